What follows belongs to an exercise in optimizing a design on an open flow for small area, a short achievable clock period and few clock cycles; a production flow would make more cautious choices.
In this exercise RTL edits were held to simulation tests only and were not proved equivalent to the original.
Runs are listed by start time; runs that overlapped did not see each other's results, and the first one shown may already differ from the original design.
Some runs may be left out. An edit can pass the tests and still lose a function that they never use.
Power and IR drop assume default switching activity.

**flow/constraint.sdc**
```tcl
create_clock -name core_clock -period 5.0 [get_ports {i_clk}]
set_input_delay 1.0000 -clock core_clock [delete_from_list [all_inputs] [get_ports {i_clk}]]
set_output_delay 1.0000 -clock core_clock [all_outputs]
set_load 0.01 [all_outputs]
```
**flow/config.mk**
```make
export PLATFORM = sky130hd
export DESIGN_NAME = mtf_rank_context_binarizer
export DESIGN_NICKNAME = mtf_rank_context_binarizer
export VERILOG_FILES = /design/flow/design.v
export SDC_FILE = /design/flow/constraint.sdc
export NUM_CORES = 4
export LEC_CHECK = 0
export CAP_MARGIN = 20
export CORE_MARGIN = 2
export CORE_UTILIZATION = 40
export SLEW_MARGIN = 20
```
**flow/run.sh**
```bash
#!/bin/bash
# synth_recipe.tcl (not shown) runs the flow's synth.tcl, then flattens the netlist and writes it again
# the make line also repeats each setting of config.mk as NAME=value (left out here)
make -C /OpenROAD-flow-scripts/flow DESIGN_CONFIG=/design/flow/config.mk WORK_HOME=/design/flow/orfs CLKGATE_MAP_FILE= SYNTH_SCRIPT=/design/flow/synth_recipe.tcl finish
```
**flow/design.v**
```verilog
package mtfrcb_pkg;
    localparam int TABLE_SIZE  = 256;
    localparam int SYM_W       = 8;
    localparam int RANK_W      = 9;
    localparam int CTX_W       = 9;
    localparam int SIZE_BITS   = 30;
    localparam int CNT_W       = 5;
    localparam int GROUP_LEN   = 16;
    localparam int NUM_GROUPS  = TABLE_SIZE / GROUP_LEN;
    localparam int NODE_W      = 7;
    localparam logic [RANK_W-1:0] MARKER_RANK = 9'd256;
    localparam logic [RANK_W-1:0] CTX_CLAMP   = 9'd3;
    localparam logic [CTX_W-1:0]  CTX_RANK1   = 9'd4;
    localparam logic [CTX_W-1:0]  CTX_GROUP   = 9'd6;
    localparam logic [2:0]        LAST_GROUP  = 3'd7;
    typedef struct packed {
        logic               init;
        logic               shift;
        logic [SYM_W-1:0]   key;
        logic [SYM_W-1:0]   rank;
    } t_cell_ctl;
    typedef struct packed {
        logic                 start;
        logic                 hdr;
        logic [RANK_W-1:0]    rank;
        logic [1:0]           ctx_c;
        logic [SIZE_BITS-1:0] bsize;
    } t_emit_cmd;
    typedef enum logic [2:0] {
        PH_IDLE,
        PH_FLAG0,
        PH_FLAG1,
        PH_GROUP,
        PH_OFFSET,
        PH_SIZE
    } t_phase;
    typedef enum logic [2:0] {
        ST_IDLE,
        ST_LOOK1,
        ST_LOOK2,
        ST_START,
        ST_EMIT
    } t_state;
endpackage
module mtfrcb_cell
(
    input  logic             i_clk,
    input  logic             i_rst_n,
    input  logic [mtfrcb_pkg::SYM_W-1:0] i_pos,
    input  mtfrcb_pkg::t_cell_ctl        i_ctl,
    input  logic [mtfrcb_pkg::SYM_W-1:0] i_prev,
    output logic [mtfrcb_pkg::SYM_W-1:0] o_val,
    output logic             o_match
);
    logic [mtfrcb_pkg::SYM_W-1:0] r_val;
    always_ff @(posedge i_clk) begin
        if (!i_rst_n || i_ctl.init) begin
            r_val <= i_pos;
        end else if (i_ctl.shift && (i_pos <= i_ctl.rank)) begin
            r_val <= i_prev;
        end
    end
    assign o_val   = r_val;
    assign o_match = (r_val == i_ctl.key);
endmodule
module mtfrcb_table
(
    input  logic             i_clk,
    input  logic             i_rst_n,
    input  mtfrcb_pkg::t_cell_ctl        i_ctl,
    output logic [mtfrcb_pkg::SYM_W-1:0] o_rank
);
    logic [mtfrcb_pkg::SYM_W-1:0] w_val [mtfrcb_pkg::TABLE_SIZE];
    logic             w_match [mtfrcb_pkg::TABLE_SIZE];
    logic [mtfrcb_pkg::SYM_W-1:0] r_grp [mtfrcb_pkg::NUM_GROUPS];
    logic [mtfrcb_pkg::SYM_W-1:0] n_grp [mtfrcb_pkg::NUM_GROUPS];
    logic [mtfrcb_pkg::SYM_W-1:0] r_rank;
    logic [mtfrcb_pkg::SYM_W-1:0] n_rank;
    for (genvar k = 0; k < mtfrcb_pkg::TABLE_SIZE; k++) begin : g_cell
        logic [mtfrcb_pkg::SYM_W-1:0] w_prev;
        if (k == 0) begin : g_head
            assign w_prev = i_ctl.key;
        end else begin : g_body
            assign w_prev = w_val[k-1];
        end
        mtfrcb_cell u_cell (
            .i_clk   (i_clk),
            .i_rst_n (i_rst_n),
            .i_pos   (mtfrcb_pkg::SYM_W'(k)),
            .i_ctl   (i_ctl),
            .i_prev  (w_prev),
            .o_val   (w_val[k]),
            .o_match (w_match[k])
        );
    end
    always_comb begin
        for (int j = 0; j < mtfrcb_pkg::NUM_GROUPS; j++) begin
            n_grp[j] = '0;
            for (int i = 0; i < mtfrcb_pkg::GROUP_LEN; i++) begin
                if (w_match[j*mtfrcb_pkg::GROUP_LEN + i]) begin
                    n_grp[j] = n_grp[j] | mtfrcb_pkg::SYM_W'(j*mtfrcb_pkg::GROUP_LEN + i);
                end
            end
        end
        n_rank = '0;
        for (int j = 0; j < mtfrcb_pkg::NUM_GROUPS; j++) begin
            n_rank = n_rank | r_grp[j];
        end
    end
    always_ff @(posedge i_clk) begin
        for (int j = 0; j < mtfrcb_pkg::NUM_GROUPS; j++) begin
            r_grp[j] <= n_grp[j];
        end
        r_rank <= n_rank;
    end
    assign o_rank = r_rank;
endmodule
module mtfrcb_emit
(
    input  logic             i_clk,
    input  logic             i_rst_n,
    input  mtfrcb_pkg::t_emit_cmd        i_cmd,
    output logic             o_busy,
    output logic             o_valid,
    input  logic             i_ready,
    output logic             o_decision_bit,
    output logic [mtfrcb_pkg::CTX_W-1:0] o_context_index,
    output logic             o_raw_bit,
    output logic             o_last_of_item
);
    mtfrcb_pkg::t_phase               r_phase, n_phase;
    logic [mtfrcb_pkg::RANK_W-1:0]    r_rank;
    logic [1:0]           r_ctx_c;
    logic [2:0]           r_g, n_g;
    logic [2:0]           r_bidx, n_bidx;
    logic [mtfrcb_pkg::NODE_W-1:0]    r_node, n_node;
    logic [mtfrcb_pkg::SIZE_BITS-1:0] r_size, n_size;
    logic [mtfrcb_pkg::CNT_W-1:0]     r_cnt, n_cnt;
    logic                 r_ovalid;
    logic                 r_obit, n_obit;
    logic [mtfrcb_pkg::CTX_W-1:0]     r_octx, n_octx;
    logic                 r_oraw, n_oraw;
    logic                 r_olast, n_olast;
    logic                 w_adv;
    logic                 w_in_group;
    logic [mtfrcb_pkg::CTX_W-1:0]     w_gbase;
    logic [mtfrcb_pkg::SYM_W-1:0]     w_rank_lo;
    assign w_adv      = (r_phase != mtfrcb_pkg::PH_IDLE) && (!r_ovalid || i_ready);
    assign w_in_group = ((r_rank >> ({1'b0, r_g} + 4'd1)) == '0);
    assign w_gbase    = mtfrcb_pkg::CTX_GROUP + (mtfrcb_pkg::CTX_W'(1) << r_g);
    assign w_rank_lo  = r_rank[mtfrcb_pkg::SYM_W-1:0];
    always_comb begin
        n_phase = r_phase;
        n_g     = r_g;
        n_bidx  = r_bidx;
        n_node  = r_node;
        n_size  = r_size;
        n_cnt   = r_cnt;
        n_obit  = 1'b0;
        n_octx  = '0;
        n_oraw  = 1'b0;
        n_olast = 1'b0;
        unique case (r_phase)
            mtfrcb_pkg::PH_IDLE: begin
            end
            mtfrcb_pkg::PH_FLAG0: begin
                n_obit  = (r_rank == '0);
                n_octx  = mtfrcb_pkg::CTX_W'(r_ctx_c);
                n_olast = (r_rank == '0);
                n_phase = (r_rank == '0) ? mtfrcb_pkg::PH_IDLE : mtfrcb_pkg::PH_FLAG1;
            end
            mtfrcb_pkg::PH_FLAG1: begin
                n_obit  = (r_rank == mtfrcb_pkg::RANK_W'(1));
                n_octx  = mtfrcb_pkg::CTX_RANK1 + mtfrcb_pkg::CTX_W'(r_ctx_c);
                n_olast = (r_rank == mtfrcb_pkg::RANK_W'(1));
                n_phase = (r_rank == mtfrcb_pkg::RANK_W'(1)) ? mtfrcb_pkg::PH_IDLE : mtfrcb_pkg::PH_GROUP;
                n_g     = 3'd1;
            end
            mtfrcb_pkg::PH_GROUP: begin
                n_obit = w_in_group;
                n_octx = w_gbase;
                if (w_in_group) begin
                    n_phase = mtfrcb_pkg::PH_OFFSET;
                    n_bidx  = r_g - 3'd1;
                    n_node  = mtfrcb_pkg::NODE_W'(1);
                end else if (r_g == mtfrcb_pkg::LAST_GROUP) begin
                    n_olast = 1'b1;
                    n_phase = mtfrcb_pkg::PH_IDLE;
                end else begin
                    n_g = r_g + 3'd1;
                end
            end
            mtfrcb_pkg::PH_OFFSET: begin
                n_obit  = w_rank_lo[r_bidx];
                n_octx  = w_gbase + mtfrcb_pkg::CTX_W'(r_node);
                n_node  = {r_node[mtfrcb_pkg::NODE_W-2:0], w_rank_lo[r_bidx]};
                n_olast = (r_bidx == '0);
                if (r_bidx == '0) begin
                    n_phase = mtfrcb_pkg::PH_IDLE;
                end else begin
                    n_bidx = r_bidx - 3'd1;
                end
            end
            mtfrcb_pkg::PH_SIZE: begin
                n_obit  = r_size[mtfrcb_pkg::SIZE_BITS-1];
                n_oraw  = 1'b1;
                n_size  = {r_size[mtfrcb_pkg::SIZE_BITS-2:0], 1'b0};
                n_olast = (r_cnt == mtfrcb_pkg::CNT_W'(mtfrcb_pkg::SIZE_BITS - 1));
                n_cnt   = r_cnt + mtfrcb_pkg::CNT_W'(1);
                if (r_cnt == mtfrcb_pkg::CNT_W'(mtfrcb_pkg::SIZE_BITS - 1)) begin
                    n_phase = mtfrcb_pkg::PH_IDLE;
                end
            end
            default: begin
                n_phase = mtfrcb_pkg::PH_IDLE;
            end
        endcase
    end
    always_ff @(posedge i_clk) begin
        if (!i_rst_n) begin
            r_phase  <= mtfrcb_pkg::PH_IDLE;
            r_ovalid <= 1'b0;
        end else if (i_cmd.start) begin
            r_phase <= i_cmd.hdr ? mtfrcb_pkg::PH_SIZE : mtfrcb_pkg::PH_FLAG0;
            r_rank  <= i_cmd.rank;
            r_ctx_c <= i_cmd.ctx_c;
            r_size  <= i_cmd.bsize;
            r_cnt   <= '0;
            if (i_ready) begin
                r_ovalid <= 1'b0;
            end
        end else if (w_adv) begin
            r_phase  <= n_phase;
            r_g      <= n_g;
            r_bidx   <= n_bidx;
            r_node   <= n_node;
            r_size   <= n_size;
            r_cnt    <= n_cnt;
            r_ovalid <= 1'b1;
            r_obit   <= n_obit;
            r_octx   <= n_octx;
            r_oraw   <= n_oraw;
            r_olast  <= n_olast;
        end else if (i_ready) begin
            r_ovalid <= 1'b0;
        end
    end
    assign o_busy          = (r_phase != mtfrcb_pkg::PH_IDLE);
    assign o_valid         = r_ovalid;
    assign o_decision_bit  = r_obit;
    assign o_context_index = r_octx;
    assign o_raw_bit       = r_oraw;
    assign o_last_of_item  = r_olast;
endmodule
module mtf_rank_context_binarizer
(
    input  logic                 i_clk,
    input  logic                 i_rst_n,
    input  logic                 i_valid,
    output logic                 o_ready,
    input  logic                 i_op,
    input  logic [mtfrcb_pkg::SYM_W-1:0]     i_symbol,
    input  logic                 i_is_marker,
    input  logic [mtfrcb_pkg::SIZE_BITS-1:0] i_block_size,
    output logic                 o_valid,
    input  logic                 i_ready,
    output logic                 o_decision_bit,
    output logic [mtfrcb_pkg::CTX_W-1:0]     o_context_index,
    output logic                 o_raw_bit,
    output logic                 o_last_of_item
);
    mtfrcb_pkg::t_state               r_state, n_state;
    logic                 r_op;
    logic [mtfrcb_pkg::SYM_W-1:0]     r_sym;
    logic                 r_marker;
    logic [mtfrcb_pkg::SIZE_BITS-1:0] r_bsize;
    logic [mtfrcb_pkg::RANK_W-1:0]    r_prev_rank, n_prev_rank;
    logic                 w_accept;
    logic                 w_busy;
    logic [mtfrcb_pkg::SYM_W-1:0]     w_rank;
    logic [mtfrcb_pkg::RANK_W-1:0]    w_item_rank;
    mtfrcb_pkg::t_cell_ctl            w_ctl;
    mtfrcb_pkg::t_emit_cmd            w_cmd;
    assign w_accept    = i_valid && o_ready;
    assign w_item_rank = r_marker ? mtfrcb_pkg::MARKER_RANK : mtfrcb_pkg::RANK_W'(w_rank);
    always_comb begin
        n_state     = r_state;
        n_prev_rank = r_prev_rank;
        o_ready     = 1'b0;
        w_ctl.init  = 1'b0;
        w_ctl.shift = 1'b0;
        w_ctl.key   = r_sym;
        w_ctl.rank  = w_rank;
        w_cmd.start = 1'b0;
        w_cmd.hdr   = r_op;
        w_cmd.rank  = w_item_rank;
        w_cmd.ctx_c = (r_prev_rank > mtfrcb_pkg::CTX_CLAMP) ? mtfrcb_pkg::CTX_CLAMP[1:0] : r_prev_rank[1:0];
        w_cmd.bsize = r_bsize;
        unique case (r_state)
            mtfrcb_pkg::ST_IDLE: begin
                o_ready = 1'b1;
                if (i_valid) begin
                    if (i_op) begin
                        w_ctl.init  = 1'b1;
                        n_prev_rank = mtfrcb_pkg::CTX_CLAMP;
                        n_state     = mtfrcb_pkg::ST_START;
                    end else begin
                        n_state = mtfrcb_pkg::ST_LOOK1;
                    end
                end
            end
            mtfrcb_pkg::ST_LOOK1: begin
                n_state = mtfrcb_pkg::ST_LOOK2;
            end
            mtfrcb_pkg::ST_LOOK2: begin
                n_state = mtfrcb_pkg::ST_START;
            end
            mtfrcb_pkg::ST_START: begin
                w_cmd.start = 1'b1;
                if (!r_op) begin
                    n_prev_rank = w_item_rank;
                    w_ctl.shift = !r_marker;
                end
                n_state = mtfrcb_pkg::ST_EMIT;
            end
            mtfrcb_pkg::ST_EMIT: begin
                if (!w_busy) begin
                    n_state = mtfrcb_pkg::ST_IDLE;
                end
            end
            default: begin
                n_state = mtfrcb_pkg::ST_IDLE;
            end
        endcase
    end
    always_ff @(posedge i_clk) begin
        if (!i_rst_n) begin
            r_state     <= mtfrcb_pkg::ST_IDLE;
            r_prev_rank <= mtfrcb_pkg::CTX_CLAMP;
        end else begin
            r_state     <= n_state;
            r_prev_rank <= n_prev_rank;
        end
    end
    always_ff @(posedge i_clk) begin
        if (w_accept) begin
            r_op     <= i_op;
            r_sym    <= i_symbol;
            r_marker <= i_is_marker;
            r_bsize  <= i_block_size;
        end
    end
    mtfrcb_table u_table (
        .i_clk   (i_clk),
        .i_rst_n (i_rst_n),
        .i_ctl   (w_ctl),
        .o_rank  (w_rank)
    );
    mtfrcb_emit u_emit (
        .i_clk           (i_clk),
        .i_rst_n         (i_rst_n),
        .i_cmd           (w_cmd),
        .o_busy          (w_busy),
        .o_valid         (o_valid),
        .i_ready         (i_ready),
        .o_decision_bit  (o_decision_bit),
        .o_context_index (o_context_index),
        .o_raw_bit       (o_raw_bit),
        .o_last_of_item  (o_last_of_item)
    );
endmodule
```
==> key figures, run 1 <==
Status
  • Outcome: complete, no violations

Global routing
  • Initial antenna violation count: 8
  • Vias in the first global route: between 80000 and 90000
  • Global-route wire length before repair: between 500 and 600 mm
  • GRT Util Overall: 0.232
  • Grt ovf: 0
  • Largest net degree at the start of global routing: around 200

Power and ir drop
  • Sw Ratio: 0.286
  • Reg power frac: 0.435
  • P_int: 31.0 mW
  • PD cells: between 300 and 400 mW/mm2
  • Switching pwr: approximately 12 mW
  • Peak supply drop: roughly 0.00032 V
  • Comb power frac: 0.136
  • Clock share of power: 0.429
  • Static leakage: 44.3 nW

Timing
  • Setup-failing EPs final: 0
  • Final setup TNS: 0 ps
  • Final-report hold violation count: 0
  • Tmin final: roughly 3600 ps
  • Worst slew pin tran: 1180 ps
  • Setup WS post-layout: 1390 ps
  • Pins Over Slew Limit: 0
  • Max Clk Rate: between 0.2 and 0.3 GHz
  • Slew Limit Headroom: 0.209
  • RSZ-0062 raised after global routing: false
  • Setup Skew: about 66 ps
  • Fin crit share: 0.723

Setup path
  • Critical path type: register to primary output
  • Critical Path Fanout Max: 9
  • CP Data Arrival Time: approximately 2600 ps
  • Worst setup EP type: primary output
  • Worst R2R Path Depth: 7
  • CP required: about 4000 ps
  • CP startpoint kind: register

Clocking
  • Post-cts repair resize count: 0
  • TritonCTS clock tree: done
  • Root Buffer: clkbuf_16
  • Setup bufs post-CTS: 0
  • CTS sink count: roughly 2300
  • Total number of H-tree levels: 4
  • Clock Latency Late Sink: about 930 ps
  • Num CTS Buffers: around 240
  • Reg clk slew, reported paths: approximately 70 ps
  • Max clock buf depth: 4
  • Hold buffer count at cts: 0

Detailed routing
  • Remaining DRCs: 0
  • Vias per cell: 5.49
  • DRT antenna net count: 0
  • Iter 0 DRT Violations: around 7400
  • Pre-antenna DRT Iters: 8
  • DR vias: roughly 84000
  • Final WL: about 330 mm
  • WL/cell: approximately 21 um

Yosys
  • Leading area contributor after synthesis: dfxtp_1
  • Syn Area/Cell: roughly 9.1 um2
  • Seq cells post-synth: approximately 2300
  • Synth cell types: 112
  • Most instantiated cells after synthesis: 2151 x dfxtp_1, 1659 x nand2_1, 1601 x xnor2_1, 1261 x mux2i_1, 1099 x nor2_1
  • Seq/Total Area, Yosys: 0.429
  • Yosys warns: 10
  • Primary FF master, synth: dfxtp_1
  • FFs w/ async S/R, synth: 0
  • EDFF count, synth: about 110
  • Post-Syn Nets: around 12000
  • Top cells by area, synth: dfxtp_1 40%, xnor2_1 13%, mux2i_1 12%
  • Synthesized area: 0.108 mm2
  • Most common cell in the netlist: dfxtp_1
  • Gate Count Post-Synth: 11800
  • Synth top area share: 0.398

Floorplanning
  • Core box area: ~0.27 mm2
  • Rows: 190
  • Chip height: approximately 520 um
  • # IOs: between 50 and 60
  • Die Area: 0.274 mm2
  • Die W: 524 um
  • Initial Util: 0.403

Place
  • Final HPWL DP: approximately 230 mm
  • Gpl congestion: ~0.94
  • Place WS: between 1000 and 1500 ps
  • IO buf count: 57

Min path
  • Worst hold path cell count: 2
  • Worst hold path class: register to register

Run
  • Max-cap violations: 0

Final layout
  • Ratio of cells with drive above 1 in the final layout: 0.0749
  • Area of the multi-input gates: roughly 0.058 mm2
  • NumNets Final: approximately 12000
  • Register area: 0.0464 mm2
  • Synth-to-Final Area Change: 11.2%
  • FILL cells: 25500
## path summary, 6_finish.rpt
path / from / end / slack, ps
hold / removal: u_table.r_grp[2][5]$_SDFF_PP1_ / u_table.r_rank[5]$_DFF_P_ / 440
setup reg to reg: u_table.r_rank[1]$_DFF_P_ / u_table.g_cell[137].u_cell.r_val[3]$_SDFFE_PP1P_ / 1400
setup / recovery: r_state[0]$_SDFFE_PN0P_ / o_ready / 1390
hold reg to reg: u_table.r_grp[2][5]$_SDFF_PP1_ / u_table.r_rank[5]$_DFF_P_ / 440
## per-stage QoR
| step | power (mW) | hold WS (ps) | cell area, um2 | instances | util |
|---|---|---|---|---|---|
| after floorplan | 22.8 | 395 | 108000 | 11800 | - |
| after global placement | 24.9 | 419 | 112000 | 14900 | 0.417 |
| after detailed placement | 25.0 | 426 | 112000 | 14900 | 0.417 |
| after CTS | 43.5 | 441 | 120000 | 15300 | 0.447 |
| after global routing | 44.6 | 468 | 120000 | 15300 | 0.448 |
| final | 43.4 | 436 | 120000 | 15300 | 0.448 |
## state kept, by name (all words and copies together), names as in the netlist
register                     flops
u_emit.r_ovalid                  1
r_state                          3
r_marker                         1
r_op                             1
u_table.r_rank                   8
u_emit.r_ctx_c                   2
u_emit.r_obit                    1
u_emit.r_oraw                    1
u_emit.r_phase                   3
u_emit.r_octx                    9
u_table.g_cell.u_cell.r_val   2048
r_prev_rank                      9
u_emit.r_node                    7
u_emit.r_size                   30
r_sym                            8
u_emit.r_cnt                     5
u_table.r_grp                   79
u_emit.r_olast                   1
r_bsize                         30
u_emit.r_g                       3
u_emit.r_bidx                    3
u_emit.r_rank                    9
## power by group through the flow
stage                     registers, mW  logic [mW]  clock network [mW]
after detailed placement           19.2        5.73                   0
after global placement             19.2        5.69                   0
after CTS                          18.8        5.76                18.9
after global routing               18.9        6.12                19.6
after floorplan                    18.8        4.00                   0
final                              18.9        5.89                18.6
## final cells by class
| type | instances | share of cell area |
|---|---|---|
| antenna | 7 | 0.000146 |
| clock buffer | 345 | 0.0588 |
| clock inverter | 87 | 0.00927 |
| inverter | 20 | 0.000625 |
| multi-input combinational | 8761 | 0.481 |
| sequential | 2262 | 0.386 |
| tap | 3552 | 0.0370 |
| timing repair buffer | 308 | 0.0267 |
## critical path: stages, from the launching register on
cell             delay (ps)
dfxtp_1                 400
or3_1                   470
inv_1                   210
clkdlybuf4s50_1         590
## cell usage in the layout, fill, tap and decap left out, types with 57 or more instances in the layout
| cell | netlist | routed |
|---|---|---|
| a21oi_1 | 434 | 434 |
| buf_12 | 0 | 57 |
| xor2_1 | 452 | 452 |
| clkbuf_16 | 0 | 243 |
| o21ai_0 | 351 | 351 |
| dfxtp_1 | 2151 | 2143 |
| nand2_1 | 1659 | 1659 |
| nor2_1 | 1099 | 1096 |
| mux2i_1 | 1261 | 1261 |
| xnor2_1 | 1601 | 1601 |
| clkbuf_8 | 0 | 60 |
| edfxtp_1 | 111 | 111 |
| nor3_1 | 152 | 151 |
| buf_4 | 99 | 191 |
| clkdlybuf4s50_1 | 0 | 57 |
| nand4_1 | 437 | 437 |
| nor4_1 | 173 | 171 |
| nand3_1 | 569 | 568 |
## routing by layer
| layer | share of wire | GRT usage |
|---|---|---|
| met5 | 0.000082 | 0 |
| met1 | 0.45 | 0.313 |
| met3 | 0.065 | 0.0373 |
| met2 | 0.44 | 0.365 |
| met4 | 0.045 | 0.102 |
## logic make-up (layout without fill, tap and decap cells)
logic type | Yosys count | after routing | synth area share
flip-flops | 2262 | 2262 | 0.429
XOR/XNOR | 2053 | 2053 | 0.166
multiplexers | 1265 | 1265 | 0.117
AND/OR/NAND/NOR | 4253 | 4253 | 0.178
other | 0 | 7 | 0
buffers and inverters | 793 | 760 | 0.0370
AO/OA/AOI/OAI | 1172 | 1172 | 0.0702
adder cells (fa/ha/maj) | 18 | 18 | 0.00215
Testbench counts, summed over its fixed seeds: cycles 111,988.
==> run 2, diff against run 1 <==
==> flow/design.v (replaced) <==
package mtfrcb_pkg;
    localparam int TABLE_SIZE  = 256;
    localparam int SYM_W       = 8;
    localparam int RANK_W      = 9;
    localparam int CTX_W       = 9;
    localparam int SIZE_BITS   = 30;
    localparam int GROUP_LEN   = 16;
    localparam int NUM_GROUPS  = TABLE_SIZE / GROUP_LEN;
endpackage
module mtfrcb_cell #(
    parameter logic [7:0] POS = 8'd0
)
(
    input  logic       i_clk,
    input  logic       i_shift,    
    input  logic       i_hold,     
    input  logic [7:0] i_key,      
    input  logic [7:0] i_prev,     
    output logic [7:0] o_val,      
    output logic       o_match
);
    logic [7:0] r_enc;
    logic [7:0] w_prev_enc;
    assign w_prev_enc = i_prev ^ POS;
    always_ff @(posedge i_clk) begin
        r_enc <= ({8{i_shift}} & w_prev_enc) | ({8{i_hold}} & r_enc);
    end
    assign o_val   = r_enc ^ POS;
    assign o_match = (r_enc == (i_key ^ POS));
endmodule
module mtfrcb_table
(
    input  logic       i_clk,
    input  logic       i_init,       
    input  logic       i_act,        
    input  logic [7:0] i_key,        
    output logic       o_hit0,       
    output logic [7:0] o_rank        
);
    localparam int N  = mtfrcb_pkg::TABLE_SIZE;
    localparam int GL = mtfrcb_pkg::GROUP_LEN;
    localparam int NG = mtfrcb_pkg::NUM_GROUPS;
    logic [7:0]   w_val [N];
    logic [N-1:0] w_match;
    logic [N-1:0] w_lsuf;        
    logic [N-1:0] r_lsuf;
    logic [7:0]   r_key;
    logic [NG-1:0] w_gsuf;       
    logic [N-1:0] w_sh;
    logic [N-1:0] w_shift;
    logic [N-1:0] w_hold;
    for (genvar k = 0; k < N; k++) begin : g_cell
        logic [7:0] w_prev;
        if (k == 0) begin : g_head
            assign w_prev = r_key;
        end else begin : g_body
            assign w_prev = w_val[k-1];
        end
        mtfrcb_cell #(.POS(8'(k))) u_cell (
            .i_clk   (i_clk),
            .i_shift (w_shift[k]),
            .i_hold  (w_hold[k]),
            .i_key   (i_key),
            .i_prev  (w_prev),
            .o_val   (w_val[k]),
            .o_match (w_match[k])
        );
    end
    assign o_hit0 = w_match[0];
    for (genvar k = 0; k < N; k++) begin : g_lsuf
        localparam int GE = (k / GL) * GL + GL - 1;
        assign w_lsuf[k] = |w_match[GE:k];
    end
    always_ff @(posedge i_clk) begin
        r_lsuf <= w_lsuf;
        r_key  <= i_key;
    end
    logic [NG-1:0] w_gany;
    logic [N-1:0]  w_one;
    for (genvar g = 0; g < NG; g++) begin : g_grp
        assign w_gany[g] = r_lsuf[g*GL];
        if (g == NG-1) begin : g_last
            assign w_gsuf[g] = 1'b0;
        end else begin : g_more
            assign w_gsuf[g] = |w_gany[NG-1:g+1];
        end
    end
    for (genvar k = 0; k < N; k++) begin : g_upd
        assign w_sh[k]    = r_lsuf[k] | w_gsuf[k / GL];
        assign w_shift[k] = w_sh[k] & i_act;
        assign w_hold[k]  = !w_shift[k] & !i_init;
        if (k % GL == GL-1) begin : g_end
            assign w_one[k] = r_lsuf[k];
        end else begin : g_mid
            assign w_one[k] = r_lsuf[k] & !r_lsuf[k+1];
        end
    end
    for (genvar b = 0; b < 8; b++) begin : g_rank
        logic [N-1:0] w_mask;
        for (genvar k = 0; k < N; k++) begin : g_m
            assign w_mask[k] = k[b];
        end
        assign o_rank[b] = |(w_one & w_mask);
    end
endmodule
module mtfrcb_emit
(
    input  logic        i_clk,
    input  logic        i_rst_n,
    input  logic        i_push,           
    input  logic        i_push_hdr,
    input  logic        i_push_mk,
    input  logic [7:0]  i_push_rank,
    input  logic [29:0] i_bsize,          
    output logic [1:0]  o_cnt_keep,       
    output logic [1:0]  o_cnt_pop,        
    output logic        o_pop,            
    output logic        o_hdr_done,       
    output logic        o_valid,
    input  logic        i_ready,
    output logic        o_decision_bit,
    output logic [8:0]  o_context_index,
    output logic        o_raw_bit,
    output logic        o_last_of_item
);
    localparam logic [2:0] PH_FIRST  = 3'd0;
    localparam logic [2:0] PH_FLAG1  = 3'd1;
    localparam logic [2:0] PH_GROUP  = 3'd2;
    localparam logic [2:0] PH_OFFSET = 3'd3;
    localparam logic [2:0] PH_SIZE   = 3'd4;
    logic [9:0] r_q [3];              
    logic [1:0] r_cnt;
    logic [2:0] r_phase, n_phase;
    logic [2:0] r_g, n_g;
    logic [2:0] r_i, n_i;
    logic [4:0] r_j, n_j;
    logic [1:0] r_c, n_c;
    logic       r_ovalid;
    logic       r_obit, n_obit;
    logic [8:0] r_octx, n_octx;
    logic       r_oraw, n_oraw;
    logic       n_last;
    logic       r_olast;
    logic       w_hdr, w_mk;
    logic [7:0] w_r;
    logic       w_have, w_adv, w_pop;
    logic [8:0] w_rank9;
    logic       w_in_group;
    logic [8:0] w_gbase;
    logic [7:0] w_node;
    assign w_hdr  = r_q[0][9];
    assign w_mk   = r_q[0][8];
    assign w_r    = r_q[0][7:0];
    assign w_rank9 = {w_mk, w_r};
    assign w_have = (r_cnt != 2'd0);
    assign w_adv  = !r_ovalid || i_ready;
    assign w_pop  = w_adv && w_have && n_last;
    assign w_in_group = ((w_rank9 >> ({1'b0, r_g} + 4'd1)) == 9'd0);
    assign w_gbase    = 9'd6 + (9'd1 << r_g);
    assign w_node     = w_r >> ({1'b0, r_i} + 4'd1);
    always_comb begin
        n_phase = r_phase;
        n_g     = r_g;
        n_i     = r_i;
        n_j     = r_j;
        n_obit  = 1'b0;
        n_octx  = '0;
        n_oraw  = 1'b0;
        n_last  = 1'b0;
        case (r_phase)
            PH_FIRST: begin
                if (w_hdr) begin
                    n_obit  = i_bsize[29];
                    n_oraw  = 1'b1;
                    n_phase = PH_SIZE;
                    n_j     = 5'd1;
                end else begin
                    n_obit  = (w_rank9 == 9'd0);
                    n_octx  = 9'(r_c);
                    n_last  = (w_rank9 == 9'd0);
                    n_phase = n_last ? PH_FIRST : PH_FLAG1;
                end
            end
            PH_FLAG1: begin
                n_obit  = (w_rank9 == 9'd1);
                n_octx  = 9'd4 + 9'(r_c);
                n_last  = (w_rank9 == 9'd1);
                n_phase = n_last ? PH_FIRST : PH_GROUP;
                n_g     = 3'd1;
            end
            PH_GROUP: begin
                n_obit = w_in_group;
                n_octx = w_gbase;
                if (w_in_group) begin
                    n_phase = PH_OFFSET;
                    n_i     = r_g - 3'd1;
                end else if (r_g == 3'd7) begin
                    n_last  = 1'b1;
                    n_phase = PH_FIRST;
                end else begin
                    n_g = r_g + 3'd1;
                end
            end
            PH_OFFSET: begin
                n_obit  = w_r[r_i];
                n_octx  = w_gbase + 9'(w_node);
                n_last  = (r_i == 3'd0);
                n_phase = n_last ? PH_FIRST : PH_OFFSET;
                n_i     = r_i - 3'd1;
            end
            PH_SIZE: begin
                n_obit  = i_bsize[5'd29 - r_j];
                n_oraw  = 1'b1;
                n_last  = (r_j == 5'd29);
                n_phase = n_last ? PH_FIRST : PH_SIZE;
                n_j     = r_j + 5'd1;
            end
            default: begin
                n_phase = PH_FIRST;
            end
        endcase
    end
    always_comb begin
        if (w_hdr || w_mk || (w_r > 8'd3)) begin
            n_c = 2'd3;
        end else begin
            n_c = w_r[1:0];
        end
    end
    logic [9:0] w_new;
    logic [9:0] w_q_keep [3];
    logic [9:0] w_q_pop [3];
    logic [1:0] w_cnt_keep, w_cnt_pop;
    assign w_new      = {i_push_hdr, i_push_mk, i_push_rank};
    assign w_cnt_keep = r_cnt + 2'(i_push);
    assign w_cnt_pop  = r_cnt - 2'd1 + 2'(i_push);
    assign o_cnt_keep = w_cnt_keep;
    assign o_cnt_pop  = w_cnt_pop;
    assign o_pop      = w_pop;
    always_comb begin
        for (int s = 0; s < 3; s++) begin
            w_q_keep[s] = (i_push && (r_cnt == 2'(s))) ? w_new : r_q[s];
            w_q_pop[s]  = (i_push && (r_cnt == 2'(s+1))) ? w_new : r_q[(s < 2) ? s+1 : s];
        end
    end
    always_ff @(posedge i_clk) begin
        for (int s = 0; s < 3; s++) begin
            r_q[s] <= w_pop ? w_q_pop[s] : w_q_keep[s];
        end
    end
    always_ff @(posedge i_clk) begin
        if (!i_rst_n) begin
            r_cnt    <= 2'd0;
            r_phase  <= PH_FIRST;
            r_c      <= 2'd3;
            r_ovalid <= 1'b0;
        end else begin
            r_cnt <= w_pop ? w_cnt_pop : w_cnt_keep;
            if (w_adv) begin
                r_ovalid <= w_have;
                if (w_have) begin
                    r_phase <= n_phase;
                    if (n_last) begin
                        r_c <= n_c;
                    end
                end
            end
        end
    end
    always_ff @(posedge i_clk) begin
        if (w_adv && w_have) begin
            r_g     <= n_g;
            r_i     <= n_i;
            r_j     <= n_j;
            r_obit  <= n_obit;
            r_octx  <= n_octx;
            r_oraw  <= n_oraw;
            r_olast <= n_last;
        end
    end
    assign o_hdr_done      = w_pop && w_hdr;
    assign o_valid         = r_ovalid;
    assign o_decision_bit  = r_obit;
    assign o_context_index = r_octx;
    assign o_raw_bit       = r_oraw;
    assign o_last_of_item  = r_olast;
endmodule
module mtf_rank_context_binarizer
(
    input  logic                 i_clk,
    input  logic                 i_rst_n,
    input  logic                 i_valid,
    output logic                 o_ready,
    input  logic                 i_op,
    input  logic [mtfrcb_pkg::SYM_W-1:0]     i_symbol,
    input  logic                 i_is_marker,
    input  logic [mtfrcb_pkg::SIZE_BITS-1:0] i_block_size,
    output logic                 o_valid,
    input  logic                 i_ready,
    output logic                 o_decision_bit,
    output logic [mtfrcb_pkg::CTX_W-1:0]     o_context_index,
    output logic                 o_raw_bit,
    output logic                 o_last_of_item
);
    logic        r_iv;
    logic        r_op;
    logic [7:0]  r_sym;
    logic        r_mk;
    logic [29:0] r_bsize;
    logic        r_lock;        
    logic        r_stall;       
    logic        r_uv;
    logic        r_uop;
    logic        r_umk;
    logic        r_init;        
    logic        r_act;         
    logic        w_go;
    logic        w_hit0;
    logic [7:0]  w_rank;
    logic [1:0]  w_cnt_keep, w_cnt_pop;
    logic        w_pop;
    logic        w_hdr_done;
    logic        w_blk_next;
    logic        w_full_keep, w_full_pop;
    assign o_ready = !r_lock && (!r_iv || !r_stall);
    assign w_go    = r_iv && !r_stall;
    assign w_blk_next  = w_go && (r_op || (!r_mk && !w_hit0));
    assign w_full_keep = (w_cnt_keep == 2'd3) || ((w_cnt_keep == 2'd2) && w_go);
    assign w_full_pop  = (w_cnt_pop == 2'd3) || ((w_cnt_pop == 2'd2) && w_go);
    always_ff @(posedge i_clk) begin
        if (!i_rst_n) begin
            r_iv    <= 1'b0;
            r_lock  <= 1'b0;
            r_stall <= 1'b0;
            r_uv    <= 1'b0;
            r_act   <= 1'b0;
            r_init  <= 1'b1;
        end else begin
            r_iv    <= o_ready ? i_valid : (r_iv && !w_go);
            r_lock  <= (o_ready && i_valid && i_op) || (r_lock && !w_hdr_done);
            r_stall <= w_blk_next || (w_pop ? w_full_pop : w_full_keep);
            r_uv    <= w_go;
            r_act   <= w_go && !r_op && !r_mk;
            r_init  <= w_go && r_op;
        end
    end
    always_ff @(posedge i_clk) begin
        r_uop <= r_op;
        r_umk <= r_mk;
        if (o_ready) begin
            r_op    <= i_op;
            r_sym   <= i_symbol;
            r_mk    <= i_is_marker;
            r_bsize <= i_block_size;
        end
    end
    mtfrcb_table u_table (
        .i_clk    (i_clk),
        .i_init   (r_init),
        .i_act    (r_act),
        .i_key    (r_sym),
        .o_hit0   (w_hit0),
        .o_rank   (w_rank)
    );
    mtfrcb_emit u_emit (
        .i_clk           (i_clk),
        .i_rst_n         (i_rst_n),
        .i_push          (r_uv),
        .i_push_hdr      (r_uop),
        .i_push_mk       (r_umk),
        .i_push_rank     (w_rank),
        .i_bsize         (r_bsize),
        .o_cnt_keep      (w_cnt_keep),
        .o_cnt_pop       (w_cnt_pop),
        .o_pop           (w_pop),
        .o_hdr_done      (w_hdr_done),
        .o_valid         (o_valid),
        .i_ready         (i_ready),
        .o_decision_bit  (o_decision_bit),
        .o_context_index (o_context_index),
        .o_raw_bit       (o_raw_bit),
        .o_last_of_item  (o_last_of_item)
    );
endmodule
==> key figures, run 2 <==
Final layout
  • Core Util, Final: 0.452
  • Top reg by flops: u_table.g_cell.u_cell.r_enc
  • Largest registers: u_table.g_cell.u_cell.r_enc: 2048 flops, u_table.r_lsuf: 256 flops
  • NumNets Final: approximately 12000
  • Synth-to-Final Area Change: 12.2%
  • Max reg flops: between 2000 and 2500
  • Ratio of cells with drive above 1 in the final layout: 0.0534
  • Post-route cell area: between 0.1 and 0.15 mm2
  • Most frequent cells in the layout: 2438 x nand2_1, 2336 x dfxtp_1, 1162 x xor2_1
  • Area of the multi-input gates: about 0.053 mm2
  • Register area: ~0.049 mm2
  • Most common cell after layout, fill and taps aside: nand2_1
  • FILL cells: 24900

Global routing
  • Initial antenna violation count: 5
  • GR Util met1: 0.298
  • GRT Util Overall: 0.223
  • M3 GR Usage: 0.0342
  • Gr busiest metal: met2
  • Vias in the first global route: approximately 80000
  • Routing usage on met2: 0.363
  • Global-route wire length before repair: 486 mm
  • Largest net degree at the start of global routing: around 240
  • Grt ovf: 0

Yosys
  • Yosys warns: 263
  • EDFF count, synth: 83
  • Post-Syn Nets: about 12000
  • Gate Count Post-Synth: roughly 12000
  • Most instantiated cells after synthesis: 2438 x nand2_1, 2338 x dfxtp_1, 1162 x xor2_1, 964 x o21ai_0, 900 x xnor2_1
  • Synthesized area: between 0.1 and 0.15 mm2
  • Seq cells post-synth: between 2000 and 2500
  • Most common cell in the netlist: nand2_1
  • Top cells by area, synth: dfxtp_1 44%, xor2_1 9.6%, nand2_1 8.6%
  • Primary FF master, synth: dfxtp_1
  • FFs w/ async S/R, synth: 0
  • Synth top area share: 0.442
  • Syn Area/Cell: a little under 9 um2
  • Seq/Total Area, Yosys: 0.466
  • Synth cell types: 78
  • Leading area contributor after synthesis: dfxtp_1

Timing
  • Worst slew pin tran: approximately 1300 ps
  • Setup WS post-layout: ~780 ps
  • Setup Skew: 58.9 ps
  • Fin crit share: 0.844
  • RSZ-0062 raised after global routing: false
  • Final setup TNS: 0 ps
  • Max Clk Rate: roughly 0.24 GHz
  • Tmin final: approximately 4200 ps
  • Setup-failing EPs final: 0
  • Pins Over Slew Limit: 0
  • Final-report hold violation count: 0
  • Slew Limit Headroom: 0.111

Floorplanning
  • # IOs: a little under 60
  • Core box area: between 0.2 and 0.3 mm2
  • Chip height: between 500 and 600 um
  • Die W: ~520 um
  • Die Area: between 0.2 and 0.3 mm2
  • Initial Util: 0.403
  • Rows: ~190

Power and ir drop
  • Overall power: around 45 mW
  • Peak supply drop: 0.000262 V
  • Static leakage: approximately 47 nW
  • PD cells: 375 mW/mm2

Place
  • IO buf count: 57
  • Place WS: roughly 860 ps
  • Final HPWL DP: approximately 220 mm
  • Gpl congestion: approximately 0.98
  • Dpl cell area: around 0.11 mm2

Detailed routing
  • Vias per cell: between 5 and 6
  • Final WL: approximately 310 mm
  • Remaining DRCs: 0
  • DR vias: between 80000 and 90000
  • DRT antenna net count: 0
  • Pre-antenna DRT Iters: 8
  • WL/cell: 20.1 um
  • Iter 0 DRT Violations: between 6000 and 7000

Clocking
  • Max clock buf depth: 4
  • Reg clk slew, reported paths: 60 ps
  • Total number of H-tree levels: 5
  • CTS sink count: around 2400
  • Hold buffer count at cts: 0
  • Clock Latency Late Sink: about 870 ps
  • Post-cts repair resize count: 0
  • Root Buffer: clkbuf_16
  • Setup bufs post-CTS: 0
  • Num CTS Buffers: between 200 and 300
  • TritonCTS clock tree: done

Setup path
  • Crit path from: u_table.r_lsuf[208]$_DFF_P_
  • Reg-to-reg endpoint: u_table.g_cell[46].u_cell.r_enc[0]$_DFF_P_
  • Worst R2R Path Depth: 7
  • Critical path type: register to register
  • Critical Path Fanout Max: 16
  • Worst setup EP type: register
  • CP Data Arrival Time: about 5000 ps
  • CP required: between 5000 and 6000 ps
  • Flop2flop setup slack: around 780 ps
  • Worst r2r src: u_table.r_lsuf[208]$_DFF_P_
  • CP startpoint kind: register

Run
  • Max-cap violations: 0

Min path
  • Worst hold path class: register to register
  • Hold path startpoint: r_op$_DFFE_PP_
  • Worst hold path cell count: 0
  • Hold endpoint: r_uop$_DFF_P_

Status
  • Outcome: complete, no violations
==> run 2: cells by family (layout without fill, tap and decap cells) <==
logic type                 after synthesis  in the layout  share of synthesized area
AOI/OAI and AO/OA                     2535           2535                      0.152
buffers and inverters                  798            867                     0.0321
muxes                                   41             41                    0.00519
other                                    0              8                          0
DFF                                   2421           2421                      0.466
xor gates and xnor gates              2062           2062                      0.171
and+or+nand+nor                       4040           4040                      0.172
adders and majority gates               23             23                    0.00279
==> run 2: critical path, cell delays in order (launching register included) <==
cell and delay, ps:
dfxtp_1 370, or4_1 880, o41ai_4 890, nand2_1 230, a21oi_2 770, nand2_1 540
a21oi_1 280, a21oi_1 60
==> run 2: area by class of cell <==
type | count | area share
well taps | 3515 | 0.0370
repair buffers | 188 | 0.0163
diodes | 8 | 0.000169
clock buffers | 396 | 0.0679
clock inverters | 85 | 0.00882
flip-flops and latches | 2421 | 0.415
multi-input cells | 8701 | 0.448
inverters | 198 | 0.00632
==> run 2: where the power goes <==
group	leakage (nW)	switching, mW	total (mW)	internal [mW]
Combinational	22.5	2.66	4.03	1.37
Sequential	19.6	0.494	20.2	19.8
Clock	4.50	8.28	20.3	12.0
Total	46.7	11.4	44.6	33.1
==> run 2: how the worst max path moves through the flow <==
stage / slack [ps] / cells past startpoint / endpoint
2_1_floorplan: 1500 / 1 / o_ready
3_3_place_gp: 950 / 9 / u_table.r_lsuf[178]$_DFF_P_
3_5_place_dp: 860 / 7 / u_emit.r_q[2][8]$_DFFE_PP_
4_1_cts: 830 / 7 / u_table.g_cell[47].u_cell.r_enc[0]$_DFF_P_
5_1_grt: 520 / 7 / u_table.g_cell[45].u_cell.r_enc[0]$_DFF_P_
6_report: 780 / 7 / u_table.g_cell[46].u_cell.r_enc[0]$_DFF_P_
==> run 2: per-layer routing <==
layer	share of wire	up-vias
li1	-	40800
met1	0.45	40900
met2	0.45	2324
met3	0.056	567
met4	0.039	0
met5	0	-
==> run 2: per-stage QoR <==
stage | std cells | hold WS, ps
floorplan | 11900 | 346
global placement | 15000 | 415
detailed placement | 15000 | 425
CTS | 15500 | 427
global route | 15500 | 450
finish | 15500 | 426
Testbench counts for the RTL of run 2, summed over its fixed seeds: cycles 52,315.
==> run 3, diff against run 2 <==
--- a/flow/design.v
+++ b/flow/design.v
@@ -43,9 +43,5 @@
     logic [7:0]   w_val [N];
     logic [N-1:0] w_match;
-    logic [N-1:0] w_lsuf;        
-    logic [N-1:0] r_lsuf;
     logic [7:0]   r_key;
-    logic [NG-1:0] w_gsuf;       
-    logic [N-1:0] w_sh;
     logic [N-1:0] w_shift;
     logic [N-1:0] w_hold;
@@ -68,38 +64,31 @@
     end
     assign o_hit0 = w_match[0];
-    for (genvar k = 0; k < N; k++) begin : g_lsuf
-        localparam int GE = (k / GL) * GL + GL - 1;
-        assign w_lsuf[k] = |w_match[GE:k];
+    logic [7:0] w_enc;
+    for (genvar b = 0; b < 8; b++) begin : g_enc
+        logic [N-1:0] w_mask;
+        for (genvar k = 0; k < N; k++) begin : g_m
+            assign w_mask[k] = k[b];
+        end
+        assign w_enc[b] = |(w_match & w_mask);
     end
+    logic [7:0] r_rank;
     always_ff @(posedge i_clk) begin
-        r_lsuf <= w_lsuf;
+        r_rank <= w_enc;
         r_key  <= i_key;
     end
-    logic [NG-1:0] w_gany;
-    logic [N-1:0]  w_one;
-    for (genvar g = 0; g < NG; g++) begin : g_grp
-        assign w_gany[g] = r_lsuf[g*GL];
-        if (g == NG-1) begin : g_last
-            assign w_gsuf[g] = 1'b0;
-        end else begin : g_more
-            assign w_gsuf[g] = |w_gany[NG-1:g+1];
-        end
+    assign o_rank = r_rank;
+    logic [NG-1:0] w_hi_gt;      
+    logic [NG-1:0] w_hi_eq;      
+    logic [GL-1:0] w_lo_ge;      
+    for (genvar g = 0; g < NG; g++) begin : g_hi
+        assign w_hi_gt[g] = i_act && (r_rank[7:4] > 4'(g));
+        assign w_hi_eq[g] = i_act && (r_rank[7:4] == 4'(g));
+    end
+    for (genvar i = 0; i < GL; i++) begin : g_lo
+        assign w_lo_ge[i] = (r_rank[3:0] >= 4'(i));
     end
     for (genvar k = 0; k < N; k++) begin : g_upd
-        assign w_sh[k]    = r_lsuf[k] | w_gsuf[k / GL];
-        assign w_shift[k] = w_sh[k] & i_act;
+        assign w_shift[k] = w_hi_gt[k / GL] | (w_hi_eq[k / GL] & w_lo_ge[k % GL]);
         assign w_hold[k]  = !w_shift[k] & !i_init;
-        if (k % GL == GL-1) begin : g_end
-            assign w_one[k] = r_lsuf[k];
-        end else begin : g_mid
-            assign w_one[k] = r_lsuf[k] & !r_lsuf[k+1];
-        end
-    end
-    for (genvar b = 0; b < 8; b++) begin : g_rank
-        logic [N-1:0] w_mask;
-        for (genvar k = 0; k < N; k++) begin : g_m
-            assign w_mask[k] = k[b];
-        end
-        assign o_rank[b] = |(w_one & w_mask);
     end
 endmodule
==> key figures, run 3 <==
Clocking
  • Root Buffer: clkbuf_16
  • TritonCTS clock tree: done
  • Post-cts repair resize count: 0
  • Total number of H-tree levels: 4
  • Reg clk slew, reported paths: roughly 60 ps
  • Clock Latency Late Sink: 920 ps
  • CTS sink count: 2173
  • Hold buffer count at cts: 0
  • Max clock buf depth: 3
  • Setup bufs post-CTS: 0
  • Num CTS Buffers: 227

Setup path
  • Reg-to-reg endpoint: u_table.r_rank[1]$_DFF_P_
  • CP Data Arrival Time: around 5400 ps
  • Worst r2r src: r_sym[2]$_DFFE_PP_
  • Flop2flop setup slack: 340 ps
  • Critical path type: register to register
  • Worst R2R Path Depth: 11
  • Worst Setup EP: u_table.r_rank[1]$_DFF_P_
  • CP required: roughly 5700 ps
  • Crit path from: r_sym[2]$_DFFE_PP_
  • Critical Path Fanout Max: 13
  • Worst setup EP type: register
  • CP startpoint kind: register

Timing
  • Max Clk Rate: about 0.21 GHz
  • Tmin final: 4660 ps
  • Worst slew pin tran: around 1200 ps
  • Final-report hold violation count: 0
  • RSZ-0062 raised after global routing: false
  • Pins Over Slew Limit: 0
  • Fin crit share: 0.931
  • Setup Skew: between 90 and 100 ps
  • Slew Limit Headroom: 0.173
  • Setup-failing EPs final: 0
  • Final setup TNS: 0 ps

Place
  • IO buf count: between 50 and 60
  • Post-Place Cells: 14700
  • Final HPWL DP: 254 mm
  • Gpl congestion: around 1

Yosys
  • Synth cell types: between 80 and 90
  • Yosys warns: 263
  • Xor and xnor area share after synthesis: 0.180
  • Syn Area/Cell: about 8.5 um2
  • EDFF count, synth: 83
  • FFs w/ async S/R, synth: 0
  • Synthesized area: between 0.1 and 0.15 mm2
  • Most instantiated cells after synthesis: 2705 x nand2_1, 2090 x dfxtp_1, 1346 x o21ai_0, 1058 x xor2_1, 1005 x xnor2_1
  • Post-Syn Nets: roughly 12000
  • Largest family of logic cells by synthesized area: XOR/XNOR gates
  • Most common cell in the netlist: nand2_1
  • Seq/Total Area, Yosys: 0.443
  • Simple-gate share of the synthesized area: 0.180
  • Seq cells post-synth: between 2000 and 2500
  • Gate Count Post-Synth: between 10000 and 15000
  • Leading area contributor after synthesis: dfxtp_1
  • Primary FF master, synth: dfxtp_1
  • Post-synthesis adder-cell area fraction: 0.00295
  • Compound-Gate Fraction of Synth Area: 0.137
  • Top cells by area, synth: dfxtp_1 42%, nand2_1 10%, xor2_1 9.2%
  • Mux contribution to synthesized area: 0.0103
  • Synth top area share: 0.418

Detailed routing
  • DRT antenna net count: 0
  • WL/cell: around 24 um
  • Pre-antenna DRT Iters: 9
  • Remaining DRCs: 0
  • Final WL: approximately 360 mm
  • Iter 0 DRT Violations: around 9000
  • DR vias: roughly 85000
  • Vias per cell: between 5 and 6

Global routing
  • Largest net degree at the start of global routing: 227
  • Vias in the first global route: between 80000 and 90000
  • Global-route wire length before repair: between 500 and 600 mm
  • Grt ovf: 0
  • Initial antenna violation count: 30
  • GRT Util Overall: 0.270

Min path
  • Worst hold path class: register to register

Floorplanning
  • Rows: between 150 and 200
  • Chip height: between 500 and 600 um
  • Initial Util: 0.403
  • # IOs: slightly below 60
  • Die W: a little over 500 um
  • Core box area: between 0.2 and 0.25 mm2
  • Die Area: around 0.25 mm2

Status
  • Outcome: complete, no violations

Final layout
  • Most frequent cells in the layout: 2705 x nand2_1, 2087 x dfxtp_1, 1337 x o21ai_0
  • Register area: roughly 0.044 mm2
  • Synth-to-Final Area Change: 11.5%
  • FILL cells: 24200
  • Non-filler cells, final: approximately 15000
  • Most common cell after layout, fill and taps aside: nand2_1
  • Ratio of cells with drive above 1 in the final layout: 0.0673
  • Top reg by flops: u_table.g_cell.u_cell.r_enc
  • Largest registers: u_table.g_cell.u_cell.r_enc: 2048 flops, r_bsize: 30 flops, u_emit.r_q: 30 flops
  • Max reg flops: 2048
  • NumNets Final: around 12000
  • Area of the multi-input gates: slightly above 0.05 mm2

Power and ir drop
  • Static leakage: 41.8 nW
  • PD cells: about 380 mW/mm2
  • Peak supply drop: between 0.0003 and 0.0004 V

Run
  • Max-cap violations: 0
[run 3: cell count changes after synthesis, moves of 112 or more]
cell and delta:
dfxtp_1 -248, nand2b_1 -115, a22o_1 -423, o21ai_0 +382, nand2_1 +267, nand3_1 +126
o21ai_1 +112, buf_2 -152, buf_6 +146
[run 3: routing by layer]
metal	GRT usage	wire [um]	up-vias
met2	0.415	155000	3324
li1	-	-	39700
met5	0	97	-
met1	0.364	156000	40900
met4	0.129	18600	16
met3	0.0501	27800	785
[run 3: worst max-delay path: stages, from the launching register on]
cell      delay, ps
edfxtp_1        890
buf_16          230
buf_4           350
buf_4           250
xor2_1          150
nor4_1           60
nand2_1         400
o21ai_0         370
nor3_1          780
nand3_1         420
nor3_1          380
nand3_1         140
[run 3: stage by stage]
| stage | hold WS (ps) | area, um2 | utilization | power [mW] | setup slack, ps |
|---|---|---|---|---|---|
| finish | 428 | 112000 | 0.449 | 42.5 | 344 |
| global route | 456 | 112000 | 0.449 | 43.5 | 461 |
| floorplan | 349 | 100000 | - | 21.7 | 1500 |
| detailed placement | 431 | 104000 | 0.417 | 25.1 | 505 |
| global placement | 433 | 104000 | 0.417 | 25.0 | 160 |
| CTS | 418 | 112000 | 0.449 | 42.4 | 471 |
[run 3: final cells by class]
cell class,count,area share
tap,3330,0.0373
sequential,2173,0.397
inverter,96,0.00329
clock inverter,82,0.00873
timing repair buffer,373,0.0321
antenna,12,0.000269
multi-input combinational,8774,0.461
clock buffer,337,0.0605
[run 3: power by group]
group / internal, mW / switching, mW / total, mW
clock network: 10.0 / 7.48 / 17.5
registers: 17.8 / 0.353 / 18.1
logic: 1.76 / 5.09 / 6.85
[run 3: cells by family after synthesis]
kind of cell / Yosys count
AOI/OAI and AO/OA: 2450
xor gates and xnor gates: 2063
adders and majority gates: 23
buffers and inverters: 789
DFF: 2173
muxes: 89
and+or+nand+nor: 4149
[run 3: worst min path at each step]
| stage | depth (start not counted) | endpoint | slack, ps | start |
|---|---|---|---|---|
| 2_1_floorplan | 0 | u_table.r_key[3]$_DFF_P_ | 350 | r_sym[3]$_DFFE_PP_ |
| 3_3_place_gp | 0 | r_umk$_DFF_P_ | 430 | r_mk$_DFFE_PP_ |
| 3_5_place_dp | 0 | r_umk$_DFF_P_ | 430 | r_mk$_DFFE_PP_ |
| 4_1_cts | 1 | u_table.g_cell[146].u_cell.r_enc[1]$_DFF_P_ | 420 | u_table.g_cell[145].u_cell.r_enc[1]$_DFF_P_ |
| 5_1_grt | 1 | u_table.g_cell[146].u_cell.r_enc[1]$_DFF_P_ | 460 | u_table.g_cell[145].u_cell.r_enc[1]$_DFF_P_ |
| 6_report | 2 | u_table.g_cell[215].u_cell.r_enc[5]$_DFF_P_ | 430 | u_table.g_cell[214].u_cell.r_enc[5]$_DFF_P_ |
Testbench counts for the RTL of run 3, summed over its fixed seeds: cycles 52,315.
==> run 4, diff against run 3 <==
--- a/flow/design.v
+++ b/flow/design.v
@@ -64,31 +64,50 @@
     end
     assign o_hit0 = w_match[0];
-    logic [7:0] w_enc;
-    for (genvar b = 0; b < 8; b++) begin : g_enc
-        logic [N-1:0] w_mask;
-        for (genvar k = 0; k < N; k++) begin : g_m
-            assign w_mask[k] = k[b];
+    logic [NG-1:0] w_gany;
+    logic [3:0]    w_gpos [NG];
+    for (genvar g = 0; g < NG; g++) begin : g_genc
+        logic [GL-1:0] w_m;
+        assign w_m = w_match[g*GL +: GL];
+        assign w_gany[g] = |w_m;
+        for (genvar b = 0; b < 4; b++) begin : g_bit
+            logic [GL-1:0] w_mask;
+            for (genvar i = 0; i < GL; i++) begin : g_m
+                assign w_mask[i] = i[b];
+            end
+            assign w_gpos[g][b] = |(w_m & w_mask);
         end
-        assign w_enc[b] = |(w_match & w_mask);
     end
-    logic [7:0] r_rank;
+    logic [NG-1:0] r_gany;
+    logic [3:0]    r_gpos [NG];
     always_ff @(posedge i_clk) begin
-        r_rank <= w_enc;
-        r_key  <= i_key;
+        for (int g = 0; g < NG; g++) begin
+            r_gany[g] <= w_gany[g];
+            r_gpos[g] <= w_gpos[g];
+        end
+        r_key <= i_key;
     end
-    assign o_rank = r_rank;
-    logic [NG-1:0] w_hi_gt;      
-    logic [NG-1:0] w_hi_eq;      
-    logic [GL-1:0] w_lo_ge;      
-    for (genvar g = 0; g < NG; g++) begin : g_hi
-        assign w_hi_gt[g] = i_act && (r_rank[7:4] > 4'(g));
-        assign w_hi_eq[g] = i_act && (r_rank[7:4] == 4'(g));
-    end
-    for (genvar i = 0; i < GL; i++) begin : g_lo
-        assign w_lo_ge[i] = (r_rank[3:0] >= 4'(i));
-    end
-    for (genvar k = 0; k < N; k++) begin : g_upd
-        assign w_shift[k] = w_hi_gt[k / GL] | (w_hi_eq[k / GL] & w_lo_ge[k % GL]);
-        assign w_hold[k]  = !w_shift[k] & !i_init;
+    logic [3:0] w_lo;
+    logic [3:0] w_hi;
+    always_comb begin
+        w_lo = '0;
+        w_hi = '0;
+        for (int g = 0; g < NG; g++) begin
+            w_lo = w_lo | r_gpos[g];
+            w_hi = w_hi | (r_gany[g] ? 4'(g) : 4'd0);
+        end
+    end
+    assign o_rank = {w_hi, w_lo};
+    for (genvar g = 0; g < NG; g++) begin : g_upd
+        logic w_later;
+        if (g == NG-1) begin : g_last
+            assign w_later = 1'b0;
+        end else begin : g_more
+            assign w_later = |r_gany[NG-1:g+1];
+        end
+        for (genvar i = 0; i < GL; i++) begin : g_pos
+            localparam int K = g*GL + i;
+            assign w_shift[K] = i_act && (w_later || (r_gany[g] && (r_gpos[g] >= 4'(i))));
+            assign w_hold[K]  = !w_shift[K] && !i_init;
+        end
     end
 endmodule
@@ -123,4 +142,5 @@
     logic [2:0] r_g, n_g;
     logic [2:0] r_i, n_i;
+    logic [6:0] r_n, n_n;             
     logic [4:0] r_j, n_j;
     logic [1:0] r_c, n_c;
@@ -136,6 +156,6 @@
     logic [8:0] w_rank9;
     logic       w_in_group;
-    logic [8:0] w_gbase;
-    logic [7:0] w_node;
+    logic [7:0] w_u;
+    logic [8:0] w_gctx;
     assign w_hdr  = r_q[0][9];
     assign w_mk   = r_q[0][8];
@@ -146,10 +166,11 @@
     assign w_pop  = w_adv && w_have && n_last;
     assign w_in_group = ((w_rank9 >> ({1'b0, r_g} + 4'd1)) == 9'd0);
-    assign w_gbase    = 9'd6 + (9'd1 << r_g);
-    assign w_node     = w_r >> ({1'b0, r_i} + 4'd1);
+    assign w_u    = (8'd1 << r_g) | ((r_phase == PH_OFFSET) ? {1'b0, r_n} : 8'd0);
+    assign w_gctx = 9'(w_u) + 9'd6;
     always_comb begin
         n_phase = r_phase;
         n_g     = r_g;
         n_i     = r_i;
+        n_n     = r_n;
         n_j     = r_j;
         n_obit  = 1'b0;
@@ -180,8 +201,9 @@
             PH_GROUP: begin
                 n_obit = w_in_group;
-                n_octx = w_gbase;
+                n_octx = w_gctx;
                 if (w_in_group) begin
                     n_phase = PH_OFFSET;
                     n_i     = r_g - 3'd1;
+                    n_n     = 7'd1;
                 end else if (r_g == 3'd7) begin
                     n_last  = 1'b1;
@@ -193,5 +215,6 @@
             PH_OFFSET: begin
                 n_obit  = w_r[r_i];
-                n_octx  = w_gbase + 9'(w_node);
+                n_octx  = w_gctx;
+                n_n     = {r_n[5:0], w_r[r_i]};
                 n_last  = (r_i == 3'd0);
                 n_phase = n_last ? PH_FIRST : PH_OFFSET;
@@ -261,4 +284,5 @@
             r_g     <= n_g;
             r_i     <= n_i;
+            r_n     <= n_n;
             r_j     <= n_j;
             r_obit  <= n_obit;
@@ -299,4 +323,5 @@
     logic        r_lock;        
     logic        r_stall;       
+    logic        r_ordy;        
     logic        r_uv;
     logic        r_uop;
@@ -312,9 +337,15 @@
     logic        w_blk_next;
     logic        w_full_keep, w_full_pop;
-    assign o_ready = !r_lock && (!r_iv || !r_stall);
+    logic        w_iv_next, w_lock_next, w_stall_next;
+    logic        w_take;
+    assign o_ready = r_ordy;
+    assign w_take  = !r_lock && (!r_iv || !r_stall);
     assign w_go    = r_iv && !r_stall;
     assign w_blk_next  = w_go && (r_op || (!r_mk && !w_hit0));
     assign w_full_keep = (w_cnt_keep == 2'd3) || ((w_cnt_keep == 2'd2) && w_go);
     assign w_full_pop  = (w_cnt_pop == 2'd3) || ((w_cnt_pop == 2'd2) && w_go);
+    assign w_iv_next    = w_take ? i_valid : (r_iv && !w_go);
+    assign w_lock_next  = (w_take && i_valid && i_op) || (r_lock && !w_hdr_done);
+    assign w_stall_next = w_blk_next || (w_pop ? w_full_pop : w_full_keep);
     always_ff @(posedge i_clk) begin
         if (!i_rst_n) begin
@@ -322,11 +353,13 @@
             r_lock  <= 1'b0;
             r_stall <= 1'b0;
+            r_ordy  <= 1'b1;
             r_uv    <= 1'b0;
             r_act   <= 1'b0;
             r_init  <= 1'b1;
         end else begin
-            r_iv    <= o_ready ? i_valid : (r_iv && !w_go);
-            r_lock  <= (o_ready && i_valid && i_op) || (r_lock && !w_hdr_done);
-            r_stall <= w_blk_next || (w_pop ? w_full_pop : w_full_keep);
+            r_iv    <= w_iv_next;
+            r_lock  <= w_lock_next;
+            r_stall <= w_stall_next;
+            r_ordy  <= !w_lock_next && (!w_iv_next || !w_stall_next);
             r_uv    <= w_go;
             r_act   <= w_go && !r_op && !r_mk;
@@ -337,10 +370,10 @@
         r_uop <= r_op;
         r_umk <= r_mk;
-        if (o_ready) begin
+        if (w_take) begin
             r_op    <= i_op;
-            r_sym   <= i_symbol;
             r_mk    <= i_is_marker;
             r_bsize <= i_block_size;
         end
+        r_sym <= ({8{w_take}} & i_symbol) | ({8{!w_take}} & r_sym);
     end
     mtfrcb_table u_table (
--- a/flow/config.mk
+++ b/flow/config.mk
@@ -6,6 +6,11 @@
 export NUM_CORES = 4
 export LEC_CHECK = 0
+export ABC_AREA = 1
+export ABC_CLOCK_PERIOD_IN_PS = 1500
 export CAP_MARGIN = 20
 export CORE_MARGIN = 2
-export CORE_UTILIZATION = 40
+export CORE_UTILIZATION = 65
+export CTS_CLUSTER_DIAMETER = 80
+export CTS_CLUSTER_SIZE = 20
+export SETUP_SLACK_MARGIN = 2.5
 export SLEW_MARGIN = 20
==> key figures, run 4 <==
Place
  • Final HPWL DP: about 200 mm
  • Post-Place Cells: 14800
  • IO buf count: 57
  • Gpl congestion: between 0.9 and 1

Final layout
  • Top reg by flops: u_table.g_cell.u_cell.r_enc
  • Register area: between 0.04 and 0.05 mm2
  • NumNets Final: ~13000
  • Synth-to-Final Area Change: 9.64%
  • Non-filler cells, final: 15100
  • Largest registers: u_table.g_cell.u_cell.r_enc: 2048 flops, u_table.r_gpos: 64 flops
  • FILL cells: approximately 13000
  • Max reg flops: 2048
  • Most frequent cells in the layout: 2640 x nand2_1, 2153 x dfxtp_1, 1426 x inv_1
  • Most common cell after layout, fill and taps aside: nand2_1
  • Ratio of cells with drive above 1 in the final layout: 0.0664
  • Area of the multi-input gates: between 0.04 and 0.05 mm2
  • Core Util, Final: 0.717

Floorplanning
  • Rows: between 100 and 150
  • Die W: around 400 um
  • Core box area: about 0.16 mm2
  • Initial Util: 0.654
  • Die Area: about 0.16 mm2
  • Chip height: 400 um
  • # IOs: 58

Setup path
  • Worst setup EP type: register
  • Worst R2R Path Depth: 16
  • CP Data Arrival Time: ~3300 ps
  • Critical path type: register to register
  • CP required: 5730 ps
  • CP startpoint kind: register
  • Critical Path Fanout Max: 8

Yosys
  • Seq cells post-synth: around 2300
  • Synthesized area: about 0.1 mm2
  • Gate Count Post-Synth: between 10000 and 15000
  • Leading area contributor after synthesis: dfxtp_1
  • Most instantiated cells after synthesis: 2711 x nand2_1, 2163 x dfxtp_1, 1449 x inv_1, 1016 x nand3_1, 987 x o22ai_1
  • Synth top area share: 0.424
  • EDFF count, synth: 90
  • Top cells by area, synth: dfxtp_1 42%, nand2_1 10%, o22ai_1 6.0%
  • Syn Area/Cell: 7.77 um2
  • Yosys warns: 267
  • Most common cell in the netlist: nand2_1
  • FFs w/ async S/R, synth: 0
  • Synth cell types: 58
  • Seq/Total Area, Yosys: 0.450
  • Primary FF master, synth: dfxtp_1
  • Post-Syn Nets: ~13000

Clocking
  • Max clock buf depth: 3
  • CTS sink count: about 2300
  • Total number of H-tree levels: 4
  • Hold buffer count at cts: 0
  • Num CTS Buffers: around 130
  • Clock Latency Late Sink: 800 ps
  • Root Buffer: clkbuf_16
  • Reg clk slew, reported paths: roughly 90 ps
  • TritonCTS clock tree: done

Detailed routing
  • WL/cell: about 21 um
  • Final WL: 311 mm
  • Iter 0 DRT Violations: roughly 9400
  • DR vias: approximately 90000
  • Vias per cell: between 6 and 7
  • DRT antenna net count: 0
  • Remaining DRCs: 0
  • Pre-antenna DRT Iters: 8

Power and ir drop
  • Peak supply drop: 0.000348 V
  • PD cells: 317 mW/mm2
  • Static leakage: approximately 44 nW

Timing
  • Fin crit share: 0.519
  • Setup-failing EPs final: 0
  • Max Clk Rate: a little under 0.4 GHz
  • Tmin final: 2590 ps
  • Worst slew pin tran: around 1100 ps
  • RSZ-0062 raised after global routing: true
  • Setup Skew: 31.1 ps
  • Slew Limit Headroom: 0.268
  • Final-report hold violation count: 0
  • Pins Over Slew Limit: 0
  • Final setup TNS: 0 ps

Global routing
  • Global-route wire length before repair: 470 mm
  • GRT Util Overall: 0.361
  • Vias in the first global route: 86000
  • Initial antenna violation count: 3
  • Largest net degree at the start of global routing: 138
  • Grt ovf: 0

Min path
  • Worst hold path class: register to register
  • Worst hold path cell count: 2

Run
  • Max-cap violations: 0

Status
  • Outcome: complete, no violations
-- run 4: repair_timing --
| item | in CTS | in global routing |
|---|---|---|
| gates cloned | 10 | 18 |
| pin swaps | 36 | 30 |
| setup endpoints to repair | 1871 | 1188 |
| setup buffers | 91 | 68 |
| resized for setup | 293 | 229 |
| endpoints found under the hold margin | 0 | 0 |
-- run 4: path summary, 6_finish.rpt --
path | start | slack (ps) | to
setup / recovery | u_table.r_gany[15]$_DFF_P_ | 2410 | u_table.g_cell[9].u_cell.r_enc[5]$_DFF_P_
setup reg to reg | u_table.r_gany[15]$_DFF_P_ | 2410 | u_table.g_cell[9].u_cell.r_enc[5]$_DFF_P_
hold / removal | u_table.r_key[2]$_DFF_P_ | 440 | u_table.g_cell[0].u_cell.r_enc[2]$_DFF_P_
hold reg to reg | u_table.r_key[2]$_DFF_P_ | 440 | u_table.g_cell[0].u_cell.r_enc[2]$_DFF_P_
-- run 4: per-stage QoR --
step                      setup slack [ps]  hold WS [ps]  area, um2  total power, mW
final                                 2410           441     112000             35.5
after global routing                  2250           463     112000             36.5
after CTS                             2410           444     110000             35.0
after detailed placement               348           411     104000             23.5
after global placement                 305           414     104000             23.4
after floorplan                       2520           343     102000             22.0
-- run 4: cells by family (layout without fill, tap and decap cells) --
logic type,after synthesis,after routing,synth area share
flops,2253,2253,0.450
simple gates,5126,5131,0.220
buf+inv,2093,2039,0.0800
other cells,0,1,0
compound gates,2288,2288,0.131
xor+xnor,1364,1364,0.117
fa+ha+maj,14,14,0.00172
-- run 4: layout make-up --
type / count / share of cell area
inverter: 1491 / 0.0516
clock buffer: 166 / 0.0326
multi-input combinational: 8797 / 0.441
clock inverter: 16 / 0.00168
timing repair buffer: 365 / 0.0394
sequential: 2253 / 0.411
tap: 2058 / 0.0230
timing repair inverter: 1 / 0.000101
antenna: 1 / 0.0000223
-- run 4: critical path, stage by stage, from the launching register on --
cell	delay [ps]
dfxtp_4	370
inv_4	70
nand2_4	50
nor2_4	130
nand2_2	80
buf_12	160
nor2_4	210
nand3_4	220
nor2_4	160
buf_12	130
nand2_8	90
buf_6	160
nand2_8	100
nand2_8	110
nor2_4	290
nand3_2	90
nand2_1	90
-- run 4: power by group --
group	switching (mW)	internal (mW)	total, mW
clock	6.15	5.32	11.5
sequential	0.238	18.3	18.6
combinational	3.68	1.78	5.46
total	10.1	25.4	35.5
-- run 4: per-layer routing --
layer / global-route usage / share of wire
met3: 0.0514 / 0.085
met5: 0 / 0.000029
met2: 0.597 / 0.46
met1: 0.476 / 0.41
met4: 0.144 / 0.040
Testbench counts for the RTL of run 4, summed over its fixed seeds: cycles 52,315.
==> run 5, diff against run 4 <==
--- a/flow/design.v
+++ b/flow/design.v
@@ -33,8 +33,11 @@
     input  logic       i_clk,
     input  logic       i_init,       
-    input  logic       i_act,        
+    input  logic       i_cmp_en,     
     input  logic [7:0] i_key,        
+    input  logic [7:0] i_key_n,      
     output logic       o_hit0,       
-    output logic [7:0] o_rank        
+    output logic [7:0] o_rank,       
+    output logic       o_rank0,      
+    output logic       o_rank1       
 );
     localparam int N  = mtfrcb_pkg::TABLE_SIZE;
@@ -57,5 +60,5 @@
             .i_shift (w_shift[k]),
             .i_hold  (w_hold[k]),
-            .i_key   (i_key),
+            .i_key   ((k < N/2) ? i_key : ~i_key_n),
             .i_prev  (w_prev),
             .o_val   (w_val[k]),
@@ -69,5 +72,5 @@
         logic [GL-1:0] w_m;
         assign w_m = w_match[g*GL +: GL];
-        assign w_gany[g] = |w_m;
+        assign w_gany[g] = i_cmp_en && (|w_m);
         for (genvar b = 0; b < 4; b++) begin : g_bit
             logic [GL-1:0] w_mask;
@@ -75,5 +78,5 @@
                 assign w_mask[i] = i[b];
             end
-            assign w_gpos[g][b] = |(w_m & w_mask);
+            assign w_gpos[g][b] = i_cmp_en && (|(w_m & w_mask));
         end
     end
@@ -97,5 +100,7 @@
         end
     end
-    assign o_rank = {w_hi, w_lo};
+    assign o_rank  = {w_hi, w_lo};
+    assign o_rank0 = r_gany[0] && (r_gpos[0] == 4'd0);
+    assign o_rank1 = r_gany[0] && (r_gpos[0] == 4'd1);
     for (genvar g = 0; g < NG; g++) begin : g_upd
         logic w_later;
@@ -107,5 +112,5 @@
         for (genvar i = 0; i < GL; i++) begin : g_pos
             localparam int K = g*GL + i;
-            assign w_shift[K] = i_act && (w_later || (r_gany[g] && (r_gpos[g] >= 4'(i))));
+            assign w_shift[K] = w_later || (r_gany[g] && (r_gpos[g] >= 4'(i)));
             assign w_hold[K]  = !w_shift[K] && !i_init;
         end
@@ -120,4 +125,6 @@
     input  logic        i_push_mk,
     input  logic [7:0]  i_push_rank,
+    input  logic        i_push_r0,        
+    input  logic        i_push_r1,        
     input  logic [29:0] i_bsize,          
     output logic [1:0]  o_cnt_keep,       
@@ -137,5 +144,5 @@
     localparam logic [2:0] PH_OFFSET = 3'd3;
     localparam logic [2:0] PH_SIZE   = 3'd4;
-    logic [9:0] r_q [3];              
+    logic [11:0] r_q [3];             
     logic [1:0] r_cnt;
     logic [2:0] r_phase, n_phase;
@@ -151,5 +158,5 @@
     logic       n_last;
     logic       r_olast;
-    logic       w_hdr, w_mk;
+    logic       w_hdr, w_mk, w_r0, w_r1;
     logic [7:0] w_r;
     logic       w_have, w_adv, w_pop;
@@ -158,4 +165,6 @@
     logic [7:0] w_u;
     logic [8:0] w_gctx;
+    assign w_r1   = r_q[0][11];
+    assign w_r0   = r_q[0][10];
     assign w_hdr  = r_q[0][9];
     assign w_mk   = r_q[0][8];
@@ -177,5 +186,12 @@
         n_octx  = '0;
         n_oraw  = 1'b0;
-        n_last  = 1'b0;
+        case (r_phase)
+            PH_FIRST:  n_last = !w_hdr && w_r0;
+            PH_FLAG1:  n_last = w_r1;
+            PH_GROUP:  n_last = w_mk && (r_g == 3'd7);
+            PH_OFFSET: n_last = (r_i == 3'd0);
+            PH_SIZE:   n_last = (r_j == 5'd29);
+            default:   n_last = 1'b0;
+        endcase
         case (r_phase)
             PH_FIRST: begin
@@ -186,14 +202,12 @@
                     n_j     = 5'd1;
                 end else begin
-                    n_obit  = (w_rank9 == 9'd0);
+                    n_obit  = w_r0;
                     n_octx  = 9'(r_c);
-                    n_last  = (w_rank9 == 9'd0);
                     n_phase = n_last ? PH_FIRST : PH_FLAG1;
                 end
             end
             PH_FLAG1: begin
-                n_obit  = (w_rank9 == 9'd1);
+                n_obit  = w_r1;
                 n_octx  = 9'd4 + 9'(r_c);
-                n_last  = (w_rank9 == 9'd1);
                 n_phase = n_last ? PH_FIRST : PH_GROUP;
                 n_g     = 3'd1;
@@ -207,5 +221,4 @@
                     n_n     = 7'd1;
                 end else if (r_g == 3'd7) begin
-                    n_last  = 1'b1;
                     n_phase = PH_FIRST;
                 end else begin
@@ -217,5 +230,4 @@
                 n_octx  = w_gctx;
                 n_n     = {r_n[5:0], w_r[r_i]};
-                n_last  = (r_i == 3'd0);
                 n_phase = n_last ? PH_FIRST : PH_OFFSET;
                 n_i     = r_i - 3'd1;
@@ -224,5 +236,4 @@
                 n_obit  = i_bsize[5'd29 - r_j];
                 n_oraw  = 1'b1;
-                n_last  = (r_j == 5'd29);
                 n_phase = n_last ? PH_FIRST : PH_SIZE;
                 n_j     = r_j + 5'd1;
@@ -240,9 +251,9 @@
         end
     end
-    logic [9:0] w_new;
-    logic [9:0] w_q_keep [3];
-    logic [9:0] w_q_pop [3];
+    logic [11:0] w_new;
+    logic [11:0] w_q_keep [3];
+    logic [11:0] w_q_pop [3];
     logic [1:0] w_cnt_keep, w_cnt_pop;
-    assign w_new      = {i_push_hdr, i_push_mk, i_push_rank};
+    assign w_new      = {i_push_r1, i_push_r0, i_push_hdr, i_push_mk, i_push_rank};
     assign w_cnt_keep = r_cnt + 2'(i_push);
     assign w_cnt_pop  = r_cnt - 2'd1 + 2'(i_push);
@@ -319,4 +330,5 @@
     logic        r_op;
     logic [7:0]  r_sym;
+    logic [7:0]  r_sym_n;       
     logic        r_mk;
     logic [29:0] r_bsize;
@@ -328,8 +340,8 @@
     logic        r_umk;
     logic        r_init;        
-    logic        r_act;         
     logic        w_go;
     logic        w_hit0;
     logic [7:0]  w_rank;
+    logic        w_rank0, w_rank1;
     logic [1:0]  w_cnt_keep, w_cnt_pop;
     logic        w_pop;
@@ -355,5 +367,4 @@
             r_ordy  <= 1'b1;
             r_uv    <= 1'b0;
-            r_act   <= 1'b0;
             r_init  <= 1'b1;
         end else begin
@@ -363,5 +374,4 @@
             r_ordy  <= !w_lock_next && (!w_iv_next || !w_stall_next);
             r_uv    <= w_go;
-            r_act   <= w_go && !r_op && !r_mk;
             r_init  <= w_go && r_op;
         end
@@ -375,13 +385,17 @@
             r_bsize <= i_block_size;
         end
-        r_sym <= ({8{w_take}} & i_symbol) | ({8{!w_take}} & r_sym);
+        r_sym   <= ({8{w_take}} & i_symbol) | ({8{!w_take}} & r_sym);
+        r_sym_n <= ({8{w_take}} & ~i_symbol) | ({8{!w_take}} & r_sym_n);
     end
     mtfrcb_table u_table (
         .i_clk    (i_clk),
         .i_init   (r_init),
-        .i_act    (r_act),
+        .i_cmp_en (w_go && !r_op && !r_mk && i_rst_n),
         .i_key    (r_sym),
+        .i_key_n  (r_sym_n),
         .o_hit0   (w_hit0),
-        .o_rank   (w_rank)
+        .o_rank   (w_rank),
+        .o_rank0  (w_rank0),
+        .o_rank1  (w_rank1)
     );
     mtfrcb_emit u_emit (
@@ -392,4 +406,6 @@
         .i_push_mk       (r_umk),
         .i_push_rank     (w_rank),
+        .i_push_r0       (w_rank0 && !r_umk && !r_uop),
+        .i_push_r1       (w_rank1 && !r_umk && !r_uop),
         .i_bsize         (r_bsize),
         .o_cnt_keep      (w_cnt_keep),
==> key figures, run 5 <==
Status
  • Outcome: complete, no violations

Floorplanning
  • Rows: 146
  • Die Area: about 0.16 mm2
  • Die W: 402 um
  • Initial Util: 0.652
  • Core box area: approximately 0.16 mm2
  • # IOs: slightly below 60
  • Chip height: roughly 400 um

Setup path
  • Critical path type: register to register
  • CP startpoint kind: register
  • Critical Path Fanout Max: ~140
  • CP required: 5670 ps
  • Worst setup EP type: register
  • CP Data Arrival Time: ~3300 ps

Timing
  • Fin crit share: 0.520
  • Worst slew pin tran: between 1000 and 1500 ps
  • Slew Limit Headroom: 0.330
  • Setup Skew: between 20 and 30 ps
  • RSZ-0062 raised after global routing: true
  • Max Clk Rate: between 0.3 and 0.4 GHz
  • Pins Over Slew Limit: 0
  • Final-report hold violation count: 0
  • Final setup TNS: 0 ps
  • Tmin final: ~2600 ps
  • Setup-failing EPs final: 0

Final layout
  • NumNets Final: ~13000
  • Most frequent cells in the layout: 3026 x nand2_1, 2156 x dfxtp_1, 1448 x inv_1
  • Max reg flops: about 2000
  • Antenna cells: 0
  • Post-route cell area: around 0.11 mm2
  • Top reg by flops: u_table.g_cell.u_cell.r_enc
  • FILL cells: ~13000
  • Synth-to-Final Area Change: 8.76%
  • Ratio of cells with drive above 1 in the final layout: 0.0569
  • Most common cell after layout, fill and taps aside: nand2_1
  • Largest registers: u_table.g_cell.u_cell.r_enc: 2048 flops, u_table.r_gpos: 64 flops, u_emit.r_q: 36 flops

Yosys
  • FFs w/ async S/R, synth: 0
  • Primary FF master, synth: dfxtp_1
  • Syn Area/Cell: between 7 and 8 um2
  • Yosys warns: 267
  • Seq/Total Area, Yosys: 0.451
  • Synth top area share: 0.421
  • Most common cell in the netlist: nand2_1
  • Leading area contributor after synthesis: dfxtp_1
  • Synth cell types: between 40 and 50
  • Top cells by area, synth: dfxtp_1 42%, nand2_1 11%, xnor2_1 8.5%
  • Gate Count Post-Synth: about 13000
  • Synthesized area: 0.103 mm2
  • Most instantiated cells after synthesis: 3061 x nand2_1, 2164 x dfxtp_1, 1470 x inv_1, 998 x xnor2_1, 966 x o21ai_0
  • EDFF count, synth: between 100 and 150
  • Seq cells post-synth: about 2300
  • Post-Syn Nets: 13300

Global routing
  • Grt ovf: 0
  • Initial antenna violation count: 1
  • Vias in the first global route: around 83000
  • GRT Util Overall: 0.334
  • Global-route wire length before repair: roughly 440 mm
  • Largest net degree at the start of global routing: 138

Clocking
  • Max clock buf depth: 3
  • Total number of H-tree levels: 4
  • TritonCTS clock tree: done
  • Hold buffer count at cts: 0
  • CTS sink count: about 2300
  • Root Buffer: clkbuf_16
  • Reg clk slew, reported paths: 80 ps
  • Clock Latency Late Sink: slightly above 800 ps
  • Num CTS Buffers: roughly 140

Min path
  • Worst hold path class: register to register

Place
  • Dpl cell area: between 0.1 and 0.15 mm2
  • Final HPWL DP: between 150 and 200 mm
  • Gpl congestion: around 0.89
  • IO buf count: 57

Power and ir drop
  • Peak supply drop: between 0.0003 and 0.0004 V
  • Static leakage: ~44 nW
  • PD cells: approximately 310 mW/mm2

Detailed routing
  • Pre-antenna DRT Iters: 6
  • Vias per cell: between 5 and 6
  • Iter 0 DRT Violations: around 7300
  • Remaining DRCs: 0
  • DR vias: 87200
  • WL/cell: between 15 and 20 um
  • DRT antenna net count: 0
  • Final WL: ~280 mm

Run
  • Max-cap violations: 0
-- run 5: logic make-up (layout without fill, tap and decap cells) --
kind of cell / after synthesis / count (layout) / share of synthesized area
mux: 1 / 1 / 0.0000972
buf+inv: 2040 / 2026 / 0.0773
simple gates: 5030 / 5037 / 0.204
flops: 2266 / 2266 / 0.451
fa+ha+maj: 14 / 14 / 0.00170
compound gates: 2089 / 2091 / 0.116
xor+xnor: 1773 / 1773 / 0.151
-- run 5: critical path, cell delays in order (launching register included) --
cell and delay (ps):
dfxtp_4 690, clkinv_8 530, buf_12 460, nand2_1 370, o22ai_1 110
-- run 5: layout make-up --
type | count | area [um2] | share of cell area
Multi-Input combinational cell | 8916 | 49800 | 0.445
Sequential cell | 2266 | 46400 | 0.414
Inverter | 1509 | 5780 | 0.0516
Clock buffer | 168 | 3770 | 0.0337
Timing Repair Buffer | 320 | 3290 | 0.0294
Tap cell | 2072 | 2590 | 0.0232
Clock inverter | 28 | 305 | 0.00273
Timing Repair inverter | 1 | 7.51 | 0.0000670
-- run 5: worst paths after layout --
| kind | startpoint | to | slack [ps] | cells after the start |
|---|---|---|---|---|
| max | r_init$_SDFF_PN1_ | u_table.g_cell[168].u_cell.r_enc[3]$_DFF_P_ | 2400 | 4 |
| max reg2reg | r_init$_SDFF_PN1_ | u_table.g_cell[168].u_cell.r_enc[3]$_DFF_P_ | 2400 | 4 |
| min | u_table.r_key[0]$_DFF_P_ | u_table.g_cell[0].u_cell.r_enc[0]$_DFF_P_ | 450 | 2 |
| min reg2reg | u_table.r_key[0]$_DFF_P_ | u_table.g_cell[0].u_cell.r_enc[0]$_DFF_P_ | 450 | 2 |
-- run 5: per-stage QoR --
stage	total power, mW	setup WS [ps]	std cells	hold slack (ps)	util
after floorplan	22.3	2550	13200	346	-
after global placement	23.3	1420	14900	416	0.665
after detailed placement	23.4	1220	14900	423	0.665
after CTS	35.1	2480	15200	447	0.700
after global routing	36.3	2400	15300	478	0.709
final	35.1	2400	15300	445	0.709
-- run 5: report_power, final --
part / total (mW) / internal [mW] / switching [mW] / leakage (nW)
Sequential: 18.9 / 18.6 / 0.287 / 18.5
Combinational: 4.47 / 1.58 / 2.89 / 23.7
Clock: 11.8 / 5.57 / 6.19 / 2.01
Total: 35.1 / 25.7 / 9.37 / 44.1
-- run 5: timing repair --
action	in CTS	in global routing
endpoints found under the setup margin	1635	1308
gates resized for setup	203	173
gates cloned	11	6
setup buffers	64	91
pin swaps	16	21
-- run 5: metal layers --
| layer | up-vias | global-route usage | routed length, um |
|---|---|---|---|
| li1 | 42600 | - | - |
| met1 | 41400 | 0.432 | 121000 |
| met2 | 2546 | 0.575 | 135000 |
| met3 | 574 | 0.0360 | 15400 |
| met4 | 0 | 0.126 | 11100 |
| met5 | - | 0 | 0 |
Testbench counts for the RTL of run 5, summed over its fixed seeds: cycles 52,315.
==> run 6, diff against run 5 <==
--- a/flow/design.v
+++ b/flow/design.v
@@ -110,8 +110,12 @@
             assign w_later = |r_gany[NG-1:g+1];
         end
+        logic w_keep;
+        assign w_keep = !w_later && !i_init;
         for (genvar i = 0; i < GL; i++) begin : g_pos
             localparam int K = g*GL + i;
-            assign w_shift[K] = w_later || (r_gany[g] && (r_gpos[g] >= 4'(i)));
-            assign w_hold[K]  = !w_shift[K] && !i_init;
+            logic w_here;
+            assign w_here     = r_gany[g] && (r_gpos[g] >= 4'(i));
+            assign w_shift[K] = w_later || w_here;
+            assign w_hold[K]  = w_keep && !w_here;
         end
     end
==> key figures, run 6 <==
Status
  • Outcome: complete, no violations

Power and ir drop
  • Overall power: between 30 and 40 mW
  • PD cells: around 310 mW/mm2
  • Peak supply drop: around 0.00034 V
  • Clock share of power: 0.334
  • Reg power frac: 0.541
  • Switching pwr: 9.15 mW
  • P_int: ~26 mW
  • Static leakage: between 40 and 50 nW
  • Sw Ratio: 0.263
  • Comb power frac: 0.125

Yosys
  • Largest family of logic cells by synthesized area: simple AND/OR/NAND/NOR gates
  • Simple-gate share of the synthesized area: 0.197
  • Syn Area/Cell: 7.90 um2
  • Primary FF master, synth: dfxtp_1
  • Mux contribution to synthesized area: 0
  • EDFF count, synth: slightly above 100
  • Most common cell in the netlist: nand2_1
  • Seq/Total Area, Yosys: 0.451
  • Seq cells post-synth: 2266
  • Gate Count Post-Synth: between 10000 and 15000
  • Leading area contributor after synthesis: dfxtp_1
  • Yosys warns: between 200 and 300
  • Compound-Gate Fraction of Synth Area: 0.117
  • Synth top area share: 0.421
  • FFs w/ async S/R, synth: 0
  • Xor and xnor area share after synthesis: 0.158
  • Synthesized area: roughly 0.10 mm2
  • Synth cell types: 53
  • Top cells by area, synth: dfxtp_1 42%, nand2_1 11%, xnor2_1 9.0%
  • Most instantiated cells after synthesis: 2891 x nand2_1, 2164 x dfxtp_1, 1465 x inv_1, 1057 x xnor2_1, 892 x o22ai_1
  • Post-synthesis adder-cell area fraction: 0.00170
  • Post-Syn Nets: 13100

Timing
  • Slew Limit Headroom: 0.261
  • Pins Over Slew Limit: 0
  • Final setup TNS: 0 ps
  • Setup Skew: 19.8 ps
  • Max Clk Rate: ~0.41 GHz
  • RSZ-0062 raised after global routing: true
  • Fin crit share: 0.493
  • Setup-failing EPs final: 0
  • Worst slew pin tran: ~1100 ps
  • Final-report hold violation count: 0
  • Tmin final: around 2500 ps
  • WHS: around 430 ps

Detailed routing
  • Remaining DRCs: 0
  • Pre-antenna DRT Iters: 7
  • WL/cell: about 18 um
  • Iter 0 DRT Violations: roughly 6900
  • Final WL: 270 mm
  • DR vias: roughly 86000
  • DRT antenna net count: 0
  • Vias per cell: ~5.7

Setup path
  • CP startpoint kind: register
  • Crit path from: u_table.r_gany[15]$_DFF_P_
  • Worst R2R Path Depth: 11
  • CP required: between 5000 and 6000 ps
  • Critical Path Fanout Max: 41
  • CP top delay family: simple AND/OR/NAND/NOR gates
  • Reg-to-reg endpoint: u_table.g_cell[38].u_cell.r_enc[7]$_DFF_P_
  • Worst setup EP type: register
  • Flop2flop setup slack: 2540 ps
  • CP Cell Sequence: clkinvlp_4 -> nand2_4 -> nor2_8 -> nand2_8 -> nor2_8 -> buf_4 -> nand3_4 -> nor2_4 -> buf_12 -> nand3_2 -> o22ai_1
  • Max incr delay on CP: approximately 340 ps
  • CP Data Arrival Time: roughly 3200 ps
  • Critical path type: register to register
  • Most common cell on crit path: nor2_8
  • Critical-path top delay cell: dfxtp_2
  • Buf/Inv on CP: 3
  • Worst r2r src: u_table.r_gany[15]$_DFF_P_

Clocking
  • CTS sink count: ~2300
  • Max clock buf depth: 3
  • Clock Latency Late Sink: roughly 800 ps
  • Num CTS Buffers: about 140
  • TritonCTS clock tree: done
  • Root Buffer: clkbuf_16
  • Total number of H-tree levels: 4
  • Hold buffer count at cts: 0
  • Reg clk slew, reported paths: about 90 ps

Floorplanning
  • Die W: roughly 400 um
  • Chip height: roughly 400 um
  • Rows: approximately 150
  • Initial Util: 0.652
  • Die Area: roughly 0.16 mm2
  • # IOs: 58
  • Core box area: between 0.15 and 0.2 mm2

Run
  • Max-cap violations: 0

Final layout
  • Max reg flops: a little over 2000
  • Largest registers: u_table.g_cell.u_cell.r_enc: 2048 flops, u_table.r_gpos: 64 flops, u_emit.r_q: 36 flops
  • Register area: around 0.046 mm2
  • Top reg by flops: u_table.g_cell.u_cell.r_enc
  • Most common cell after layout, fill and taps aside: nand2_1
  • Area of the multi-input gates: approximately 0.05 mm2
  • Ratio of cells with drive above 1 in the final layout: 0.0503
  • NumNets Final: about 13000
  • Core Util, Final: 0.705
  • Most frequent cells in the layout: 2861 x nand2_1, 2156 x dfxtp_1, 1449 x inv_1
  • Synth-to-Final Area Change: 8.12%
  • Antenna cells: 0
  • FILL cells: ~13000

Min path
  • Hold endpoint: u_table.g_cell[0].u_cell.r_enc[5]$_DFF_P_
  • Hold path startpoint: u_table.r_key[5]$_DFF_P_
  • Worst hold path class: register to register
  • Worst hold path cell count: 2

Global routing
  • Global-route wire length before repair: around 430 mm
  • Vias in the first global route: roughly 83000
  • Largest net degree at the start of global routing: about 120
  • GRT Util Overall: 0.322
  • Initial antenna violation count: 1
  • Grt ovf: 0

Place
  • Gpl congestion: 0.883
  • Final HPWL DP: around 180 mm
  • IO buf count: 57
-- run 6: cell types whose count changed after synthesis, moves of 31 or more --
cell | previous run | this run
o22ai_1 | 836 | 892
a32o_1 | 0 | 31
xnor2_1 | 998 | 1057
nand2_1 | 3061 | 2891
o21ai_0 | 966 | 826
clkbuf_1 | 270 | 230
nand4_1 | 187 | 138
-- run 6: power groups by stage --
stage	registers [mW]	clock network, mW	logic, mW
floorplan	19.2	0	3.10
global placement	19.3	0	3.96
detailed placement	19.3	0	4.06
CTS	18.9	11.8	4.21
global route	18.9	12.4	4.76
finish	18.9	11.6	4.34
-- run 6: timing repair --
item / CTS / global route
gates cloned: 7 / 5
resized for setup: 173 / 118
setup buffers: 66 / 40
setup endpoints to repair: 1607 / 1122
pin swaps: 24 / 17
-- run 6: how the worst max path moves through the flow --
stage | end | slack, ps | cells after the start
6_report | u_table.g_cell[38].u_cell.r_enc[7]$_DFF_P_ | 2540 | 11
5_1_grt | u_table.g_cell[37].u_cell.r_enc[6]$_DFF_P_ | 2450 | 12
4_1_cts | u_table.g_cell[33].u_cell.r_enc[3]$_DFF_P_ | 2450 | 11
3_5_place_dp | u_table.g_cell[10].u_cell.r_enc[5]$_DFF_P_ | 1280 | 12
3_3_place_gp | u_table.g_cell[10].u_cell.r_enc[6]$_DFF_P_ | 1380 | 12
2_1_floorplan | u_emit.r_q[2][0]$_DFFE_PP_ | 2600 | 6
-- run 6: cell type report --
cell class                 count  share of cell area
multi-input combinational   8777               0.445
sequential                  2266               0.417
inverter                    1500              0.0513
clock buffer                 168              0.0340
timing repair buffer         273              0.0272
tap                         2072              0.0233
clock inverter                18             0.00180
timing repair inverter         1           0.0000675
-- run 6: worst min-delay path, delay by kind of cell (launching register included) --
kind / cells / cell delay, ps
flops: 1 / 310
simple gates: 2 / 90
-- run 6: metal layers --
metal	track usage	wire length, um
met4	0.110	8750
met1	0.428	120000
met5	0	13
met2	0.548	128000
met3	0.0335	13700
-- run 6: kinds of logic after synthesis --
group	Yosys count
xor+xnor	1855
compound gates	2066
flops	2266
fa+ha+maj	14
buf+inv	1990
simple gates	4839
-- run 6: per-stage QoR --
step                std cells  instance area [um2]  worst slack (ps)
floorplan               13000               103000              2600
global placement        14800               105000              1380
detailed placement      14800               105000              1280
CTS                     15000               110000              2450
global route            15100               111000              2450
finish                  15100               111000              2540
Testbench counts for the RTL of run 6, summed over its fixed seeds: cycles 52,315.
==> run 7, diff against run 6 <==
--- a/flow/design.v
+++ b/flow/design.v
@@ -103,4 +103,6 @@
     assign o_rank0 = r_gany[0] && (r_gpos[0] == 4'd0);
     assign o_rank1 = r_gany[0] && (r_gpos[0] == 4'd1);
+    logic [NG-1:0] w_gv;
+    assign w_gv = r_gany & {NG{!i_init}};
     for (genvar g = 0; g < NG; g++) begin : g_upd
         logic w_later;
@@ -108,5 +110,5 @@
             assign w_later = 1'b0;
         end else begin : g_more
-            assign w_later = |r_gany[NG-1:g+1];
+            assign w_later = |w_gv[NG-1:g+1];
         end
         logic w_keep;
@@ -115,5 +117,5 @@
             localparam int K = g*GL + i;
             logic w_here;
-            assign w_here     = r_gany[g] && (r_gpos[g] >= 4'(i));
+            assign w_here     = w_gv[g] && (r_gpos[g] >= 4'(i));
             assign w_shift[K] = w_later || w_here;
             assign w_hold[K]  = w_keep && !w_here;
@@ -395,5 +397,5 @@
         .i_clk    (i_clk),
         .i_init   (r_init),
-        .i_cmp_en (w_go && !r_op && !r_mk && i_rst_n),
+        .i_cmp_en (w_go && !r_op && !r_mk),
         .i_key    (r_sym),
         .i_key_n  (r_sym_n),
==> key figures, run 7 <==
Status
  • Outcome: complete, no violations

Global routing
  • Largest net degree at the start of global routing: just under 100
  • GRT Util Overall: 0.353
  • Grt ovf: 0
  • Vias in the first global route: roughly 86000
  • Initial antenna violation count: 2
  • Global-route wire length before repair: 465 mm

Final layout
  • NumNets Final: approximately 14000
  • Most common cell after layout, fill and taps aside: nand2_1
  • Max reg flops: 2048
  • Post-route cell area: about 0.12 mm2
  • Antenna cells: 0
  • Ratio of cells with drive above 1 in the final layout: 0.0724
  • Top reg by flops: u_table.g_cell.u_cell.r_enc
  • Largest registers: u_table.g_cell.u_cell.r_enc: 2048 flops, u_table.r_gpos: 64 flops, u_emit.r_q: 36 flops
  • Synth-to-Final Area Change: 11.4%
  • Most frequent cells in the layout: 3505 x nand2_1, 2158 x dfxtp_1, 1430 x inv_1

Setup path
  • Critical Path Stages: 17
  • Critical path type: register to register
  • Critical-path top delay cell: dfxtp_4
  • Buf/Inv on CP: 8
  • Worst R2R Path Depth: 17
  • Worst r2r src: r_init$_SDFF_PN1_
  • Max incr delay on CP: ~500 ps
  • Worst setup EP type: register
  • CP Cell Sequence: buf_12 -> inv_16 -> nand2_8 -> inv_4 -> nor2_8 -> nand2_4 -> inv_6 -> nand2_4 -> buf_12 -> nor3_4 -> buf_12 -> buf_12 -> buf_12 -> nand2_8 -> nor2_4 -> nand2_1 -> nand2_1
  • CP top delay family: simple AND/OR/NAND/NOR gates
  • CP startpoint kind: register
  • Reg-to-reg endpoint: u_table.g_cell[0].u_cell.r_enc[7]$_DFF_P_
  • CP required: approximately 5700 ps
  • Most common cell on crit path: buf_12
  • Critical Path Fanout Max: 9
  • Flop2flop setup slack: 2380 ps
  • CP Data Arrival Time: about 3300 ps

Clocking
  • Clock Latency Late Sink: about 790 ps
  • Hold buffer count at cts: 0
  • CTS sink count: roughly 2300
  • Reg clk slew, reported paths: ~80 ps
  • TritonCTS clock tree: done
  • Total number of H-tree levels: 4
  • Num CTS Buffers: roughly 140
  • Root Buffer: clkbuf_16
  • Max clock buf depth: 3

Timing
  • Fin crit share: 0.524
  • Slew Limit Headroom: 0.321
  • Setup-failing EPs final: 0
  • Tmin final: 2620 ps
  • Setup Skew: about 26 ps
  • Max Clk Rate: roughly 0.38 GHz
  • Worst slew pin tran: 1010 ps
  • Pins Over Slew Limit: 0
  • Final setup TNS: 0 ps
  • Final-report hold violation count: 0
  • RSZ-0062 raised after global routing: true

Floorplanning
  • Chip height: approximately 400 um
  • # IOs: 58
  • Core box area: around 0.16 mm2
  • Initial Util: 0.654
  • Rows: between 100 and 150
  • Die Area: roughly 0.16 mm2
  • Die W: just over 400 um

Yosys
  • Syn Area/Cell: 7.69 um2
  • Top cells by area, synth: dfxtp_1 42%, nand2_1 13%, xnor2_1 7.5%
  • FFs w/ async S/R, synth: 0
  • Primary FF master, synth: dfxtp_1
  • Seq/Total Area, Yosys: 0.449
  • Most common cell in the netlist: nand2_1
  • Leading area contributor after synthesis: dfxtp_1
  • Synth top area share: 0.419
  • Gate Count Post-Synth: about 13000
  • Synthesized area: about 0.10 mm2
  • Most instantiated cells after synthesis: 3604 x nand2_1, 2164 x dfxtp_1, 1446 x inv_1, 883 x xnor2_1, 871 x o22ai_1
  • Synth cell types: 53
  • Post-Syn Nets: about 13000
  • EDFF count, synth: around 100
  • Yosys warns: about 270
  • Seq cells post-synth: ~2300

Power and ir drop
  • Comb power frac: 0.135
  • Switching pwr: between 9 and 10 mW
  • PD cells: 307 mW/mm2
  • Static leakage: 46.7 nW
  • Clock share of power: 0.332
  • P_int: 25.8 mW
  • Sw Ratio: 0.269
  • Peak supply drop: between 0.0003 and 0.0004 V
  • Reg power frac: 0.533

Place
  • Gpl congestion: 0.905
  • Dpl cell area: about 0.11 mm2
  • Final HPWL DP: just under 200 mm
  • IO buf count: 57

Min path
  • Worst hold path cell count: 0
  • Hold endpoint: r_umk$_DFF_P_
  • Worst hold path class: register to register
  • Hold path startpoint: r_mk$_DFFE_PP_

Detailed routing
  • DRT antenna net count: 0
  • Iter 0 DRT Violations: 8059
  • DR vias: 90100
  • WL/cell: about 19 um
  • Vias per cell: ~5.7
  • Final WL: 300 mm
  • Remaining DRCs: 0
  • Pre-antenna DRT Iters: 6

Run
  • Max-cap violations: 0
[run 7: cell types whose count changed after synthesis, moves of 20 or more]
cell / before / now
nand4_1: 138 / 184
o22ai_1: 892 / 871
xnor2_1: 1057 / 883
o21ai_1: 28 / 48
clkbuf_1: 230 / 270
buf_2: 208 / 73
buf_1: 40 / 103
xor2_1: 798 / 845
nand2_1: 2891 / 3604
nand3_1: 763 / 603
nor2_1: 642 / 693
a32o_1: 31 / 0
o21ai_0: 826 / 778
[run 7: cell families (layout without fill, tap and decap cells)]
family / count (synthesis) / count (layout) / synth area share
AND/OR/NAND/NOR: 5539 / 5542 / 0.223
flip-flops: 2266 / 2266 / 0.449
AO/OA/AOI/OAI: 1955 / 1955 / 0.108
buffers and inverters: 1938 / 2101 / 0.0717
XOR/XNOR: 1728 / 1728 / 0.146
adder cells (fa/ha/maj): 14 / 14 / 0.00169
[run 7: worst max path at each step]
stage / to / slack [ps] / start
floorplan: u_emit.r_q[2][0]$_DFFE_PP_ / 2530 / u_emit.r_j[1]$_SDFFCE_PN0P_
global placement: u_table.g_cell[37].u_cell.r_enc[0]$_DFF_P_ / 910 / r_init$_SDFF_PN1_
detailed placement: u_table.g_cell[37].u_cell.r_enc[0]$_DFF_P_ / 900 / r_init$_SDFF_PN1_
CTS: u_table.g_cell[74].u_cell.r_enc[2]$_DFF_P_ / 2390 / r_init$_SDFF_PN1_
global route: u_table.g_cell[101].u_cell.r_enc[7]$_DFF_P_ / 2230 / r_init$_SDFF_PN1_
finish: u_table.g_cell[0].u_cell.r_enc[7]$_DFF_P_ / 2380 / r_init$_SDFF_PN1_
[run 7: worst reg2reg max path, cell delays in order (launching register included)]
cell and delay [ps]:
dfxtp_4 490, buf_12 180, inv_16 70, nand2_8 80
inv_4 50, nor2_8 170, nand2_4 110, inv_6 90
nand2_4 70, buf_12 150, nor3_4 210, buf_12 150
buf_12 160, buf_12 130, nand2_8 70, nor2_4 210
nand2_1 90, nand2_1 70
[run 7: layout make-up]
class                   count  area, um2
repair inverters            4       42.5
clock inverters            22        267
well taps                2072       2590
inverters                1482       5700
flip-flops and latches   2266      46400
fillers                 12500      43000
multi-input cells        9239      51600
clock buffers             173       3760
repair buffers            420       4870
[run 7: through the flow]
step,power (mW),std cells,hold slack [ps],util,setup WS [ps]
floorplan,22.3,13400,346,-,2530
global placement,23.4,15200,398,0.669,912
CTS,35.2,15500,405,0.712,2390
detailed placement,23.5,15200,387,0.669,900
finish,35.4,15700,401,0.728,2380
global route,36.5,15700,404,0.728,2230
[run 7: power groups by stage]
| stage | sequential, mW | combinational, mW | clock [mW] |
|---|---|---|---|
| global placement | 19.3 | 4.12 | 0 |
| floorplan | 19.2 | 3.13 | 0 |
| detailed placement | 19.3 | 4.24 | 0 |
| global route | 18.9 | 5.18 | 12.5 |
| finish | 18.8 | 4.79 | 11.7 |
| CTS | 18.8 | 4.53 | 11.8 |
[run 7: what timing repair did]
item	4_1_cts	5_1_grt
setup buffers	112	129
endpoints found under the setup margin	1995	1308
resized for setup	333	332
pin swaps	39	163
gates cloned	14	12
[run 7: layer usage]
layer	global-route usage	wire length, um	vias to the layer above
li1	-	-	43400
met3	0.0487	21200	691
met5	0	19	-
met1	0.462	127000	42900
met2	0.590	140000	3127
met4	0.136	12200	4
Testbench counts for the RTL of run 7, summed over its fixed seeds: cycles 52,315.
==> run 8, diff against run 7 <==
--- a/flow/config.mk
+++ b/flow/config.mk
@@ -10,7 +10,7 @@
 export CAP_MARGIN = 20
 export CORE_MARGIN = 2
-export CORE_UTILIZATION = 65
+export CORE_UTILIZATION = 60
 export CTS_CLUSTER_DIAMETER = 80
 export CTS_CLUSTER_SIZE = 20
-export SETUP_SLACK_MARGIN = 2.5
+export SETUP_SLACK_MARGIN = 2.6
 export SLEW_MARGIN = 20
==> key figures, run 8 <==
Status
  • Outcome: complete, no violations

Final layout
  • Synth-to-Final Area Change: 12.4%
  • Largest registers: u_table.g_cell.u_cell.r_enc: 2048 flops, u_table.r_gpos: 64 flops, u_emit.r_q: 36 flops
  • NumNets Final: approximately 14000
  • Top reg by flops: u_table.g_cell.u_cell.r_enc
  • FILL cells: 14700
  • Most frequent cells in the layout: 3415 x nand2_1, 2157 x dfxtp_1, 1432 x inv_1
  • Max reg flops: around 2000
  • Ratio of cells with drive above 1 in the final layout: 0.0825
  • Most common cell after layout, fill and taps aside: nand2_1
  • Non-filler cells, final: between 15000 and 20000
  • Core Util, Final: 0.678

Timing
  • Pins Over Slew Limit: 0
  • Setup Skew: 32.4 ps
  • Tmin final: about 2500 ps
  • Worst slew pin tran: approximately 960 ps
  • Slew Limit Headroom: 0.357
  • Setup-failing EPs final: 0
  • Final-report hold violation count: 0
  • Final setup TNS: 0 ps
  • Max Clk Rate: about 0.4 GHz
  • Fin crit share: 0.497
  • RSZ-0062 raised after global routing: true

Place
  • IO buf count: 57
  • Final HPWL DP: between 150 and 200 mm
  • Gpl congestion: a little over 0.9
  • Post-Place Cells: approximately 15000

Power and ir drop
  • Overall power: between 30 and 40 mW
  • Peak supply drop: around 0.00039 V
  • Static leakage: 47.0 nW
  • PD cells: 309 mW/mm2

Yosys
  • Most instantiated cells after synthesis: 3604 x nand2_1, 2164 x dfxtp_1, 1446 x inv_1, 883 x xnor2_1, 871 x o22ai_1
  • EDFF count, synth: a little over 100
  • Post-Syn Nets: about 13000
  • Seq/Total Area, Yosys: 0.449
  • Syn Area/Cell: approximately 7.7 um2
  • Leading area contributor after synthesis: dfxtp_1
  • FFs w/ async S/R, synth: 0
  • Yosys warns: between 200 and 300
  • Primary FF master, synth: dfxtp_1
  • Synth top area share: 0.419
  • Synth cell types: 53
  • Most common cell in the netlist: nand2_1
  • Synthesized area: between 0.1 and 0.15 mm2
  • Seq cells post-synth: 2266
  • Top cells by area, synth: dfxtp_1 42%, nand2_1 13%, xnor2_1 7.5%
  • Gate Count Post-Synth: approximately 13000

Clocking
  • Max clock buf depth: 3
  • Hold buffer count at cts: 0
  • TritonCTS clock tree: done
  • Root Buffer: clkbuf_16
  • Reg clk slew, reported paths: roughly 90 ps
  • Clock Latency Late Sink: around 830 ps
  • CTS sink count: ~2300
  • Num CTS Buffers: between 100 and 150
  • Total number of H-tree levels: 4

Setup path
  • Most common cell on crit path: buf_12
  • Critical path type: register to register
  • Flop2flop setup slack: about 2500 ps
  • Reg-to-reg endpoint: u_table.g_cell[25].u_cell.r_enc[0]$_DFF_P_
  • Crit path from: r_init$_SDFF_PN1_
  • CP required: 5700 ps
  • CP startpoint kind: register
  • Worst r2r src: r_init$_SDFF_PN1_
  • CP top delay family: simple AND/OR/NAND/NOR gates
  • CP Cell Sequence: inv_16 -> buf_12 -> buf_16 -> nand2_8 -> nand4_1 -> nor4_4 -> buf_6 -> buf_12 -> nand3_4 -> nand2_2 -> o21ai_1
  • Max incr delay on CP: around 450 ps
  • Worst Setup EP: u_table.g_cell[25].u_cell.r_enc[0]$_DFF_P_
  • Worst setup EP type: register
  • Critical Path Fanout Max: 8
  • Worst R2R Path Depth: 11
  • CP Data Arrival Time: 3190 ps
  • Buf/Inv on CP: 5
  • Critical Path Stages: 11
  • Critical-path top delay cell: dfxtp_4

Detailed routing
  • DRT antenna net count: 0
  • Pre-antenna DRT Iters: 8
  • Remaining DRCs: 0
  • Iter 0 DRT Violations: around 7000
  • Vias per cell: 5.63
  • Final WL: about 300 mm
  • DR vias: ~90000
  • WL/cell: roughly 19 um

Global routing
  • Vias in the first global route: around 85000
  • GRT Util Overall: 0.332
  • Grt ovf: 0
  • Global-route wire length before repair: ~470 mm
  • Initial antenna violation count: 4
  • Largest net degree at the start of global routing: 97

Floorplanning
  • Rows: 152
  • Chip height: 419 um
  • Die W: approximately 420 um
  • # IOs: 58
  • Die Area: approximately 0.18 mm2
  • Initial Util: 0.603
  • Core box area: 0.171 mm2

Min path
  • Worst hold path class: register to register
  • Hold path startpoint: r_op$_DFFE_PP_

Run
  • Max-cap violations: 0
-- run 8: cell counts after synthesis --
No cell type changed its count.
-- run 8: worst min path at each step --
| stage | end | slack, ps | depth (start not counted) |
|---|---|---|---|
| floorplan | u_table.r_key[0]$_DFF_P_ | 350 | 0 |
| detailed placement | r_uop$_DFF_P_ | 380 | 0 |
| global placement | r_umk$_DFF_P_ | 370 | 0 |
| CTS | r_uop$_DFF_P_ | 400 | 0 |
| finish | r_uop$_DFF_P_ | 390 | 0 |
| global route | r_uop$_DFF_P_ | 410 | 0 |
-- run 8: final cells by class --
| type | instances | area, um2 | share of cell area |
|---|---|---|---|
| Tap cell | 2310 | 2890 | 0.0249 |
| Inverter | 1482 | 5710 | 0.0491 |
| Antenna cell | 2 | 5.00 | 0.0000431 |
| Sequential cell | 2266 | 46400 | 0.399 |
| Clock buffer | 172 | 3770 | 0.0325 |
| Timing Repair Buffer | 439 | 5020 | 0.0432 |
| Timing Repair inverter | 3 | 26.3 | 0.000226 |
| Multi-Input combinational cell | 9240 | 52000 | 0.447 |
| Clock inverter | 28 | 407 | 0.00350 |
-- run 8: kinds of logic (layout without fill, tap and decap cells) --
logic type,count (synthesis),count (layout),synth area share
fa+ha+maj,14,14,0.00169
other cells,0,2,0
xor+xnor,1728,1728,0.146
simple gates,5539,5543,0.223
buf+inv,1938,2124,0.0717
compound gates,1955,1955,0.108
flops,2266,2266,0.449
-- run 8: where the power goes --
group / internal, mW / switching [mW]
Clock: 5.82 / 6.29
Combinational: 1.77 / 3.15
Sequential: 18.6 / 0.274
-- run 8: repair_timing --
action	in CTS	in global routing
pin swaps	49	205
gates cloned	18	15
setup buffers	114	118
setup endpoints to repair	1868	1313
gates resized for setup	432	429
-- run 8: worst register-to-register path: cells and delay by family, from the launching register on --
| family | cells | cell delay (ps) |
|---|---|---|
| buf+inv | 5 | 730 |
| compound gates | 1 | 70 |
| flops | 1 | 450 |
| simple gates | 5 | 1100 |
-- run 8: routing by layer --
metal | vias up | track usage | wire length, um
li1 | 43500 | - | -
met1 | 43000 | 0.419 | 129000
met2 | 2572 | 0.576 | 149000
met3 | 639 | 0.0424 | 17300
met4 | 4 | 0.125 | 12000
met5 | - | 0 | 21
-- run 8: per-stage QoR --
stage / setup slack [ps] / hold slack (ps) / instance area, um2
final: 2510 / 390 / 116000
after global routing: 2470 / 410 / 116000
after CTS: 2480 / 397 / 113000
after detailed placement: 915 / 378 / 106000
after global placement: 1030 / 374 / 106000
after floorplan: 2600 / 346 / 103000
==> run 9, diff against run 8 <==
--- a/flow/design.v
+++ b/flow/design.v
@@ -103,6 +103,4 @@
     assign o_rank0 = r_gany[0] && (r_gpos[0] == 4'd0);
     assign o_rank1 = r_gany[0] && (r_gpos[0] == 4'd1);
-    logic [NG-1:0] w_gv;
-    assign w_gv = r_gany & {NG{!i_init}};
     for (genvar g = 0; g < NG; g++) begin : g_upd
         logic w_later;
@@ -110,5 +108,5 @@
             assign w_later = 1'b0;
         end else begin : g_more
-            assign w_later = |w_gv[NG-1:g+1];
+            assign w_later = |r_gany[NG-1:g+1];
         end
         logic w_keep;
@@ -117,5 +115,5 @@
             localparam int K = g*GL + i;
             logic w_here;
-            assign w_here     = w_gv[g] && (r_gpos[g] >= 4'(i));
+            assign w_here     = r_gany[g] && (r_gpos[g] >= 4'(i));
             assign w_shift[K] = w_later || w_here;
             assign w_hold[K]  = w_keep && !w_here;
@@ -397,5 +395,5 @@
         .i_clk    (i_clk),
         .i_init   (r_init),
-        .i_cmp_en (w_go && !r_op && !r_mk),
+        .i_cmp_en (w_go && !r_op && !r_mk && i_rst_n),
         .i_key    (r_sym),
         .i_key_n  (r_sym_n),
==> key figures, run 9 <==
Clocking
  • Root Buffer: clkbuf_16
  • CTS sink count: approximately 2300
  • Num CTS Buffers: 138
  • Max clock buf depth: 3
  • TritonCTS clock tree: done
  • Total number of H-tree levels: 4
  • Clock Latency Late Sink: slightly above 800 ps
  • Reg clk slew, reported paths: 80 ps

Yosys
  • Yosys warns: 267
  • Synth top area share: 0.421
  • Seq/Total Area, Yosys: 0.451
  • Post-Syn Nets: 13100
  • Synth cell types: 53
  • Primary FF master, synth: dfxtp_1
  • Synthesized area: between 0.1 and 0.15 mm2
  • Syn Area/Cell: 7.90 um2
  • Seq cells post-synth: between 2000 and 2500
  • Most common cell in the netlist: nand2_1
  • Leading area contributor after synthesis: dfxtp_1
  • FFs w/ async S/R, synth: 0
  • Gate Count Post-Synth: about 13000
  • Top cells by area, synth: dfxtp_1 42%, nand2_1 11%, xnor2_1 9.0%
  • Most instantiated cells after synthesis: 2891 x nand2_1, 2164 x dfxtp_1, 1465 x inv_1, 1057 x xnor2_1, 892 x o22ai_1
  • EDFF count, synth: between 100 and 150

Power and ir drop
  • Switching pwr: 9.40 mW
  • Reg power frac: 0.529
  • Clock share of power: 0.343
  • Peak supply drop: around 0.00040 V
  • PD cells: 316 mW/mm2
  • Sw Ratio: 0.264
  • P_int: between 20 and 30 mW
  • Comb power frac: 0.128
  • Static leakage: about 44 nW

Setup path
  • Worst R2R Path Depth: 10
  • Critical Path Stages: 10
  • Critical path type: register to register
  • Worst r2r src: u_table.r_gany[15]$_DFF_P_
  • Buf/Inv on CP: 2
  • Critical Path Fanout Max: 14
  • Crit path from: u_table.r_gany[15]$_DFF_P_
  • Critical-path top delay cell: nor2_2
  • CP Data Arrival Time: 3160 ps
  • Worst setup EP type: register
  • Reg-to-reg endpoint: u_table.g_cell[102].u_cell.r_enc[4]$_DFF_P_
  • Flop2flop setup slack: 2600 ps
  • CP top delay family: simple AND/OR/NAND/NOR gates
  • CP Cell Sequence: nor2_8 -> nand2_8 -> nor2_4 -> buf_12 -> nand2_8 -> nor2_2 -> inv_1 -> nor2_2 -> nand3_1 -> nand2_1
  • Max incr delay on CP: approximately 580 ps
  • CP required: roughly 5800 ps
  • CP startpoint kind: register

Timing
  • RSZ-0062 raised after global routing: true
  • Setup Skew: 24.9 ps
  • Final-report hold violation count: 0
  • Worst slew pin tran: 1010 ps
  • Fin crit share: 0.480
  • Final setup TNS: 0 ps
  • Slew Limit Headroom: 0.320
  • Tmin final: 2400 ps
  • Setup-failing EPs final: 0
  • Pins Over Slew Limit: 0
  • Max Clk Rate: approximately 0.42 GHz

Final layout
  • Synth-to-Final Area Change: 9.36%
  • Largest registers: u_table.g_cell.u_cell.r_enc: 2048 flops, u_table.r_gpos: 64 flops, u_emit.r_q: 36 flops
  • Max reg flops: around 2000
  • Top reg by flops: u_table.g_cell.u_cell.r_enc
  • FILL cells: ~15000
  • Register area: ~0.046 mm2
  • NumNets Final: roughly 13000
  • Post-route cell area: between 0.1 and 0.15 mm2
  • Area of the multi-input gates: just under 0.05 mm2
  • Ratio of cells with drive above 1 in the final layout: 0.0567
  • Most frequent cells in the layout: 2862 x nand2_1, 2149 x dfxtp_1, 1444 x inv_1
  • Most common cell after layout, fill and taps aside: nand2_1

Global routing
  • Grt ovf: 0
  • Largest net degree at the start of global routing: approximately 110
  • GRT Util Overall: 0.309
  • Initial antenna violation count: 1
  • Global-route wire length before repair: 440 mm
  • Vias in the first global route: between 80000 and 90000

Detailed routing
  • Remaining DRCs: 0
  • Vias per cell: 5.59
  • Iter 0 DRT Violations: 6994
  • Final WL: 283 mm
  • Pre-antenna DRT Iters: 6
  • DRT antenna net count: 0
  • DR vias: 85500
  • WL/cell: 18.5 um

Place
  • Final HPWL DP: around 180 mm
  • Dpl cell area: around 0.11 mm2
  • Gpl congestion: approximately 0.84
  • IO buf count: 57

Run
  • Max-cap violations: 0

Min path
  • Hold path startpoint: u_table.r_key[6]$_DFF_P_
  • Worst hold path class: register to register
  • Worst hold path cell count: 2
  • Hold endpoint: u_table.g_cell[0].u_cell.r_enc[6]$_DFF_P_

Floorplanning
  • Rows: about 150
  • Core box area: about 0.17 mm2
  • Die W: 418 um
  • Chip height: approximately 420 um
  • # IOs: just under 60
  • Initial Util: 0.602
  • Die Area: 0.175 mm2

Status
  • Outcome: complete, no violations
==> run 9: changes by cell type after synthesis, sizes merged, moves of 19 or more <==
cell | previous run | this run
nand2 | 3635 | 2914
xnor2 | 883 | 1057
nand3 | 611 | 769
buf | 186 | 260
nor2 | 744 | 685
nand4 | 185 | 138
xor2 | 845 | 798
clkbuf | 270 | 230
a32o | 0 | 31
o21ai | 826 | 856
o22ai | 871 | 892
a21oi | 158 | 177
==> run 9: kinds of logic (layout without fill, tap and decap cells) <==
| family | after synthesis | after routing | synth area share |
|---|---|---|---|
| and+or+nand+nor | 4839 | 4841 | 0.197 |
| DFF | 2266 | 2266 | 0.451 |
| AOI/OAI and AO/OA | 2066 | 2066 | 0.117 |
| buffers and inverters | 1990 | 2004 | 0.0756 |
| xor gates and xnor gates | 1855 | 1855 | 0.158 |
| adders and majority gates | 14 | 14 | 0.00170 |
| other | 0 | 1 | 0 |
==> run 9: worst max-delay path by stage <==
| stage | to | slack [ps] |
|---|---|---|
| finish | u_table.g_cell[102].u_cell.r_enc[4]$_DFF_P_ | 2600 |
| CTS | u_table.g_cell[147].u_cell.r_enc[5]$_DFF_P_ | 2480 |
| floorplan | u_emit.r_q[2][0]$_DFFE_PP_ | 2600 |
| detailed placement | u_table.g_cell[41].u_cell.r_enc[5]$_DFF_P_ | 1270 |
| global placement | u_table.g_cell[41].u_cell.r_enc[2]$_DFF_P_ | 1410 |
| global route | u_table.g_cell[162].u_cell.r_enc[1]$_DFF_P_ | 2460 |
==> run 9: cell type report <==
cell class                      instances  area share
Multi-Input combinational cell       8776       0.441
Inverter                             1500      0.0508
Clock buffer                          169      0.0344
Clock inverter                         24     0.00337
Timing Repair Buffer                  311      0.0330
Tap cell                             2233      0.0248
Antenna cell                            1   0.0000222
Sequential cell                      2266       0.412
==> run 9: metal layers <==
metal | track usage | up-vias | share of wire
met5 | 0 | - | 0.000046
met4 | 0.0925 | 2 | 0.029
met3 | 0.0336 | 411 | 0.049
met2 | 0.524 | 2099 | 0.47
met1 | 0.414 | 40800 | 0.45
li1 | - | 42100 | -
==> run 9: metrics by stage <==
| step | instances | utilization | setup WS [ps] | hold slack [ps] | power [mW] |
|---|---|---|---|---|---|
| finish | 15300 | 0.658 | 2600 | 430 | 35.6 |
| global route | 15300 | 0.658 | 2460 | 427 | 36.9 |
| CTS | 15200 | 0.651 | 2480 | 427 | 35.6 |
| detailed placement | 14900 | 0.616 | 1270 | 412 | 23.4 |
| global placement | 14900 | 0.616 | 1410 | 407 | 23.3 |
| floorplan | 13000 | - | 2600 | 346 | 22.3 |
==> run 9: power groups by stage <==
stage | clock network, mW | registers, mW | logic, mW
detailed placement | 0 | 19.3 | 4.09
CTS | 12.4 | 18.8 | 4.38
finish | 12.2 | 18.8 | 4.55
global placement | 0 | 19.3 | 4.00
global route | 13.0 | 18.9 | 4.96
floorplan | 0 | 19.2 | 3.10
==> run 9: worst reg2reg max path, stage by stage, from the launching register on <==
cell     delay (ps)
dfxtp_4         400
nor2_8          200
nand2_8         120
nor2_4          150
buf_12          150
nand2_8         140
nor2_2          190
inv_1           210
nor2_2          580
nand3_1         130
nand2_1          90
==> run 9: timing repair <==
item / 4_1_cts / 5_1_grt
setup buffers: 78 / 55
pin swaps: 19 / 24
resized for setup: 211 / 167
setup endpoints to repair: 1874 / 1054
gates cloned: 13 / 13
hold buffers: 0 / 0
Testbench counts for the RTL of run 9, summed over its fixed seeds: cycles 52,315.

## separate check: timing with driven ports
No port has a modelled driver above. Below, the same layouts with a new extraction and two added sets of constraints. Step 1, drivers: a clkbuf_16 drives i_clk and a buf_2 each remaining input, both assumed. Step 2 moves the port delays by t, midway between the first and last clock arrival at a register: inputs arrive t later, outputs are due t later. That takes back most of the time a late clock gives input paths. Slacks: ideal / step 1 / step 2; pairs: ideal / step 1.
run | t, ns | slack for setup (ns) | worst hold slack (ns) | worst setup path after step 2 | cell pins on the clock port's net
run 1 | 1.004 | 1.386 / 1.284 / 1.159 | 0.436 / 0.436 / 0.436 | input to register | 1
run 2 | 0.939 | 0.778 / 0.778 / 0.778 | 0.426 / 0.426 / 0.426 | register to register | 1
run 3 | 0.977 | 0.344 / 0.344 / 0.344 | 0.428 / 0.428 / 0.428 | register to register | 1
run 4 | 0.867 | 2.407 / 2.407 / 1.955 | 0.441 / 0.441 / 0.441 | input to register | 1
run 5 | 0.879 | 2.402 / 2.402 / 1.792 | 0.445 / 0.445 / 0.445 | input to register | 1
run 6 | 0.857 | 2.535 / 2.479 / 1.741 | 0.430 / 0.430 / 0.430 | input to register | 1
run 7 | 0.865 | 2.379 / 2.379 / 1.947 | 0.401 / 0.401 / 0.401 | input to register | 1
run 8 | 0.903 | 2.514 / 2.514 / 2.011 | 0.390 / 0.390 / 0.390 | input to register | 1
run 9 | 0.891 | 2.599 / 2.573 / 1.802 | 0.430 / 0.430 / 0.430 | input to register | 1
After both steps every run listed still meets setup and hold. For run 9, which loses most, drivers alone change the setup slack by -0.026 ns; drivers and shift together by -0.797 ns.
